Context: an optimization exercise on an open-source flow, tuned for small area and a short achievable clock period. The choices shown serve that exercise and are no tape-out recipe. Only simulation tests tie the RTL to the original design; equivalence was not proved. Runs are listed by start time; runs that overlapped did not see each other's results, and the first one shown may already differ from the original design. Not every run is shown, and edits may drop behaviour that the tests do not exercise. Power figures rest on the tool's default switching activity, not on a simulated workload.

### flow/run.sh
#!/bin/bash
# synth_recipe.tcl (not shown) runs the flow's synth.tcl, then flattens the netlist and writes it again
# the make line also repeats each setting of config.mk as NAME=value (left out here)
make -C /OpenROAD-flow-scripts/flow DESIGN_CONFIG=/design/flow/config.mk WORK_HOME=/design/flow/orfs CLKGATE_MAP_FILE= SYNTH_SCRIPT=/design/flow/synth_recipe.tcl finish
### flow/constraint.sdc
create_clock -name core_clock -period 5.2 [get_ports {clk}]
set_input_delay 1.0400 -clock core_clock [delete_from_list [all_inputs] [get_ports {clk}]]
set_output_delay 1.0400 -clock core_clock [all_outputs]
set_load 0.01 [all_outputs]
### flow/design.v
package intra_geom_pkg;
	localparam int TB_SIZE = 4;
	localparam int NUM_SAMPLES = TB_SIZE * TB_SIZE;
	localparam int DEFAULT_BIT_DEPTH = 8;
	localparam int PRED_LATENCY = 2;
	localparam int TOTAL_LATENCY = PRED_LATENCY + 1;
endpackage
package intra_mode_pkg;
	typedef logic [5:0] mode_t;  
	localparam mode_t MODE_PLANAR = 6'd0;
	localparam mode_t MODE_DC     = 6'd1;
	localparam mode_t MODE_HOR    = 6'd10;
	localparam mode_t MODE_VER    = 6'd26;
	typedef logic [1:0] pred_kind_t;
	localparam pred_kind_t PK_PLANAR = 2'd0;
	localparam pred_kind_t PK_DC     = 2'd1;
	localparam pred_kind_t PK_HOR    = 2'd2;
	localparam pred_kind_t PK_VER    = 2'd3;
	function automatic pred_kind_t classify_mode(input mode_t mode);
		case (mode)
			intra_mode_pkg::MODE_PLANAR: classify_mode = intra_mode_pkg::PK_PLANAR;
			intra_mode_pkg::MODE_DC:     classify_mode = intra_mode_pkg::PK_DC;
			intra_mode_pkg::MODE_HOR:    classify_mode = intra_mode_pkg::PK_HOR;
			intra_mode_pkg::MODE_VER:    classify_mode = intra_mode_pkg::PK_VER;
			default:     classify_mode = intra_mode_pkg::PK_DC;
		endcase
	endfunction
endpackage
`timescale 1ns/1ps
module sample_delay #(
	parameter int  DEPTH = 2,
	parameter int  WIDTH = 1
) (
	input  logic clk,
	input  logic arst_n,
	input  logic i_valid,
	input  logic [WIDTH-1:0] i_data,
	output logic o_valid,
	output logic [WIDTH-1:0] o_data
);
	logic [DEPTH-1:0] vld;
	logic [WIDTH-1:0] data_q [DEPTH];
	always_ff @(posedge clk or negedge arst_n) begin
		if (!arst_n) begin
			vld <= '0;
		end else begin
			vld[0] <= i_valid;
			for (int k = 1; k < DEPTH; k++)
				vld[k] <= vld[k-1];
		end
	end
	always_ff @(posedge clk) begin
		if (i_valid)
			data_q[0] <= i_data;
		for (int k = 1; k < DEPTH; k++) begin
			if (vld[k-1])
				data_q[k] <= data_q[k-1];
		end
	end
	assign o_valid = vld[DEPTH-1];
	assign o_data  = data_q[DEPTH-1];
endmodule
`timescale 1ns/1ps
module intra_pred_4x4 #(
	parameter int BIT_DEPTH = intra_geom_pkg::DEFAULT_BIT_DEPTH
) (
	input  logic                                             clk,
	input  logic                                             arst_n,
	input  logic                                             i_valid,
	input  intra_mode_pkg::mode_t                            i_mode,
	input  logic [intra_geom_pkg::TB_SIZE*BIT_DEPTH-1:0]     i_above,
	input  logic [intra_geom_pkg::TB_SIZE*BIT_DEPTH-1:0]     i_left,
	input  logic [BIT_DEPTH-1:0]                             i_top_right,
	input  logic [BIT_DEPTH-1:0]                             i_bottom_left,
	output logic                                             o_pred_valid,
	output logic [intra_geom_pkg::NUM_SAMPLES*BIT_DEPTH-1:0] o_pred
);
	localparam int SUM_W = BIT_DEPTH + 3;
	localparam int SHIFT = $clog2(intra_geom_pkg::TB_SIZE) + 1;  
	logic [SUM_W-1:0] dc_sum;
	logic                           s1_valid;
	intra_mode_pkg::pred_kind_t                     s1_kind;
	logic [intra_geom_pkg::TB_SIZE*BIT_DEPTH-1:0]   s1_above;
	logic [intra_geom_pkg::TB_SIZE*BIT_DEPTH-1:0]   s1_left;
	logic [BIT_DEPTH-1:0]           s1_top_right;
	logic [BIT_DEPTH-1:0]           s1_bottom_left;
	logic [BIT_DEPTH-1:0]           s1_dc;
	logic [intra_geom_pkg::NUM_SAMPLES*BIT_DEPTH-1:0] pred_next;
	always_comb begin
		dc_sum = SUM_W'(intra_geom_pkg::TB_SIZE);
		for (int i = 0; i < intra_geom_pkg::TB_SIZE; i++) begin
			dc_sum = dc_sum + SUM_W'(i_above[i*BIT_DEPTH +: BIT_DEPTH])
				+ SUM_W'(i_left[i*BIT_DEPTH +: BIT_DEPTH]);
		end
	end
	always_ff @(posedge clk or negedge arst_n) begin
		if (!arst_n) begin
			s1_valid <= 1'b0;
		end else begin
			s1_valid <= i_valid;
		end
	end
	always_ff @(posedge clk) begin
		if (i_valid) begin
			s1_kind        <= intra_mode_pkg::classify_mode(i_mode);
			s1_above       <= i_above;
			s1_left        <= i_left;
			s1_top_right   <= i_top_right;
			s1_bottom_left <= i_bottom_left;
			s1_dc          <= dc_sum[SHIFT +: BIT_DEPTH];
		end
	end
	for (genvar y = 0; y < intra_geom_pkg::TB_SIZE; y++) begin : g_row
		for (genvar x = 0; x < intra_geom_pkg::TB_SIZE; x++) begin : g_col
			logic [SUM_W-1:0]     plan_sum;
			logic [BIT_DEPTH-1:0] above_x;
			logic [BIT_DEPTH-1:0] left_y;
			logic [BIT_DEPTH-1:0] smp;
			assign above_x = s1_above[x*BIT_DEPTH +: BIT_DEPTH];
			assign left_y  = s1_left[y*BIT_DEPTH +: BIT_DEPTH];
			assign plan_sum = SUM_W'(intra_geom_pkg::TB_SIZE - 1 - x) * left_y
				+ SUM_W'(x + 1) * s1_top_right
				+ SUM_W'(intra_geom_pkg::TB_SIZE - 1 - y) * above_x
				+ SUM_W'(y + 1) * s1_bottom_left
				+ SUM_W'(intra_geom_pkg::TB_SIZE);
			always_comb begin
				case (s1_kind)
					intra_mode_pkg::PK_PLANAR: smp = plan_sum[SHIFT +: BIT_DEPTH];
					intra_mode_pkg::PK_HOR:    smp = left_y;   
					intra_mode_pkg::PK_VER:    smp = above_x;  
					default:   smp = s1_dc;
				endcase
			end
			assign pred_next[(y*intra_geom_pkg::TB_SIZE + x)*BIT_DEPTH +: BIT_DEPTH] = smp;
		end
	end
	always_ff @(posedge clk or negedge arst_n) begin
		if (!arst_n) begin
			o_pred_valid <= 1'b0;
		end else begin
			o_pred_valid <= s1_valid;
		end
	end
	always_ff @(posedge clk) begin
		if (s1_valid)
			o_pred <= pred_next;
	end
endmodule
`timescale 1ns/1ps
module recon_clip #(
	parameter int BIT_DEPTH = intra_geom_pkg::DEFAULT_BIT_DEPTH
) (
	input  logic                                                 clk,
	input  logic                                                 arst_n,
	input  logic                                                 i_valid,
	input  logic                                                 i_is_inter,
	input  logic [intra_geom_pkg::NUM_SAMPLES*BIT_DEPTH-1:0]     i_pred_intra,
	input  logic [intra_geom_pkg::NUM_SAMPLES*BIT_DEPTH-1:0]     i_pred_inter,
	input  logic [intra_geom_pkg::NUM_SAMPLES*(BIT_DEPTH+1)-1:0] i_residuals,
	output logic                                                 o_valid,
	output logic [intra_geom_pkg::NUM_SAMPLES*BIT_DEPTH-1:0]     o_recon
);
	localparam int RES_W = BIT_DEPTH + 1;
	localparam int SUM_W = BIT_DEPTH + 2;  
	logic [intra_geom_pkg::NUM_SAMPLES*BIT_DEPTH-1:0] recon_next;
	for (genvar idx = 0; idx < intra_geom_pkg::NUM_SAMPLES; idx++) begin : g_smp
		logic [BIT_DEPTH-1:0]    pred;
		logic signed [SUM_W-1:0] sum;
		logic [BIT_DEPTH-1:0]    rec;
		assign pred = i_is_inter ? i_pred_inter[idx*BIT_DEPTH +: BIT_DEPTH]
			: i_pred_intra[idx*BIT_DEPTH +: BIT_DEPTH];
		assign sum  = $signed({2'b00, pred})
			+ SUM_W'($signed(i_residuals[idx*RES_W +: RES_W]));
		always_comb begin
			if (sum[SUM_W-1])
				rec = '0;  
			else if (sum[BIT_DEPTH])
				rec = '1;  
			else
				rec = sum[BIT_DEPTH-1:0];
		end
		assign recon_next[idx*BIT_DEPTH +: BIT_DEPTH] = rec;
	end
	always_ff @(posedge clk or negedge arst_n) begin
		if (!arst_n) begin
			o_valid <= 1'b0;
			o_recon <= '0;
		end else begin
			o_valid <= i_valid;
			if (i_valid)
				o_recon <= recon_next;  
		end
	end
endmodule
`timescale 1ns/1ps
module intra_recon_top #(
	parameter int BIT_DEPTH = intra_geom_pkg::DEFAULT_BIT_DEPTH
) (
	input  logic                                                 clk,
	input  logic                                                 arst_n,
	input  logic                                                 i_valid,
	input  intra_mode_pkg::mode_t                                i_mode,
	input  logic                                                 i_is_inter,
	input  logic [intra_geom_pkg::TB_SIZE*BIT_DEPTH-1:0]         i_above,
	input  logic [intra_geom_pkg::TB_SIZE*BIT_DEPTH-1:0]         i_left,
	input  logic [BIT_DEPTH-1:0]                                 i_top_right,
	input  logic [BIT_DEPTH-1:0]                                 i_bottom_left,
	input  logic [intra_geom_pkg::NUM_SAMPLES*(BIT_DEPTH+1)-1:0] i_residuals,
	input  logic [intra_geom_pkg::NUM_SAMPLES*BIT_DEPTH-1:0]     i_pred_inter,
	output logic                                                 o_valid,
	output logic [intra_geom_pkg::NUM_SAMPLES*BIT_DEPTH-1:0]     o_recon
);
	localparam int INTER_W = intra_geom_pkg::NUM_SAMPLES*BIT_DEPTH;
	localparam int RESID_W = intra_geom_pkg::NUM_SAMPLES*(BIT_DEPTH+1);
	localparam int SIDE_W  = 1 + INTER_W + RESID_W;
	logic                             pred_valid;
	logic [intra_geom_pkg::NUM_SAMPLES*BIT_DEPTH-1:0] pred;
	logic [SIDE_W-1:0]                side_in;
	logic [SIDE_W-1:0]                side_out;
	assign side_in = {i_is_inter, i_pred_inter, i_residuals};
	intra_pred_4x4 #(
		.BIT_DEPTH(BIT_DEPTH)
	) u_pred (
		.clk          (clk),
		.arst_n       (arst_n),
		.i_valid      (i_valid),
		.i_mode       (i_mode),
		.i_above      (i_above),
		.i_left       (i_left),
		.i_top_right  (i_top_right),
		.i_bottom_left(i_bottom_left),
		.o_pred_valid (pred_valid),
		.o_pred       (pred)
	);
	sample_delay #(
		.DEPTH(intra_geom_pkg::PRED_LATENCY),
		.WIDTH(SIDE_W)
	) u_side_delay (
		.clk    (clk),
		.arst_n (arst_n),
		.i_valid(i_valid),
		.i_data (side_in),
		.o_valid(),
		.o_data (side_out)
	);
	recon_clip #(
		.BIT_DEPTH(BIT_DEPTH)
	) u_recon (
		.clk         (clk),
		.arst_n      (arst_n),
		.i_valid     (pred_valid),
		.i_is_inter  (side_out[SIDE_W-1]),
		.i_pred_intra(pred),
		.i_pred_inter(side_out[RESID_W +: INTER_W]),
		.i_residuals (side_out[0 +: RESID_W]),
		.o_valid     (o_valid),
		.o_recon     (o_recon)
	);
endmodule
### flow/config.mk
export PLATFORM = sky130hd
export DESIGN_NAME = intra_recon_top
export DESIGN_NICKNAME = intra_recon_top
export VERILOG_FILES = /design/flow/design.v
export SDC_FILE = /design/flow/constraint.sdc
export NUM_CORES = 4
export LEC_CHECK = 0
export CAP_MARGIN = 20
export CORE_MARGIN = 2
export CORE_UTILIZATION = 40
export SLEW_MARGIN = 20
==> run_results.csv, run 1 <==
group,metric,value,unit
run_status,outcome,"finished clean",
timing,fmax,197.5,MHz
clocking,cts_tree,"built",
floorplanning,core_area,0.1333,sq mm
global_routing,grt_pass1_wl,239.6,mm
clocking,clock_latency,750,ps
power_and_ir_drop,p_per_area,520.2,mW/mm^2
placement,gp_congestion,0.9673,
final_layout,flow.area_growth_from_synthesis,21.60,%
global_routing,grt_usage,23.97,%
final_layout,n_fill_cell,11850,
power_and_ir_drop,leakage,26.75,nW
yosys,ys_seq_area_share,48.83,%
timing,layout_setup_ws,137.3,ps
worst_setup_path,critPathKind,"reg2reg",
drt,dr.pass1.iters,6,
worst_setup_path,startpoint,"u_pred.s1_top_right[1]$_DFFE_PP_",
clocking,clock-sinks,895,
worst_setup_path,end_kind,"register",
drt,final_antenna_net_count,0,
final_layout,layout.nets,6074,
yosys,netlist_area,0.05370,sq mm
final_layout,layout_commonest_cell,"edfxtp_1",
global_routing,overflow,0,
worst_setup_path,timing.rr.start,"u_pred.s1_top_right[1]$_DFFE_PP_",
timing,setup_viol,0,
drt,drc_errors,0,
floorplanning,fp-row-count,134,
power_and_ir_drop,ir_drop,0.3217,mV
drt,drt_iter0_drc,3132,
yosys,syn_avg_cell_area,12.54,sq um
clocking,clock_tree.root_cell,"clkbuf_16",
clocking,cts_made_buffers,101,
drt,wl_per_cell,24.27,microns
placement,io_buffers,490,
placement,dpl.cell_count,6625,
global_routing,antenna_found_initial,15,
yosys,async_reset_ff_share,14.64,%
floorplanning,start_util,40.28,%
flow_run,maxCapViolCount,0,
timing,max_slew_margin,14.47,%
clocking,path_clk_slew,60,ps
timing,period_needed,5063,ps
worst_setup_path,cp.arrival,5670,ps
worst_setup_path,cp_max_fo,3,
yosys,ys_types,72,
final_layout,mostFrequentLayoutCells,"edfxtp_1 (764), ha_1 (529), clkdlybuf4s50_1 (488)",
floorplanning,die_w,370.4,microns
timing,tightest_slew,1274,ps
power_and_ir_drop,p_total,0.03397,W
yosys,synth-edff-count,764,
floorplanning,fp.dieH,370.4,microns
placement,dp_hpwl,127.2,mm
floorplanning,ioPinCount,491,
drt,wl,165.6,mm
worst_setup_path,startpoint_type,"register",
floorplanning,die-area,0.1372,sq mm
timing,finalHoldViolations,0,
timing,skew,29.52,ps
global_routing,grt_start_max_net_pins,144,
yosys,synth_seq_cells,895,
yosys,synth_warnings,4,
clocking,cts_setup_buffers,0,
yosys,syn_nets,5395,
yosys,ys.flop_type,"edfxtp_1",
clocking,postCtsHoldBufs,0,
timing,slew_violations,0,
placement,pre_cts_ws,-397.1,ps
final_layout,final_cells,6823,
worst_hold_path,min_path_type,"in2async",
drt,viasPerCell,5.428,
worst_setup_path,crit_required,5810,ps
worst_setup_path,reg2reg_depth,17,
timing,rsz0062_at_grt,"false",
yosys,syn_inst,4281,
drt,vias,37040,
final_layout,drive_above_1_share,10.44,%
clocking,h-tree-depth,3,
global_routing,grt_pass1_vias,36580,
timing,period_share,97.36,%
clocking,cts_buffer_depth,3,
-- cell families after synthesis --
group                      after synthesis  share of synthesized area (%)
buffers and inverters                  478                          3.472
xor gates and xnor gates               196                          3.197
DFF                                    895                          48.83
and+or+nand+nor                        735                          7.112
muxes                                  137                          2.815
AOI/OAI and AO/OA                     1088                          13.93
adders and majority gates              752                          20.64
-- cell usage after synthesis, types with 104 or more instances --
cell,instances,area [sq um]
fa_1,223,4464
a21oi_1,235,1176
xnor2_1,104,910.9
a21o_1,142,1066
mux2_2,112,1261
edfxtp_1,764,22940
ha_1,529,6619
nand2_1,148,555.5
o2bb2ai_1,106,928.4
nor2_1,173,649.4
o21ai_0,242,1211
dfrtp_1,131,3278
inv_1,399,1498
-- registers in the layout, indices dropped and copies added (netlist names) --
| register | flops |
|---|---|
| u_pred.o_pred | 128 |
| u_pred.o_pred_valid | 1 |
| u_pred.s1_above | 32 |
| u_pred.s1_bottom_left | 8 |
| u_pred.s1_dc | 8 |
| u_pred.s1_kind | 2 |
| u_pred.s1_left | 32 |
| u_pred.s1_top_right | 8 |
| u_recon.o_recon | 128 |
| u_recon.o_valid | 1 |
| u_side_delay.data_q | 546 |
| u_side_delay.vld | 1 |
-- per-layer routing --
layer  GRT usage [%]  wire, microns  up-vias  share of wire [%]
li1                -              -    17210                  -
met1           32.63          70810    18340                 43
met2           38.40          76890     1213                 46
met3           3.993          11880      269                7.2
met4           8.998           5976        8                3.6
met5               0             57        -              0.034
-- layout make-up --
cell class                      instances  area (sq um)  area share [%]
Tap cell                             1768          2212           3.388
Antenna cell                            6         15.01         0.02299
Clock buffer                          137          2784           4.264
Clock inverter                         55         613.1          0.9389
Multi-Input combinational cell       2908         25680           39.34
Sequential cell                       895         26230           40.16
Inverter                              400          1506           2.307
Timing Repair Buffer                  654          6255           9.579
-- power by group --
group	switching (W)	total (W)	internal, W
clock	0.00304	0.00728	0.00424
combinational	0.00891	0.0166	0.00769
sequential	0.000777	0.0101	0.00932
-- critical path, cell delays in order, from the launching register on --
cell,delay [ps]
edfxtp_1,380
ha_1,220
inv_1,70
fa_1,410
xnor2_1,190
buf_4,140
inv_1,160
buf_4,190
fa_1,480
inv_1,50
fa_1,430
ha_1,310
ha_1,280
a21o_1,170
a311o_1,380
o21ba_2,240
o311ai_0,610
buf_4,230
-- stage by stage --
| stage | setup TNS (ps) | util (%) | area [sq um] | hold WS, ps |
|---|---|---|---|---|
| 4_1_cts | 0 | 48.93 | 65220 | 216.6 |
| 5_1_grt | 0 | 48.98 | 65280 | 256.6 |
| 2_1_floorplan | 0 | - | 53700 | 351.9 |
| 6_report | 0 | 48.99 | 65300 | 223.1 |
| 3_5_place_dp | -1499 | 46.39 | 61830 | 404.5 |
| 3_3_place_gp | -1314 | 46.39 | 61830 | 400.1 |
-- worst paths after layout --
path | slack, ps | end
setup reg to reg | 140 | u_pred.o_pred[22]$_DFFE_PP_
hold / removal | 220 | u_recon.o_recon[14]$_DFFE_PN0P_
setup / recovery | 140 | u_pred.o_pred[22]$_DFFE_PP_
max in group asynchronous | 4000 | u_recon.o_recon[61]$_DFFE_PN0P_
min in group core_clock | 400 | u_side_delay.data_q[1][87]$_DFFE_PP_
hold reg to reg | 400 | u_side_delay.data_q[1][87]$_DFFE_PP_
-- repair_timing --
action / in CTS / in global routing
setup endpoints to repair: 0 / 9
resized for setup: 0 / 11
endpoints found under the hold margin: 0 / 0
==> run 2, diff against run 1 <==
--- a/flow/design.v
+++ b/flow/design.v
@@ -211,49 +211,94 @@
 	output logic [intra_geom_pkg::NUM_SAMPLES*BIT_DEPTH-1:0]     o_recon
 );
-	localparam int INTER_W = intra_geom_pkg::NUM_SAMPLES*BIT_DEPTH;
-	localparam int RESID_W = intra_geom_pkg::NUM_SAMPLES*(BIT_DEPTH+1);
-	localparam int SIDE_W  = 1 + INTER_W + RESID_W;
-	logic                             pred_valid;
-	logic [intra_geom_pkg::NUM_SAMPLES*BIT_DEPTH-1:0] pred;
-	logic [SIDE_W-1:0]                side_in;
-	logic [SIDE_W-1:0]                side_out;
-	assign side_in = {i_is_inter, i_pred_inter, i_residuals};
-	intra_pred_4x4 #(
-		.BIT_DEPTH(BIT_DEPTH)
-	) u_pred (
-		.clk          (clk),
-		.arst_n       (arst_n),
-		.i_valid      (i_valid),
-		.i_mode       (i_mode),
-		.i_above      (i_above),
-		.i_left       (i_left),
-		.i_top_right  (i_top_right),
-		.i_bottom_left(i_bottom_left),
-		.o_pred_valid (pred_valid),
-		.o_pred       (pred)
-	);
-	sample_delay #(
-		.DEPTH(intra_geom_pkg::PRED_LATENCY),
-		.WIDTH(SIDE_W)
-	) u_side_delay (
-		.clk    (clk),
-		.arst_n (arst_n),
-		.i_valid(i_valid),
-		.i_data (side_in),
-		.o_valid(),
-		.o_data (side_out)
-	);
-	recon_clip #(
-		.BIT_DEPTH(BIT_DEPTH)
-	) u_recon (
-		.clk         (clk),
-		.arst_n      (arst_n),
-		.i_valid     (pred_valid),
-		.i_is_inter  (side_out[SIDE_W-1]),
-		.i_pred_intra(pred),
-		.i_pred_inter(side_out[RESID_W +: INTER_W]),
-		.i_residuals (side_out[0 +: RESID_W]),
-		.o_valid     (o_valid),
-		.o_recon     (o_recon)
-	);
+	localparam int N     = intra_geom_pkg::TB_SIZE;
+	localparam int NS    = intra_geom_pkg::NUM_SAMPLES;
+	localparam int BD    = BIT_DEPTH;
+	localparam int RES_W = BD + 1;
+	localparam int SUM_W = BD + 2;  
+	logic a_valid, b_valid;
+	always_ff @(posedge clk or negedge arst_n) begin
+		if (!arst_n) begin
+			a_valid <= 1'b0;
+			b_valid <= 1'b0;
+			o_valid <= 1'b0;
+		end else begin
+			a_valid <= i_valid;
+			b_valid <= a_valid;
+			o_valid <= b_valid;
+		end
+	end
+	localparam int OFF_ABOVE = 0;
+	localparam int OFF_LEFT  = N*BD;
+	localparam int OFF_TR    = 2*N*BD;
+	localparam int OFF_BL    = 2*N*BD + BD;
+	localparam int INTRA_W   = 2*N*BD + 2*BD;
+	logic               a_planar, a_hor, a_ver, a_inter;
+	logic [NS*BD-1:0]   a_op;
+	logic [NS*RES_W-1:0] a_res;
+	always_ff @(posedge clk) begin
+		a_inter  <= i_is_inter;
+		a_planar <= !i_is_inter && (i_mode == intra_mode_pkg::MODE_PLANAR);
+		a_hor    <= !i_is_inter && (i_mode == intra_mode_pkg::MODE_HOR);
+		a_ver    <= !i_is_inter && (i_mode == intra_mode_pkg::MODE_VER);
+		a_op[INTRA_W-1:0] <= i_is_inter ? i_pred_inter[INTRA_W-1:0]
+			: {i_bottom_left, i_top_right, i_left, i_above};
+		a_op[NS*BD-1:INTRA_W] <= i_pred_inter[NS*BD-1:INTRA_W];
+		a_res <= i_residuals;
+	end
+	logic [BD+2:0] dc_sum;
+	logic [BD-1:0] dc;
+	always_comb begin
+		dc_sum = (BD+3)'(N);
+		for (int k = 0; k < N; k++)
+			dc_sum = dc_sum + (BD+3)'(a_op[OFF_ABOVE + k*BD +: BD])
+				+ (BD+3)'(a_op[OFF_LEFT + k*BD +: BD]);
+	end
+	assign dc = dc_sum[3 +: BD];
+	logic [BD-1:0] tr, bl;
+	assign tr = a_op[OFF_TR +: BD];
+	assign bl = a_op[OFF_BL +: BD];
+	logic [NS*SUM_W-1:0] b_sum;
+	for (genvar y = 0; y < N; y++) begin : g_row
+		for (genvar x = 0; x < N; x++) begin : g_col
+			localparam int I = y*N + x;
+			logic [BD-1:0]          above_x, left_y, inter_i, v;
+			logic signed [RES_W-1:0] r;
+			logic [BD+2:0]          plan;
+			logic signed [BD+4:0]   plan_r;
+			logic signed [SUM_W-1:0] s_plan, s_other, s;
+			assign above_x = a_op[OFF_ABOVE + x*BD +: BD];
+			assign left_y  = a_op[OFF_LEFT + y*BD +: BD];
+			assign inter_i = a_op[I*BD +: BD];
+			assign r       = a_res[I*RES_W +: RES_W];
+			assign plan = (BD+3)'(N-1-x) * (BD+3)'(left_y)
+				+ (BD+3)'(x+1) * (BD+3)'(tr)
+				+ (BD+3)'(N-1-y) * (BD+3)'(above_x)
+				+ (BD+3)'(y+1) * (BD+3)'(bl)
+				+ (BD+3)'(N);
+			assign plan_r = $signed({2'b00, plan}) + $signed({r, 3'b000});
+			assign s_plan = plan_r[BD+4:3];
+			always_comb begin
+				if (a_inter)      v = inter_i;
+				else if (a_hor)   v = left_y;
+				else if (a_ver)   v = above_x;
+				else              v = dc;
+			end
+			assign s_other = $signed({2'b00, v}) + SUM_W'(r);
+			assign s = a_planar ? s_plan : s_other;
+			always_ff @(posedge clk)
+				b_sum[I*SUM_W +: SUM_W] <= s;
+		end
+	end
+	logic [NS*BD-1:0] recon_next;
+	for (genvar i = 0; i < NS; i++) begin : g_clip
+		logic [SUM_W-1:0] s;
+		assign s = b_sum[i*SUM_W +: SUM_W];
+		assign recon_next[i*BD +: BD] = s[SUM_W-1] ? '0 : (s[BD] ? '1 : s[BD-1:0]);
+	end
+	always_ff @(posedge clk or negedge arst_n) begin
+		if (!arst_n)
+			o_recon <= '0;
+		else if (b_valid)
+			o_recon <= recon_next;
+	end
 endmodule
==> run_results.csv, run 2 <==
group,metric,value,unit
run_status,outcome,"complete, but fails checks",
run_status,so_faults,"setup timing",
yosys,ys_types,78,
drt,vias,31540,
yosys,synth-edff-count,0,
yosys,ys_seq_area_share,31.99,%
worst_setup_path,cp_slowest_stage_delay,570,ps
yosys,synth_seq_cells,567,
placement,io_buffers,490,
worst_setup_path,timing.rr.start,"a_op[28]$_DFF_P_",
timing,finalHoldViolations,0,
drt,drc_errors,0,
yosys,syn_inst,3689,
drt,viasPerCell,5.130,
yosys,yosys-top-cells-count,"inv_1 (456), dfxtp_1 (436), ha_1 (406), nor2_1 (379), fa_1 (303)",
timing,skew,33.80,ps
worst_setup_path,r2r_slack,-890,ps
final_layout,top_regs,"b_sum: 160 flops, a_res: 144 flops",
final_layout,mostFrequentLayoutCells,"buf_4 (624), clkdlybuf4s50_1 (488), inv_1 (424)",
worst_setup_path,critPathTopFamily,"adder cells",
clocking,postCtsHoldBufs,0,
worst_setup_path,startpoint_type,"register",
floorplanning,fp-row-count,112,
timing,layout_setup_ws,-893.6,ps
yosys,ys.flop_type,"dfxtp_1",
final_layout,multi_input_area,0.02627,sq mm
floorplanning,fp.dieH,310.3,microns
worst_hold_path,min_path_type,"in2async",
floorplanning,start_util,40.28,%
worst_setup_path,path_buf_inv,6,
timing,tns,-67750,ps
yosys,syn_avg_cell_area,10.18,sq um
final_layout,final_cells,6147,
yosys,async_reset_ff_share,23.10,%
yosys,synth_warnings,1,
timing,tightest_slew,1287,ps
floorplanning,die_w,310.3,microns
yosys,syn_nets,4760,
timing,rsz0062_at_grt,"true",
final_layout,utilization,58.34,%
timing,max_slew_margin,13.87,%
final_layout,largest_reg_flops,160,
placement,dp_hpwl,114.2,mm
global_routing,antenna_found_initial,11,
final_layout,top_register,"b_sum",
placement,dpl.cell_count,5961,
placement,gp_congestion,0.9899,
final_layout,layout_commonest_cell,"buf_4",
clocking,h-tree-depth,3,
timing,setup_viol,126,
worst_setup_path,reg2reg_depth,21,
clocking,clock-sinks,567,
timing,slew_violations,0,
placement,pre_cts_ws,-1096,ps
timing,fmax,164.1,MHz
worst_setup_path,r2r-end,"b_sum[39]$_DFF_P_",
clocking,cts_made_buffers,66,
drt,drt_iter0_drc,2549,
timing,period_needed,6094,ps
clocking,cts_buffer_depth,3,
worst_setup_path,crit_chain,"inv_2, fa_1, inv_2, fa_1, fa_1, inv_2, fa_1, inv_1, ha_2, or3_4, o22a_4, a221o_2, a21oi_4, buf_6, xor2_4, o31a_1, o221ai_2, buf_6, ha_4, or4_4, a311oi_2",
yosys,synth_most_common_cell,"inv_1",
worst_setup_path,critPathKind,"reg2reg",
global_routing,grt_start_max_net_pins,65,
final_layout,n_fill_cell,7991,
global_routing,grt_usage,28.91,%
flow_run,maxCapViolCount,0,
clocking,path_clk_slew,60,ps
clocking,cts_tree,"built",
worst_setup_path,crit_required,5710,ps
yosys,synth_top_area_cell,"dfxtp_1",
worst_setup_path,end_kind,"register",
floorplanning,core_area,0.09319,sq mm
drt,wl_per_cell,22.81,microns
floorplanning,die-area,0.09631,sq mm
worst_setup_path,crit_slowest_cell,"fa_1",
drt,dr.pass1.iters,9,
worst_setup_path,cp.arrival,6600,ps
clocking,clock_latency,630,ps
yosys,netlist_area,0.03754,sq mm
drt,wl,140.2,mm
clocking,clock_tree.root_cell,"clkbuf_16",
drt,final_antenna_net_count,0,
yosys,synth.top_cell.area_share,23.25,%
final_layout,layout.nets,5912,
final_layout,drive_above_1_share,30.98,%
global_routing,grt_pass1_wl,203.6,mm
timing,period_share,117.2,%
final_layout,flow.area_growth_from_synthesis,44.83,%
global_routing,overflow,0,
global_routing,grt_pass1_vias,32020,
worst_setup_path,cp_max_fo,5,
worst_setup_path,cp_common_cell,"fa_1",
floorplanning,ioPinCount,491,
yosys,synth_area_leaders,"dfxtp_1 (23%), fa_1 (16%), ha_1 (14%)",
final_layout,seqCellArea,0.01207,sq mm
[run 2: changes by cell type after synthesis, moves of 44 or more]
cell and delta:
inv_1 +57, edfxtp_1 -764, o2bb2ai_1 -104, nand2b_1 -54
a221oi_1 +44, a21o_1 -50, o211ai_1 -44, mux2_2 +97
o21ai_0 -133, nor2_1 +206, fa_1 +80, nand2_1 -50
ha_1 -123, dfxtp_1 +436
[run 2: layout make-up]
| type | count | share of cell area (%) |
|---|---|---|
| inverter | 458 | 3.178 |
| antenna | 3 | 0.01381 |
| tap | 1254 | 2.886 |
| sequential | 567 | 22.20 |
| clock inverter | 24 | 0.3752 |
| multi-input combinational | 2552 | 48.32 |
| timing repair buffer | 1196 | 19.49 |
| clock buffer | 93 | 3.544 |
[run 2: routing by layer]
layer	GRT usage, %	routed length, microns	vias up
li1	-	-	14750
met1	37.25	56830	15230
met2	47.04	64680	1189
met3	5.013	10780	352
met4	13.91	7819	10
met5	0	74	-
[run 2: through the flow]
| stage | instance area [sq um] | hold slack [ps] |
|---|---|---|
| floorplan | 37990 | 331.2 |
| global placement | 48910 | 341.7 |
| detailed placement | 48910 | 341.1 |
| CTS | 53080 | 320.1 |
| global route | 54360 | 347.0 |
| finish | 54360 | 330.3 |
[run 2: how the worst max path moves through the flow]
stage                                 from  depth (start not counted)           endpoint
final                     a_op[28]$_DFF_P_                         21  b_sum[39]$_DFF_P_
after global routing      a_op[28]$_DFF_P_                         23  b_sum[58]$_DFF_P_
after CTS                 a_op[18]$_DFF_P_                         23  b_sum[79]$_DFF_P_
after detailed placement  a_op[18]$_DFF_P_                         27  b_sum[96]$_DFF_P_
after global placement    a_op[18]$_DFF_P_                         27  b_sum[96]$_DFF_P_
after floorplan           a_op[18]$_DFF_P_                         23  b_sum[79]$_DFF_P_
[run 2: kinds of logic (layout without fill, tap and decap cells)]
family	after synthesis	count (layout)	share of synthesized area, %
AO/OA/AOI/OAI	651	651	11.59
XOR/XNOR	225	225	5.270
adder cells (fa/ha/maj)	709	709	29.69
buffers and inverters	570	1771	5.730
flip-flops	567	567	31.99
multiplexers	217	217	6.496
other	0	3	0
AND/OR/NAND/NOR	750	750	9.236
[run 2: what timing repair did]
| item | 4_1_cts | 5_1_grt |
|---|---|---|
| pin swaps | 179 | 128 |
| setup buffers | 74 | 25 |
| setup endpoints to repair | 136 | 144 |
| resized for setup | 351 | 244 |
Power of run 2 is not shown: default switching activity piles up to over one toggle a cycle in this logic, so the estimate is an artifact.
==> run 3, diff against run 2 <==
--- a/flow/design.v
+++ b/flow/design.v
@@ -216,4 +216,7 @@
 	localparam int RES_W = BD + 1;
 	localparam int SUM_W = BD + 2;  
+	localparam int PW    = BD + 3;  
+	localparam int EW    = BD + 1;  
+	localparam int TW    = BD + 2;  
 	logic a_valid, b_valid;
 	always_ff @(posedge clk or negedge arst_n) begin
@@ -229,10 +232,40 @@
 	end
 	localparam int OFF_ABOVE = 0;
-	localparam int OFF_LEFT  = N*BD;
-	localparam int OFF_TR    = 2*N*BD;
-	localparam int OFF_BL    = 2*N*BD + BD;
-	localparam int INTRA_W   = 2*N*BD + 2*BD;
-	logic               a_planar, a_hor, a_ver, a_inter;
-	logic [NS*BD-1:0]   a_op;
+	localparam int OFF_LEFT  = OFF_ABOVE + N*BD;
+	localparam int OFF_TR    = OFF_LEFT + N*BD;
+	localparam int OFF_BL    = OFF_TR + BD;
+	localparam int OFF_U     = OFF_BL + BD;       
+	localparam int OFF_W     = OFF_U + N*EW;      
+	localparam int OFF_H0    = OFF_W + N*EW;      
+	localparam int OFF_H2    = OFF_H0 + N*TW;     
+	localparam int OFF_V0    = OFF_H2 + N*TW;     
+	localparam int OFF_V2    = OFF_V0 + N*TW;     
+	localparam int OFF_DC    = OFF_V2 + N*TW;     
+	localparam int INTRA_W   = OFF_DC + 3*TW;
+	localparam int SHARED_W  = NS*BD;
+	logic [BD-1:0] in_a [N];
+	logic [BD-1:0] in_l [N];
+	for (genvar k = 0; k < N; k++) begin : g_unpack
+		assign in_a[k] = i_above[k*BD +: BD];
+		assign in_l[k] = i_left[k*BD +: BD];
+	end
+	logic [INTRA_W-1:0] intra_in;
+	assign intra_in[OFF_ABOVE +: N*BD] = i_above;
+	assign intra_in[OFF_LEFT +: N*BD]  = i_left;
+	assign intra_in[OFF_TR +: BD]      = i_top_right;
+	assign intra_in[OFF_BL +: BD]      = i_bottom_left;
+	for (genvar k = 0; k < N; k++) begin : g_in
+		assign intra_in[OFF_U + k*EW +: EW]  = EW'(in_l[k]) + EW'(i_top_right);
+		assign intra_in[OFF_W + k*EW +: EW]  = EW'(in_a[k]) + EW'(i_bottom_left);
+		assign intra_in[OFF_H0 + k*TW +: TW] = TW'(in_l[k]) + (TW'(in_l[k]) << 1) + TW'(i_top_right);
+		assign intra_in[OFF_H2 + k*TW +: TW] = TW'(in_l[k]) + TW'(i_top_right) + (TW'(i_top_right) << 1);
+		assign intra_in[OFF_V0 + k*TW +: TW] = TW'(in_a[k]) + (TW'(in_a[k]) << 1) + TW'(i_bottom_left);
+		assign intra_in[OFF_V2 + k*TW +: TW] = TW'(in_a[k]) + TW'(i_bottom_left) + (TW'(i_bottom_left) << 1);
+	end
+	assign intra_in[OFF_DC + 0*TW +: TW] = TW'(in_a[0]) + TW'(in_a[1]) + TW'(in_a[2]);
+	assign intra_in[OFF_DC + 1*TW +: TW] = TW'(in_a[3]) + TW'(in_l[0]) + TW'(in_l[1]);
+	assign intra_in[OFF_DC + 2*TW +: TW] = TW'(in_l[2]) + TW'(in_l[3]) + TW'(N);
+	logic                a_planar, a_dc, a_hor, a_ver, a_inter;
+	logic [INTRA_W-1:0]  a_op;
 	logic [NS*RES_W-1:0] a_res;
 	always_ff @(posedge clk) begin
@@ -241,57 +274,56 @@
 		a_hor    <= !i_is_inter && (i_mode == intra_mode_pkg::MODE_HOR);
 		a_ver    <= !i_is_inter && (i_mode == intra_mode_pkg::MODE_VER);
-		a_op[INTRA_W-1:0] <= i_is_inter ? i_pred_inter[INTRA_W-1:0]
-			: {i_bottom_left, i_top_right, i_left, i_above};
-		a_op[NS*BD-1:INTRA_W] <= i_pred_inter[NS*BD-1:INTRA_W];
+		a_dc     <= !i_is_inter && (i_mode != intra_mode_pkg::MODE_PLANAR)
+			&& (i_mode != intra_mode_pkg::MODE_HOR) && (i_mode != intra_mode_pkg::MODE_VER);
+		a_op[SHARED_W-1:0]       <= i_is_inter ? i_pred_inter : intra_in[SHARED_W-1:0];
+		a_op[INTRA_W-1:SHARED_W] <= intra_in[INTRA_W-1:SHARED_W];
 		a_res <= i_residuals;
 	end
-	logic [BD+2:0] dc_sum;
+	logic [PW-1:0] dc_sum;
 	logic [BD-1:0] dc;
-	always_comb begin
-		dc_sum = (BD+3)'(N);
-		for (int k = 0; k < N; k++)
-			dc_sum = dc_sum + (BD+3)'(a_op[OFF_ABOVE + k*BD +: BD])
-				+ (BD+3)'(a_op[OFF_LEFT + k*BD +: BD]);
-	end
+	assign dc_sum = PW'(a_op[OFF_DC + 0*TW +: TW])
+		+ PW'(a_op[OFF_DC + 1*TW +: TW])
+		+ PW'(a_op[OFF_DC + 2*TW +: TW]);
 	assign dc = dc_sum[3 +: BD];
 	logic [BD-1:0] tr, bl;
 	assign tr = a_op[OFF_TR +: BD];
 	assign bl = a_op[OFF_BL +: BD];
-	logic [NS*SUM_W-1:0] b_sum;
+	logic [NS*BD-1:0]    b_pred;
+	logic [NS*RES_W-1:0] b_res;
 	for (genvar y = 0; y < N; y++) begin : g_row
 		for (genvar x = 0; x < N; x++) begin : g_col
 			localparam int I = y*N + x;
-			logic [BD-1:0]          above_x, left_y, inter_i, v;
-			logic signed [RES_W-1:0] r;
-			logic [BD+2:0]          plan;
-			logic signed [BD+4:0]   plan_r;
-			logic signed [SUM_W-1:0] s_plan, s_other, s;
+			logic [BD-1:0] above_x, left_y, inter_i, p;
+			logic [PW-1:0] h, v, plan;
 			assign above_x = a_op[OFF_ABOVE + x*BD +: BD];
 			assign left_y  = a_op[OFF_LEFT + y*BD +: BD];
 			assign inter_i = a_op[I*BD +: BD];
-			assign r       = a_res[I*RES_W +: RES_W];
-			assign plan = (BD+3)'(N-1-x) * (BD+3)'(left_y)
-				+ (BD+3)'(x+1) * (BD+3)'(tr)
-				+ (BD+3)'(N-1-y) * (BD+3)'(above_x)
-				+ (BD+3)'(y+1) * (BD+3)'(bl)
-				+ (BD+3)'(N);
-			assign plan_r = $signed({2'b00, plan}) + $signed({r, 3'b000});
-			assign s_plan = plan_r[BD+4:3];
+			if (x == 0)      assign h = PW'(a_op[OFF_H0 + y*TW +: TW]);
+			else if (x == 1) assign h = PW'(a_op[OFF_U + y*EW +: EW]) << 1;
+			else if (x == 2) assign h = PW'(a_op[OFF_H2 + y*TW +: TW]);
+			else             assign h = PW'(tr) << 2;
+			if (y == 0)      assign v = PW'(a_op[OFF_V0 + x*TW +: TW]);
+			else if (y == 1) assign v = PW'(a_op[OFF_W + x*EW +: EW]) << 1;
+			else if (y == 2) assign v = PW'(a_op[OFF_V2 + x*TW +: TW]);
+			else             assign v = PW'(bl) << 2;
+			assign plan = h + v + PW'(N);
 			always_comb begin
-				if (a_inter)      v = inter_i;
-				else if (a_hor)   v = left_y;
-				else if (a_ver)   v = above_x;
-				else              v = dc;
+				p = '0;
+				if (a_inter)  p = p | inter_i;
+				if (a_planar) p = p | plan[3 +: BD];
+				if (a_hor)    p = p | left_y;
+				if (a_ver)    p = p | above_x;
+				if (a_dc)     p = p | dc;
 			end
-			assign s_other = $signed({2'b00, v}) + SUM_W'(r);
-			assign s = a_planar ? s_plan : s_other;
 			always_ff @(posedge clk)
-				b_sum[I*SUM_W +: SUM_W] <= s;
+				b_pred[I*BD +: BD] <= p;
 		end
 	end
+	always_ff @(posedge clk)
+		b_res <= a_res;
 	logic [NS*BD-1:0] recon_next;
 	for (genvar i = 0; i < NS; i++) begin : g_clip
-		logic [SUM_W-1:0] s;
-		assign s = b_sum[i*SUM_W +: SUM_W];
+		logic signed [SUM_W-1:0] s;
+		assign s = $signed({2'b00, b_pred[i*BD +: BD]}) + SUM_W'($signed(b_res[i*RES_W +: RES_W]));
 		assign recon_next[i*BD +: BD] = s[SUM_W-1] ? '0 : (s[BD] ? '1 : s[BD-1:0]);
 	end
==> run_results.csv, run 3 <==
group,metric,value,unit
drt,drt_iter0_drc,3690,
global_routing,grt_usage,27.94,%
worst_setup_path,critPathKind,"reg2reg",
yosys,synth_top_area_cell,"dfxtp_1",
yosys,syn_avg_cell_area,10.35,sq um
worst_setup_path,path_buf_inv,1,
worst_hold_path,whs_path_depth,0,
clocking,h-tree-depth,3,
final_layout,layout_commonest_cell,"dfxtp_1",
final_layout,utilization,49.30,%
placement,pre_cts_ws,976.7,ps
power_and_ir_drop,ir_drop,0.3132,mV
floorplanning,die-area,0.1181,sq mm
power_and_ir_drop,internal-power,0.01976,W
yosys,ys.flop_type,"dfxtp_1",
yosys,synth_area_leaders,"dfxtp_1 (32%), ha_1 (16%), fa_1 (8.3%)",
timing,period_share,69.04,%
clocking,path_clk_slew,60,ps
yosys,synth_most_common_cell,"dfxtp_1",
drt,wl_per_cell,25.38,microns
clocking,clock-sinks,876,
floorplanning,start_util,40.35,%
yosys,syn_nets,5605,
worst_setup_path,end_kind,"register",
worst_hold_path,hp-start,"a_res[32]$_DFF_P_",
clocking,cts_resized,0,
worst_setup_path,crit_chain,"fa_1, ha_1, a21oi_2, o221ai_2, a211o_1, o211ai_2, buf_4, a21boi_2, nand2_1",
final_layout,top_register,"a_op",
yosys,ys_seq_area_share,39.43,%
global_routing,grt_pass1_vias,35300,
power_and_ir_drop,p_total,0.03365,W
yosys,netlist_area,0.04614,sq mm
timing,max_slew_margin,25.16,%
clocking,clock_latency,710,ps
timing,layout_setup_ws,1610,ps
worst_hold_path,min_path_type,"reg2reg",
run_status,outcome,"finished clean",
power_and_ir_drop,p_sw_share,41.28,%
final_layout,top_regs,"a_op: 324 flops, a_res: 144 flops, b_res: 144 flops",
worst_setup_path,cp_slowest_stage_delay,660,ps
clocking,postCtsHoldBufs,0,
yosys,async_reset_ff_share,14.95,%
drt,final_antenna_net_count,0,
power_and_ir_drop,seqPwrFrac,29.1,%
drt,wl,167.5,mm
timing,skew,37.27,ps
yosys,syn_inst,4457,
final_layout,largest_reg_flops,324,
drt,dr.pass1.iters,14,
power_and_ir_drop,power.share.clock,22.4,%
global_routing,antenna_found_initial,25,
worst_hold_path,hold_end,"b_res[32]$_DFF_P_",
final_layout,drive_above_1_share,6.655,%
global_routing,overflow,0,
timing,period_needed,3590,ps
power_and_ir_drop,leakage,24.72,nW
yosys,synth.top_cell.area_share,32.33,%
timing,slew_violations,0,
floorplanning,core_area,0.1143,sq mm
floorplanning,ioPinCount,491,
worst_setup_path,r2r-end,"b_pred[3]$_DFF_P_",
drt,viasPerCell,5.501,
placement,io_buffers,490,
placement,dp_hpwl,132.9,mm
timing,rsz0062_at_grt,"false",
yosys,synth_warnings,3,
timing,tns,0,ps
worst_setup_path,cp.arrival,4060,ps
placement,gp_congestion,0.9939,
yosys,synth-edff-count,0,
yosys,ys_types,74,
clocking,clock_tree.root_cell,"clkbuf_16",
clocking,cts_tree,"built",
final_layout,stdcell_area,0.05638,sq mm
worst_setup_path,critPathTopFamily,"compound AO/OA/AOI/OAI gates",
flow_run,maxCapViolCount,0,
global_routing,grt_pass1_wl,237.9,mm
worst_setup_path,crit_slowest_cell,"a21boi_2",
timing,setup_viol,0,
floorplanning,die_w,343.6,microns
global_routing,grt_start_max_net_pins,90,
timing,tightest_slew,1123,ps
power_and_ir_drop,p_switching,0.01389,W
final_layout,n_fill_cell,10450,
drt,drc_errors,0,
clocking,cts_buffer_depth,3,
worst_setup_path,timing.rr.start,"a_op[335]$_DFF_P_",
worst_setup_path,reg2reg_depth,9,
worst_setup_path,cp_max_fo,10,
timing,finalHoldViolations,0,
final_layout,mostFrequentLayoutCells,"dfxtp_1 (741), ha_1 (594), clkdlybuf4s50_1 (478)",
floorplanning,fp.dieH,343.6,microns
timing,fmax,278.6,MHz
drt,vias,36300,
yosys,synth_seq_cells,876,
worst_setup_path,startpoint_type,"register",
clocking,cts_setup_buffers,0,
worst_setup_path,crit_required,5670,ps
power_and_ir_drop,p_comb_share,48.4,%
yosys,yosys-top-cells-count,"dfxtp_1 (745), ha_1 (594), nor2_1 (297), nand2_1 (294), inv_1 (291)",
floorplanning,fp-row-count,124,
worst_setup_path,startpoint,"a_op[335]$_DFF_P_",
final_layout,layout.nets,6142,
final_layout,flow.area_growth_from_synthesis,22.19,%
worst_setup_path,r2r_slack,1610,ps
placement,placed_area,0.05279,sq mm
power_and_ir_drop,p_per_area,597.0,mW/mm^2
clocking,cts_made_buffers,99,
## run 3: per-layer routing
layer	part of all wire, %	global-route usage, %
met5	0.035	0
met4	5.2	12.50
met3	9.1	6.537
met2	42	42.22
met1	43	37.97
## run 3: metrics by stage
| stage | hold slack (ps) | instances |
|---|---|---|
| after floorplan | 309.6 | 4457 |
| after global placement | 310.8 | 6405 |
| after detailed placement | 312.1 | 6405 |
| after CTS | 309.9 | 6591 |
| after global routing | 308.9 | 6592 |
| final | 308.0 | 6598 |
## run 3: layout make-up
class | count | area (sq um) | share of cell area, %
timing repair buffer | 521 | 5090 | 9.029
antenna | 7 | 17.52 | 0.03107
sequential | 876 | 18200 | 32.29
clock buffer | 138 | 2879 | 5.107
clock inverter | 48 | 685.7 | 1.216
inverter | 291 | 1092 | 1.938
multi-input combinational | 3205 | 26520 | 47.03
tap | 1512 | 1892 | 3.356
## run 3: kinds of logic (layout without fill, tap and decap cells)
| group | after synthesis | in the layout | synth area share, % |
|---|---|---|---|
| other | 0 | 7 | 0 |
| flip-flops | 876 | 876 | 39.43 |
| adder cells (fa/ha/maj) | 786 | 786 | 24.44 |
| multiplexers | 84 | 84 | 2.015 |
| AND/OR/NAND/NOR | 967 | 967 | 9.584 |
| XOR/XNOR | 336 | 336 | 6.378 |
| AO/OA/AOI/OAI | 1032 | 1032 | 15.05 |
| buffers and inverters | 376 | 998 | 3.097 |
## run 3: worst max-delay path by stage
stage / to / slack (ps) / depth (start not counted)
2_1_floorplan: a_op[319]$_DFF_P_ / 2090 / 10
3_3_place_gp: a_op[199]$_DFF_P_ / 1010 / 11
3_5_place_dp: a_op[329]$_DFF_P_ / 980 / 13
4_1_cts: a_op[329]$_DFF_P_ / 1650 / 13
5_1_grt: a_op[331]$_DFF_P_ / 1300 / 13
6_report: b_pred[3]$_DFF_P_ / 1610 / 9
## run 3: worst reg2reg max path, stage by stage, from the launching register on
cell	delay, ps
dfxtp_1	420
fa_1	450
ha_1	360
a21oi_2	220
o221ai_2	170
a211o_1	330
o211ai_2	70
buf_4	350
a21boi_2	670
nand2_1	330
## run 3: power groups by stage
stage          combinational, W  sequential (W)  clock (W)
4_1_cts                  0.0159         0.00980    0.00770
2_1_floorplan           0.00977         0.00955          0
5_1_grt                  0.0176         0.00994    0.00796
3_5_place_dp             0.0158         0.00992          0
3_3_place_gp             0.0157         0.00991          0
6_report                 0.0163         0.00980    0.00755
==> run 4, diff against run 3 <==
==> flow/flow/run.sh (new file) <==
#!/bin/bash
# The standard layout (standard.sh, all ORFS steps from synthesis to
# finish), with buf_2 as the port buffer instead of buffer_ports' default
# delay buffer. Every input and output port still gets its own buffer.
set -euo pipefail
export BUFFER_PORTS_ARGS="-buffer_cell sky130_fd_sc_hd__buf_2"
bash standard.sh finish > standard_run.log 2>&1
==> flow/standard.sh (new file) <==
#!/bin/bash
# synth_recipe.tcl (not shown) runs the flow's synth.tcl, then flattens the netlist and writes it again
# the make line also repeats each setting of config.mk as NAME=value (left out here)
make -C /OpenROAD-flow-scripts/flow DESIGN_CONFIG=/design/flow/config.mk WORK_HOME=/design/flow/orfs CLKGATE_MAP_FILE= SYNTH_SCRIPT=/design/flow/synth_recipe.tcl "${@:-finish}"
--- a/flow/config.mk
+++ b/flow/config.mk
@@ -9,3 +9,6 @@
 export CORE_MARGIN = 2
 export CORE_UTILIZATION = 40
+export CTS_CLUSTER_DIAMETER = 100
+export CTS_CLUSTER_SIZE = 20
+export SETUP_SLACK_MARGIN = 2.4
 export SLEW_MARGIN = 20
removed: flow/run.sh
==> run_results.csv, run 4 <==
group,metric,value,unit
worst_setup_path,cp_max_fo,4,
timing,holdWs,321.5,ps
yosys,synth_area_leaders,"dfxtp_1 (32%), ha_1 (16%), fa_1 (8.3%)",
yosys,yosys.area_share.adder,24.44,%
placement,gp_congestion,0.9814,
yosys,syn_nets,5605,
placement,dp_hpwl,132.8,mm
yosys,syn_inst,4457,
clocking,path_clk_slew,80,ps
global_routing,grt_usage,27.70,%
drt,drc_errors,0,
yosys,synth-xor-area-share,6.378,%
drt,wl,166.7,mm
clocking,clock_tree.root_cell,"clkbuf_16",
yosys,async_reset_ff_share,14.95,%
placement,io_buffers,490,
timing,tightest_slew,1031,ps
global_routing,grt_pass1_wl,235.2,mm
global_routing,grt_pass1_vias,34430,
timing,tns,0,ps
run_status,outcome,"finished clean",
worst_setup_path,end_kind,"register",
timing,slew_violations,0,
worst_setup_path,cp.arrival,3350,ps
clocking,clock-sinks,876,
yosys,netlist_area,0.04614,sq mm
power_and_ir_drop,p_per_area,582.8,mW/mm^2
drt,final_antenna_net_count,0,
yosys,synth-edff-count,0,
clocking,cts_buffer_depth,3,
worst_setup_path,critPathKind,"reg2reg",
clocking,cts_made_buffers,52,
drt,wl_per_cell,25.62,microns
worst_setup_path,r2r_slack,2310,ps
yosys,synth_simple_gate_area_share,9.584,%
power_and_ir_drop,ir_drop,0.3640,mV
final_layout,flow.area_growth_from_synthesis,14.49,%
floorplanning,fp-row-count,124,
final_layout,mostFrequentLayoutCells,"dfxtp_1 (721), ha_1 (575), buf_2 (474)",
drt,viasPerCell,5.511,
final_layout,layout.nets,6101,
timing,fmax,346.5,MHz
worst_hold_path,min_path_type,"reg2reg",
floorplanning,core_area,0.1143,sq mm
drt,dr.pass1.iters,9,
timing,max_slew_margin,31.25,%
yosys,ys_types,74,
drt,vias,35860,
global_routing,overflow,0,
timing,period_share,55.49,%
timing,finalHoldViolations,0,
floorplanning,ioPinCount,491,
timing,skew,32.16,ps
yosys,synthMuxAreaShare,2.015,%
final_layout,largest_reg_flops,324,
clocking,clock_latency,700,ps
yosys,ys.flop_type,"dfxtp_1",
floorplanning,start_util,40.35,%
timing,rsz0062_at_grt,"true",
yosys,synth.top_cell.area_share,32.33,%
floorplanning,fp.dieH,343.6,microns
yosys,synth_compound_area_share,15.05,%
final_layout,top_register,"a_op",
final_layout,n_fill_cell,10670,
yosys,ys_seq_area_share,39.43,%
flow_run,maxCapViolCount,0,
yosys,syn_avg_cell_area,10.35,sq um
floorplanning,die_w,343.6,microns
global_routing,antenna_found_initial,31,
yosys,synth_most_common_cell,"dfxtp_1",
yosys,synth_top_area_cell,"dfxtp_1",
worst_setup_path,startpoint_type,"register",
yosys,synth_comb_area_leader,"adder cells",
final_layout,top_regs,"a_op: 324 flops, a_res: 144 flops, b_res: 144 flops",
yosys,yosys-top-cells-count,"dfxtp_1 (745), ha_1 (594), nor2_1 (297), nand2_1 (294), inv_1 (291)",
timing,period_needed,2886,ps
final_layout,layout_commonest_cell,"dfxtp_1",
power_and_ir_drop,leakage,23.87,nW
drt,drt_iter0_drc,3994,
clocking,h-tree-depth,2,
power_and_ir_drop,p_total,0.03079,W
final_layout,drive_above_1_share,17.26,%
yosys,synth_seq_cells,876,
clocking,cts_tree,"built",
floorplanning,die-area,0.1181,sq mm
global_routing,grt_start_max_net_pins,109,
worst_setup_path,crit_required,5660,ps
yosys,synth_warnings,3,
timing,setup_viol,0,
-- run 4: cells by family (layout without fill, tap and decap cells) --
family,count (synthesis),count (layout)
compound gates,1032,1032
xor+xnor,336,336
fa+ha+maj,786,786
buf+inv,376,906
flops,876,876
mux,84,84
other cells,0,8
simple gates,967,967
-- run 4: path summary, 6_finish.rpt --
path / startpoint / end / cells past startpoint
worst min register to register: a_res[12]$_DFF_P_ / b_res[12]$_DFF_P_ / 0
worst max-delay path: a_op[314]$_DFF_P_ / b_pred[112]$_DFF_P_ / 8
worst min-delay path: a_res[12]$_DFF_P_ / b_res[12]$_DFF_P_ / 0
worst max register to register: a_op[314]$_DFF_P_ / b_pred[112]$_DFF_P_ / 8
max in group asynchronous: arst_n / b_valid$_DFF_PN0_ / 2
min in group asynchronous: arst_n / o_recon[39]$_DFFE_PN0P_ / 1
-- run 4: worst max-delay path, cell delays in order, from the launching register on --
cell     delay [ps]
dfxtp_1         320
fa_1            480
ha_1            360
nand2_1          70
o21ba_2         210
xnor2_1         110
and2_1          290
a21oi_2         430
nand3_1         370
-- run 4: what timing repair did --
item / in CTS / in global routing
hold endpoints to repair: 0 / 0
setup endpoints to repair: 146 / 73
hold buffers: 0 / 0
resized for setup: 62 / 72
gates cloned: 0 / 0
pin swaps: 13 / 32
setup buffers: 7 / 13
-- run 4: area by class of cell --
| cell class | count | area [sq um] | area share [%] |
|---|---|---|---|
| well taps | 1512 | 1892 | 3.581 |
| diodes | 8 | 20.02 | 0.03790 |
| multi-input cells | 3205 | 27200 | 51.50 |
| repair buffers | 527 | 2843 | 5.382 |
| clock buffers | 76 | 1391 | 2.634 |
| inverters | 291 | 1096 | 2.075 |
| flip-flops and latches | 876 | 18240 | 34.53 |
| clock inverters | 12 | 135.1 | 0.2558 |
-- run 4: layer usage --
layer | global-route usage, % | vias to the layer above | wire length [microns] | part of all wire (%)
li1 | - | 16830 | - | -
met1 | 37.86 | 17120 | 72440 | 43
met2 | 41.67 | 1541 | 70890 | 43
met3 | 5.957 | 352 | 14250 | 8.5
met4 | 13.07 | 12 | 9043 | 5.4
met5 | 0 | - | 87 | 0.052
-- run 4: report_power, final --
part           switching (W)  leakage [nW]  internal, W  total (W)
Combinational         0.0100          15.3      0.00662     0.0167
Sequential           0.00119          7.79      0.00858    0.00976
Clock                0.00246         0.729      0.00190    0.00436
-- run 4: metrics by stage --
step / utilization (%) / worst slack [ps] / cell area, sq um / cells
2_1_floorplan: - / 2334 / 46380 / 4457
3_3_place_gp: 44.20 / 1568 / 50530 / 6391
3_5_place_dp: 44.20 / 1534 / 50530 / 6391
4_1_cts: 45.84 / 2297 / 52410 / 6486
5_1_grt: 46.19 / 2351 / 52810 / 6502
6_report: 46.20 / 2314 / 52820 / 6507
==> run 5, diff against run 4 <==
--- a/flow/design.v
+++ b/flow/design.v
@@ -256,10 +256,13 @@
 	assign intra_in[OFF_BL +: BD]      = i_bottom_left;
 	for (genvar k = 0; k < N; k++) begin : g_in
-		assign intra_in[OFF_U + k*EW +: EW]  = EW'(in_l[k]) + EW'(i_top_right);
-		assign intra_in[OFF_W + k*EW +: EW]  = EW'(in_a[k]) + EW'(i_bottom_left);
-		assign intra_in[OFF_H0 + k*TW +: TW] = TW'(in_l[k]) + (TW'(in_l[k]) << 1) + TW'(i_top_right);
-		assign intra_in[OFF_H2 + k*TW +: TW] = TW'(in_l[k]) + TW'(i_top_right) + (TW'(i_top_right) << 1);
-		assign intra_in[OFF_V0 + k*TW +: TW] = TW'(in_a[k]) + (TW'(in_a[k]) << 1) + TW'(i_bottom_left);
-		assign intra_in[OFF_V2 + k*TW +: TW] = TW'(in_a[k]) + TW'(i_bottom_left) + (TW'(i_bottom_left) << 1);
+		logic [EW-1:0] u, w;
+		assign u = EW'(in_l[k]) + EW'(i_top_right);
+		assign w = EW'(in_a[k]) + EW'(i_bottom_left);
+		assign intra_in[OFF_U + k*EW +: EW]  = u;
+		assign intra_in[OFF_W + k*EW +: EW]  = w;
+		assign intra_in[OFF_H0 + k*TW +: TW] = TW'(u) + (TW'(in_l[k]) << 1);
+		assign intra_in[OFF_H2 + k*TW +: TW] = TW'(u) + (TW'(i_top_right) << 1);
+		assign intra_in[OFF_V0 + k*TW +: TW] = TW'(w) + (TW'(in_a[k]) << 1);
+		assign intra_in[OFF_V2 + k*TW +: TW] = TW'(w) + (TW'(i_bottom_left) << 1);
 	end
 	assign intra_in[OFF_DC + 0*TW +: TW] = TW'(in_a[0]) + TW'(in_a[1]) + TW'(in_a[2]);
==> run_results.csv, run 5 <==
group,metric,value,unit
timing,max_slew_margin,21.67,%
floorplanning,die_w,333.3,microns
worst_setup_path,endpoint,"b_pred[53]$_DFF_P_",
worst_setup_path,startpoint_type,"register",
clocking,cts_made_buffers,52,
power_and_ir_drop,seqPwrFrac,30.1,%
yosys,ys.flop_type,"dfxtp_1",
timing,tns,0,ps
clocking,h-tree-depth,2,
timing,finalHoldViolations,0,
clocking,clock-sinks,876,
timing,rsz0062_at_grt,"true",
yosys,synth_seq_cells,876,
power_and_ir_drop,power.share.clock,13.5,%
power_and_ir_drop,ir_drop,0.5304,mV
timing,tightest_slew,1173,ps
worst_setup_path,critPathKind,"reg2reg",
placement,dp_hpwl,125.9,mm
final_layout,mostFrequentLayoutCells,"dfxtp_1 (722), ha_1 (541), buf_2 (468)",
floorplanning,fp.dieH,333.3,microns
yosys,synth_most_common_cell,"dfxtp_1",
power_and_ir_drop,p_sw_share,44.57,%
final_layout,largest_reg_flops,324,
yosys,ys_seq_area_share,41.94,%
global_routing,grt_pass1_vias,32690,
timing,period_needed,2957,ps
final_layout,layout.nets,5757,
power_and_ir_drop,p_switching,0.01477,W
drt,viasPerCell,5.557,
clocking,clock_latency,710,ps
timing,setup_viol,0,
worst_setup_path,startpoint,"a_op[135]$_DFF_P_",
yosys,async_reset_ff_share,14.95,%
worst_setup_path,end_kind,"register",
drt,drt_iter0_drc,3304,
drt,wl_per_cell,25.88,microns
placement,placed_area,0.04780,sq mm
worst_setup_path,crit_required,5720,ps
clocking,path_clk_slew,90,ps
timing,fmax,338.2,MHz
worst_setup_path,reg2reg_depth,11,
worst_hold_path,min_path_type,"in2async",
timing,skew,32.34,ps
yosys,yosys-top-cells-count,"dfxtp_1 (745), ha_1 (594), nor2_1 (297), a21oi_1 (263), inv_1 (228)",
worst_setup_path,r2r-end,"b_pred[53]$_DFF_P_",
yosys,synth_warnings,3,
final_layout,layout_commonest_cell,"dfxtp_1",
worst_setup_path,r2r_slack,2240,ps
timing,slew_violations,0,
yosys,syn_inst,4158,
floorplanning,core_area,0.1074,sq mm
global_routing,grt_start_max_net_pins,100,
worst_setup_path,cp_max_fo,2,
yosys,synth-edff-count,0,
power_and_ir_drop,internal-power,0.01836,W
global_routing,overflow,0,
final_layout,drive_above_1_share,24.45,%
yosys,syn_nets,5194,
clocking,postCtsHoldBufs,0,
yosys,synth.top_cell.area_share,34.38,%
power_and_ir_drop,leakage,23.42,nW
final_layout,top_regs,"a_op: 324 flops, a_res: 144 flops, b_res: 144 flops",
drt,vias,34280,
clocking,cts_buffer_depth,3,
power_and_ir_drop,p_comb_share,56.4,%
yosys,netlist_area,0.04338,sq mm
worst_setup_path,timing.rr.start,"a_op[135]$_DFF_P_",
clocking,cts_tree,"built",
floorplanning,fp-row-count,120,
flow_run,maxCapViolCount,0,
drt,drc_errors,0,
yosys,ys_types,77,
global_routing,antenna_found_initial,29,
placement,gp_congestion,0.9724,
global_routing,grt_usage,27.67,%
worst_setup_path,cp.arrival,3470,ps
floorplanning,die-area,0.1111,sq mm
yosys,synth_area_leaders,"dfxtp_1 (34%), ha_1 (17%), dfrtp_1 (7.6%)",
drt,final_antenna_net_count,0,
drt,wl,159.6,mm
run_status,outcome,"finished clean",
clocking,clock_tree.root_cell,"clkbuf_16",
yosys,synth_top_area_cell,"dfxtp_1",
floorplanning,ioPinCount,491,
drt,dr.pass1.iters,11,
global_routing,grt_pass1_wl,222.9,mm
placement,io_buffers,490,
final_layout,stdcell_area,0.05213,sq mm
yosys,syn_avg_cell_area,10.43,sq um
power_and_ir_drop,p_per_area,635.5,mW/mm^2
final_layout,flow.area_growth_from_synthesis,20.15,%
final_layout,top_register,"a_op",
timing,period_share,56.86,%
floorplanning,start_util,40.41,%
final_layout,n_fill_cell,9896,
## run 5: final cells by class
| class | count | area [sq um] | area share [%] |
|---|---|---|---|
| multi-input combinational | 2972 | 26080 | 50.03 |
| sequential | 876 | 18240 | 35.00 |
| timing repair buffer | 591 | 3560 | 6.829 |
| tap | 1403 | 1755 | 3.368 |
| clock buffer | 77 | 1395 | 2.676 |
| inverter | 228 | 858.3 | 1.647 |
| clock inverter | 13 | 214.0 | 0.4105 |
| antenna | 9 | 22.52 | 0.04321 |
## run 5: worst min path at each step
stage,from,to,slack (ps),depth (start not counted)
after floorplan,a_res[0]$_DFF_P_,b_res[0]$_DFF_P_,310,0
after global placement,a_res[79]$_DFF_P_,b_res[79]$_DFF_P_,310,0
after detailed placement,a_res[47]$_DFF_P_,b_res[47]$_DFF_P_,310,0
after CTS,a_res[30]$_DFF_P_,b_res[30]$_DFF_P_,320,0
after global routing,arst_n,o_recon[13]$_DFFE_PN0P_,220,1
final,arst_n,o_recon[13]$_DFFE_PN0P_,240,1
## run 5: worst max-delay path, cell delays in order, from the launching register on
cell and delay [ps]:
dfxtp_2 340, inv_2 50, ha_4 260, nor2_2 40, fa_2 340, a21o_1 210
a211oi_2 200, nor2_1 90, nor2_1 130, xnor2_1 120, a222oi_1 730, nand2_1 270
## run 5: kinds of logic after synthesis
| group | share of synthesized area [%] |
|---|---|
| buffers and inverters | 2.694 |
| AND/OR/NAND/NOR | 9.648 |
| flip-flops | 41.94 |
| XOR/XNOR | 6.723 |
| adder cells (fa/ha/maj) | 20.82 |
| multiplexers | 3.187 |
| AO/OA/AOI/OAI | 14.99 |
## run 5: power by group through the flow
stage / Clock (W) / Combinational [W] / Sequential (W)
global route: 0.00482 / 0.0200 / 0.0101
detailed placement: 0 / 0.0156 / 0.0101
floorplan: 0 / 0.0101 / 0.00963
global placement: 0 / 0.0155 / 0.0101
finish: 0.00447 / 0.0187 / 0.00997
CTS: 0.00459 / 0.0167 / 0.00997
## run 5: through the flow
stage / hold slack, ps / setup WS, ps / total power, W / cells / util [%]
after floorplan: 309.6 / 1923 / 0.01970 / 4158 / -
after global placement: 310.0 / 1222 / 0.02557 / 5984 / 44.53
after detailed placement: 312.1 / 1240 / 0.02568 / 5984 / 44.53
after CTS: 322.4 / 2302 / 0.03125 / 6119 / 47.15
after global routing: 220.1 / 2145 / 0.03498 / 6164 / 48.54
final: 241.9 / 2243 / 0.03313 / 6169 / 48.55
## run 5: timing repair
action,4_1_cts,5_1_grt
setup buffers,44,38
hold endpoints to repair,0,0
pin swaps,87,133
setup endpoints to repair,192,143
cloned,1,2
gates resized for setup,169,214
## run 5: routing by layer
metal	wire, microns	vias to the layer above	global-route usage, %
li1	-	16030	-
met2	69270	1454	42.58
met3	12690	393	5.477
met4	10970	4	16.06
met5	22	-	0
met1	66690	16400	36.12
==> run 6, diff against run 5 <==
--- a/flow/design.v
+++ b/flow/design.v
@@ -242,5 +242,5 @@
 	localparam int OFF_V2    = OFF_V0 + N*TW;     
 	localparam int OFF_DC    = OFF_V2 + N*TW;     
-	localparam int INTRA_W   = OFF_DC + 3*TW;
+	localparam int INTRA_W   = OFF_DC + 2*PW;
 	localparam int SHARED_W  = NS*BD;
 	logic [BD-1:0] in_a [N];
@@ -256,17 +256,31 @@
 	assign intra_in[OFF_BL +: BD]      = i_bottom_left;
 	for (genvar k = 0; k < N; k++) begin : g_in
-		logic [EW-1:0] u, w;
-		assign u = EW'(in_l[k]) + EW'(i_top_right);
-		assign w = EW'(in_a[k]) + EW'(i_bottom_left);
-		assign intra_in[OFF_U + k*EW +: EW]  = u;
-		assign intra_in[OFF_W + k*EW +: EW]  = w;
-		assign intra_in[OFF_H0 + k*TW +: TW] = TW'(u) + (TW'(in_l[k]) << 1);
-		assign intra_in[OFF_H2 + k*TW +: TW] = TW'(u) + (TW'(i_top_right) << 1);
-		assign intra_in[OFF_V0 + k*TW +: TW] = TW'(w) + (TW'(in_a[k]) << 1);
-		assign intra_in[OFF_V2 + k*TW +: TW] = TW'(w) + (TW'(i_bottom_left) << 1);
-	end
-	assign intra_in[OFF_DC + 0*TW +: TW] = TW'(in_a[0]) + TW'(in_a[1]) + TW'(in_a[2]);
-	assign intra_in[OFF_DC + 1*TW +: TW] = TW'(in_a[3]) + TW'(in_l[0]) + TW'(in_l[1]);
-	assign intra_in[OFF_DC + 2*TW +: TW] = TW'(in_l[2]) + TW'(in_l[3]) + TW'(N);
+		assign intra_in[OFF_U + k*EW +: EW]  = EW'(in_l[k]) + EW'(i_top_right);
+		assign intra_in[OFF_W + k*EW +: EW]  = EW'(in_a[k]) + EW'(i_bottom_left);
+		assign intra_in[OFF_H0 + k*TW +: TW] = TW'(in_l[k]) + (TW'(in_l[k]) << 1) + TW'(i_top_right);
+		assign intra_in[OFF_H2 + k*TW +: TW] = TW'(in_l[k]) + TW'(i_top_right) + (TW'(i_top_right) << 1);
+		assign intra_in[OFF_V0 + k*TW +: TW] = TW'(in_a[k]) + (TW'(in_a[k]) << 1) + TW'(i_bottom_left);
+		assign intra_in[OFF_V2 + k*TW +: TW] = TW'(in_a[k]) + TW'(i_bottom_left) + (TW'(i_bottom_left) << 1);
+	end
+	logic [PW-1:0] cs_in [8];
+	for (genvar k = 0; k < N; k++) begin : g_cs_in
+		assign cs_in[k]     = PW'(in_a[k]);
+		assign cs_in[N + k] = PW'(in_l[k]);
+	end
+	logic [PW-1:0] s1, c1, s2, c2, s3, c3, s4, c4, s5, c5, s6, c6;
+	assign s1 = cs_in[0] ^ cs_in[1] ^ cs_in[2];
+	assign c1 = ((cs_in[0] & cs_in[1]) | (cs_in[0] & cs_in[2]) | (cs_in[1] & cs_in[2])) << 1;
+	assign s2 = cs_in[3] ^ cs_in[4] ^ cs_in[5];
+	assign c2 = ((cs_in[3] & cs_in[4]) | (cs_in[3] & cs_in[5]) | (cs_in[4] & cs_in[5])) << 1;
+	assign s3 = s1 ^ c1 ^ s2;
+	assign c3 = ((s1 & c1) | (s1 & s2) | (c1 & s2)) << 1;
+	assign s4 = c2 ^ cs_in[6] ^ cs_in[7];
+	assign c4 = ((c2 & cs_in[6]) | (c2 & cs_in[7]) | (cs_in[6] & cs_in[7])) << 1;
+	assign s5 = s3 ^ c3 ^ s4;
+	assign c5 = ((s3 & c3) | (s3 & s4) | (c3 & s4)) << 1;
+	assign s6 = s5 ^ c5 ^ c4;
+	assign c6 = ((s5 & c5) | (s5 & c4) | (c5 & c4)) << 1;
+	assign intra_in[OFF_DC +: PW]      = s6;
+	assign intra_in[OFF_DC + PW +: PW] = c6;
 	logic                a_planar, a_dc, a_hor, a_ver, a_inter;
 	logic [INTRA_W-1:0]  a_op;
@@ -284,18 +298,17 @@
 	end
 	logic [PW-1:0] dc_sum;
-	logic [BD-1:0] dc;
-	assign dc_sum = PW'(a_op[OFF_DC + 0*TW +: TW])
-		+ PW'(a_op[OFF_DC + 1*TW +: TW])
-		+ PW'(a_op[OFF_DC + 2*TW +: TW]);
-	assign dc = dc_sum[3 +: BD];
+	logic [BD:0]   dc;    
+	assign dc_sum = a_op[OFF_DC +: PW] + a_op[OFF_DC + PW +: PW];
+	assign dc = dc_sum[2 +: BD+1];
 	logic [BD-1:0] tr, bl;
 	assign tr = a_op[OFF_TR +: BD];
 	assign bl = a_op[OFF_BL +: BD];
-	logic [NS*BD-1:0]    b_pred;
+	logic [NS*(BD+1)-1:0] b_pred;  
 	logic [NS*RES_W-1:0] b_res;
 	for (genvar y = 0; y < N; y++) begin : g_row
 		for (genvar x = 0; x < N; x++) begin : g_col
 			localparam int I = y*N + x;
-			logic [BD-1:0] above_x, left_y, inter_i, p;
+			logic [BD-1:0] above_x, left_y, inter_i;
+			logic [BD:0]   p;
 			logic [PW-1:0] h, v, plan;
 			assign above_x = a_op[OFF_ABOVE + x*BD +: BD];
@@ -310,15 +323,15 @@
 			else if (y == 2) assign v = PW'(a_op[OFF_V2 + x*TW +: TW]);
 			else             assign v = PW'(bl) << 2;
-			assign plan = h + v + PW'(N);
+			assign plan = h + v;
 			always_comb begin
 				p = '0;
-				if (a_inter)  p = p | inter_i;
-				if (a_planar) p = p | plan[3 +: BD];
-				if (a_hor)    p = p | left_y;
-				if (a_ver)    p = p | above_x;
+				if (a_inter)  p = p | {inter_i, 1'b0};
+				if (a_planar) p = p | plan[2 +: BD+1];
+				if (a_hor)    p = p | {left_y, 1'b0};
+				if (a_ver)    p = p | {above_x, 1'b0};
 				if (a_dc)     p = p | dc;
 			end
 			always_ff @(posedge clk)
-				b_pred[I*BD +: BD] <= p;
+				b_pred[I*(BD+1) +: BD+1] <= p;
 		end
 	end
@@ -327,6 +340,9 @@
 	logic [NS*BD-1:0] recon_next;
 	for (genvar i = 0; i < NS; i++) begin : g_clip
+		logic signed [SUM_W:0] s2;   
 		logic signed [SUM_W-1:0] s;
-		assign s = $signed({2'b00, b_pred[i*BD +: BD]}) + SUM_W'($signed(b_res[i*RES_W +: RES_W]));
+		assign s2 = $signed({2'b00, b_pred[i*(BD+1) +: BD+1]})
+			+ $signed({b_res[i*RES_W +: RES_W], 1'b1});
+		assign s  = s2[SUM_W:1];
 		assign recon_next[i*BD +: BD] = s[SUM_W-1] ? '0 : (s[BD] ? '1 : s[BD-1:0]);
 	end
==> run_results.csv, run 6 <==
group,metric,value,unit
yosys,synth_top_area_cell,"dfxtp_1",
worst_hold_path,min_path_type,"reg2reg",
clocking,path_clk_slew,90,ps
yosys,synth_comb_area_leader,"adder cells",
yosys,synth_compound_area_share,17.23,%
yosys,synth-xor-area-share,5.309,%
timing,rsz0062_at_grt,"true",
worst_setup_path,crit_required,5630,ps
drt,vias,36270,
placement,io_buffers,490,
clocking,cts_made_buffers,52,
power_and_ir_drop,p_total,0.02854,W
drt,wl,165.5,mm
placement,dp_hpwl,132.2,mm
worst_setup_path,cp.arrival,3340,ps
yosys,synth-edff-count,0,
timing,max_slew_margin,35.90,%
clocking,clock-sinks,878,
global_routing,antenna_found_initial,23,
timing,slew_violations,0,
timing,period_share,55.79,%
timing,period_needed,2901,ps
worst_setup_path,end_kind,"register",
floorplanning,core_area,0.1142,sq mm
yosys,syn_inst,4571,
floorplanning,fp-row-count,124,
global_routing,overflow,0,
clocking,cts_setup_buffers,0,
worst_setup_path,startpoint_type,"register",
timing,skew,36.86,ps
yosys,synth.top_cell.area_share,32.49,%
yosys,ys_types,75,
timing,layout_setup_ws,2299,ps
clocking,cts_tree,"built",
yosys,yosys-top-cells-count,"dfxtp_1 (747), ha_1 (457), inv_1 (411), nor2_1 (288), nand2_1 (266)",
timing,fmax,344.7,MHz
placement,gp_congestion,0.9708,
yosys,synthMuxAreaShare,1.764,%
worst_setup_path,critPathKind,"reg2reg",
timing,tns,0,ps
floorplanning,start_util,40.31,%
yosys,synth_seq_cells,878,
yosys,ys.flop_type,"dfxtp_1",
drt,drt_iter0_drc,3069,
floorplanning,ioPinCount,491,
worst_setup_path,cp_max_fo,5,
yosys,yosys.area_share.adder,21.56,%
drt,viasPerCell,5.497,
power_and_ir_drop,leakage,23.82,nW
final_layout,top_register,"a_op",
clocking,h-tree-depth,2,
flow_run,maxCapViolCount,0,
power_and_ir_drop,p_per_area,547.6,mW/mm^2
clocking,cts_buffer_depth,3,
yosys,syn_avg_cell_area,10.07,sq um
timing,setup_viol,0,
timing,tightest_slew,959.8,ps
global_routing,grt_usage,27.56,%
yosys,synth_simple_gate_area_share,10.35,%
final_layout,seqCellArea,0.01824,sq mm
yosys,async_reset_ff_share,14.92,%
yosys,ys_seq_area_share,39.61,%
final_layout,flow.area_growth_from_synthesis,13.26,%
drt,final_antenna_net_count,0,
final_layout,layout.nets,6077,
drt,dr.pass1.iters,8,
floorplanning,fp.dieH,343.2,microns
yosys,synth_most_common_cell,"dfxtp_1",
yosys,synth_area_leaders,"dfxtp_1 (32%), ha_1 (12%), fa_1 (9.1%)",
global_routing,grt_start_max_net_pins,101,
clocking,clock_latency,690,ps
final_layout,multi_input_area,0.02611,sq mm
timing,holdWs,320.7,ps
floorplanning,die_w,343.2,microns
timing,finalHoldViolations,0,
power_and_ir_drop,ir_drop,0.2979,mV
yosys,syn_nets,5600,
final_layout,n_fill_cell,11010,
yosys,netlist_area,0.04603,sq mm
clocking,postCtsHoldBufs,0,
clocking,clock_tree.root_cell,"clkbuf_16",
global_routing,grt_pass1_wl,234.7,mm
floorplanning,die-area,0.1178,sq mm
drt,drc_errors,0,
global_routing,grt_pass1_vias,35120,
placement,placed_area,0.05042,sq mm
yosys,synth_warnings,4,
run_status,outcome,"finished clean",
final_layout,drive_above_1_share,14.71,%
placement,pre_cts_ws,1513,ps
drt,wl_per_cell,25.09,microns
final_layout,mostFrequentLayoutCells,"dfxtp_1 (742), buf_2 (454), ha_1 (445)",
final_layout,stdcell_area,0.05213,sq mm
final_layout,layout_commonest_cell,"dfxtp_1",
final_layout,largest_reg_flops,310,
-- run 6: power breakdown --
group          switching [W]  leakage (nW)  internal, W
combinational        0.00866          15.2      0.00572
clock                0.00241         0.734      0.00196
sequential           0.00119          7.89      0.00860
total                 0.0123          23.8       0.0163
-- run 6: final timing paths --
check	slack [ps]	startpoint	depth (start not counted)	endpoint
setup reg to reg	2300	a_op[315]$_DFF_P_	7	b_pred[25]$_DFF_P_
hold / removal	320	a_res[31]$_DFF_P_	0	b_res[31]$_DFF_P_
min in group asynchronous	340	arst_n	1	o_recon[108]$_DFFE_PN0P_
hold reg to reg	320	a_res[31]$_DFF_P_	0	b_res[31]$_DFF_P_
setup / recovery	2300	a_op[315]$_DFF_P_	7	b_pred[25]$_DFF_P_
max in group asynchronous	3950	arst_n	2	b_valid$_DFF_PN0_
-- run 6: cells by family (layout without fill, tap and decap cells) --
| logic type | after synthesis | in the layout |
|---|---|---|
| XOR/XNOR | 279 | 279 |
| AO/OA/AOI/OAI | 1170 | 1170 |
| AND/OR/NAND/NOR | 1002 | 1002 |
| buffers and inverters | 502 | 1009 |
| other | 0 | 7 |
| flip-flops | 878 | 878 |
| adder cells (fa/ha/maj) | 667 | 667 |
| multiplexers | 73 | 73 |
-- run 6: area by class of cell --
cell class	instances	share of cell area, %
Sequential cell	878	34.99
Inverter	411	2.969
Clock buffer	75	2.722
Tap cell	1512	3.629
Clock inverter	9	0.1944
Antenna cell	7	0.03360
Multi-Input combinational cell	3191	50.09
Timing Repair Buffer	514	5.367
-- run 6: repair_timing --
| action | in CTS | in global routing |
|---|---|---|
| setup endpoints to repair | 68 | 49 |
| resized for setup | 26 | 42 |
| pin swaps | 0 | 5 |
| cloned | 0 | 0 |
-- run 6: metrics by stage --
step                      instances  util, %
after floorplan                4571        -
after global placement         6506    44.16
after detailed placement       6506    44.16
after CTS                      6590    45.54
after global routing           6590    45.64
final                          6597    45.65
-- run 6: critical path, cell delays in order, from the launching register on --
cell      delay (ps)
dfxtp_1          330
ha_1             270
a21o_1           130
nand4_1          150
a31o_2           250
and4_1           320
a211oi_2         790
o211ai_1         420
-- run 6: metal layers --
layer	vias up	global-route usage, %	wire, microns
li1	17060	-	-
met2	1442	42.70	72540
met1	17430	36.82	70710
met5	-	0	59
met4	8	13.25	8823
met3	328	5.554	13400
==> run 7, diff against run 6 <==
--- a/flow/config.mk
+++ b/flow/config.mk
@@ -11,4 +11,5 @@
 export CTS_CLUSTER_DIAMETER = 100
 export CTS_CLUSTER_SIZE = 20
+export PLACE_DENSITY = 0.9
 export SETUP_SLACK_MARGIN = 2.4
 export SLEW_MARGIN = 20
==> run_results.csv, run 7 <==
group,metric,value,unit
run_status,so_faults,"antenna rules",
yosys,async_reset_ff_share,14.92,%
global_routing,grt_start_max_net_pins,109,
yosys,netlist_area,0.04603,sq mm
worst_setup_path,crit_required,5650,ps
timing,skew,27.16,ps
yosys,synth_seq_cells,878,
timing,fmax,354.0,MHz
drt,wl_met3,18.35,mm
clocking,cts_made_buffers,52,
final_layout,largest_reg_flops,310,
yosys,syn_inst,4571,
power_and_ir_drop,p_sw_share,43.33,%
worst_hold_path,min_path_type,"reg2reg",
worst_setup_path,r2r_slack,2370,ps
timing,setup_viol,0,
worst_setup_path,end_kind,"register",
flow_run,maxCapViolCount,0,
yosys,ys.flop_type,"dfxtp_1",
yosys,ys_seq_area_share,39.61,%
placement,dp_hpwl,133.7,mm
worst_setup_path,crit_slowest_cell,"a211oi_2",
worst_setup_path,crit_chain,"ha_1, o21ai_0, a31o_2, a21oi_1, a211oi_2, o211ai_1",
clocking,cts_tree,"built",
drt,wl,167.7,mm
yosys,synth_most_common_cell,"dfxtp_1",
power_and_ir_drop,ir_drop,0.2790,mV
clocking,clock_latency,690,ps
power_and_ir_drop,p_switching,0.01247,W
drt,wl_per_cell,25.34,microns
final_layout,stdcell_area,0.05220,sq mm
yosys,synth_top_area_cell,"dfxtp_1",
final_layout,drive_above_1_share,14.79,%
drt,vias,37950,
final_layout,mostFrequentLayoutCells,"dfxtp_1 (742), buf_2 (453), ha_1 (445)",
clocking,clock-sinks,878,
drt,dr.pass1.iters,11,
timing,rsz0062_at_grt,"false",
clocking,postCtsHoldBufs,0,
drt,routed-wl-met2,72.04,mm
final_layout,layout.nets,6084,
timing,period_share,54.33,%
yosys,ys_types,75,
drt,m1WireLength,64.77,mm
floorplanning,core_area,0.1142,sq mm
global_routing,antenna_found_initial,34,
timing,tns,0,ps
timing,holdWs,323.4,ps
final_layout,top_register,"a_op",
drt,drt_iter0_drc,4219,
worst_setup_path,critPathTopFamily,"compound AO/OA/AOI/OAI gates",
clocking,cts_setup_buffers,0,
yosys,syn_avg_cell_area,10.07,sq um
final_layout,layout_commonest_cell,"dfxtp_1",
floorplanning,fp.dieH,343.2,microns
power_and_ir_drop,p_per_area,551.3,mW/mm^2
timing,period_needed,2825,ps
global_routing,grt_pass1_vias,36770,
worst_setup_path,path_buf_inv,0,
timing,finalHoldViolations,0,
yosys,synth-edff-count,0,
worst_setup_path,startpoint_type,"register",
placement,placed_area,0.05045,sq mm
timing,tightest_slew,1015,ps
floorplanning,fp-row-count,124,
power_and_ir_drop,power.share.clock,15.1,%
clocking,cts_buffer_depth,3,
global_routing,overflow,0,
floorplanning,start_util,40.31,%
clocking,path_clk_slew,90,ps
yosys,yosys-top-cells-count,"dfxtp_1 (747), ha_1 (457), inv_1 (411), nor2_1 (288), nand2_1 (266)",
power_and_ir_drop,internal-power,0.01631,W
power_and_ir_drop,leakage,23.84,nW
global_routing,grt_usage,27.72,%
placement,gp_congestion,1.044,
run_status,outcome,"complete, but fails checks",
worst_setup_path,cp_max_fo,5,
clocking,h-tree-depth,2,
floorplanning,die-area,0.1178,sq mm
yosys,synth_warnings,4,
drt,viasPerCell,5.733,
drt,drc_errors,0,
yosys,syn_nets,5600,
floorplanning,die_w,343.2,microns
floorplanning,ioPinCount,491,
placement,io_buffers,490,
worst_setup_path,cp_slowest_stage_delay,800,ps
drt,final_antenna_net_count,1,
final_layout,flow.area_growth_from_synthesis,13.42,%
yosys,synth.top_cell.area_share,32.49,%
timing,max_slew_margin,32.35,%
worst_setup_path,critPathKind,"reg2reg",
power_and_ir_drop,p_comb_share,50.6,%
worst_setup_path,cp.arrival,3280,ps
clocking,clock_tree.root_cell,"clkbuf_16",
drt,routed.top_layer,"met5",
global_routing,grt_pass1_wl,238.9,mm
timing,slew_violations,0,
yosys,synth_area_leaders,"dfxtp_1 (32%), ha_1 (12%), fa_1 (9.1%)",
power_and_ir_drop,seqPwrFrac,34.3,%
-- run 7: cell count changes in the layout (fill, tap and decap cells not counted), sizes merged --
cell | previous run | this run
diode | 7 | 23
inv | 414 | 416
bufinv | 1 | 0
buf | 499 | 508
clkbuf | 90 | 88
clkinvlp | 1 | 0
clkinv | 4 | 3
-- run 7: repair_timing --
action | 4_1_cts | 5_1_grt
resized for setup | 21 | 48
pin swaps | 0 | 9
endpoints found under the setup margin | 56 | 52
hold endpoints to repair | 0 | 0
-- run 7: cells by family after synthesis --
| kind of cell | synth area share (%) |
|---|---|
| buffers and inverters | 4.167 |
| XOR/XNOR | 5.309 |
| multiplexers | 1.764 |
| AND/OR/NAND/NOR | 10.35 |
| flip-flops | 39.61 |
| adder cells (fa/ha/maj) | 21.56 |
| AO/OA/AOI/OAI | 17.23 |
-- run 7: layout make-up --
type | count | area (sq um)
antenna | 23 | 57.56
clock buffer | 75 | 1419
clock inverter | 8 | 88.84
fill | 10540 | 61990
inverter | 411 | 1544
multi-input combinational | 3191 | 26120
sequential | 878 | 18240
tap | 1512 | 1892
timing repair buffer | 521 | 2839
-- run 7: routing by layer --
metal | GRT usage (%) | vias to the layer above
met4 | 17.22 | 24
met5 | 0 | -
li1 | - | 17100
met1 | 34.62 | 18200
met2 | 42.10 | 2092
met3 | 8.140 | 531
-- run 7: final timing paths --
check | startpoint | to | cells after the start
worst min register to register | a_res[5]$_DFF_P_ | b_res[5]$_DFF_P_ | 0
max in group asynchronous | arst_n | o_recon[50]$_DFFE_PN0P_ | 2
worst max register to register | a_op[319]$_DFF_P_ | b_pred[25]$_DFF_P_ | 6
min in group asynchronous | arst_n | o_recon[1]$_DFFE_PN0P_ | 1
worst max-delay path | a_op[319]$_DFF_P_ | b_pred[25]$_DFF_P_ | 6
worst min-delay path | a_res[5]$_DFF_P_ | b_res[5]$_DFF_P_ | 0
-- run 7: stage by stage --
stage               setup WS (ps)  cells  total power (W)  utilization, %
floorplan                    2011   4571          0.01889               -
global placement             1598   6513          0.02362           44.18
detailed placement           1550   6513          0.02404           44.18
CTS                          2412   6596          0.02843           45.55
global route                 2399   6602          0.03042           45.68
finish                       2375   6619          0.02878           45.72
-- run 7: worst reg2reg max path, stage by stage, from the launching register on --
cell and delay, ps:
dfxtp_1 330, ha_1 350, o21ai_0 300, a31o_2 170, a21oi_1 230, a211oi_2 800, o211ai_1 400
-- run 7: power by group through the flow --
stage	Combinational [W]	Sequential (W)	Clock, W
after global placement	0.0137	0.00995	0
after detailed placement	0.0141	0.00998	0
final	0.0146	0.00987	0.00435
after global routing	0.0158	0.00998	0.00464
after floorplan	0.00931	0.00958	0
after CTS	0.0142	0.00984	0.00441
==> run 8, diff against run 7 <==
--- a/flow/config.mk
+++ b/flow/config.mk
@@ -11,5 +11,4 @@
 export CTS_CLUSTER_DIAMETER = 100
 export CTS_CLUSTER_SIZE = 20
-export PLACE_DENSITY = 0.9
-export SETUP_SLACK_MARGIN = 2.4
+export SETUP_SLACK_MARGIN = 2.6
 export SLEW_MARGIN = 20
==> run_results.csv, run 8 <==
group,metric,value,unit
worst_setup_path,crit_chain,"ha_2, inv_1, fa_2, nor2b_1, a21oi_1, o2111ai_1",
power_and_ir_drop,p_per_area,550.1,mW/mm^2
worst_setup_path,reg2reg_depth,6,
placement,pre_cts_ws,1528,ps
timing,rsz0062_at_grt,"true",
run_status,outcome,"finished clean",
timing,finalHoldViolations,0,
clocking,clock_latency,710,ps
clocking,h-tree-depth,2,
floorplanning,fp.dieH,343.2,microns
drt,dr.pass1.iters,9,
power_and_ir_drop,seqPwrFrac,33.6,%
yosys,synth_area_leaders,"dfxtp_1 (32%), ha_1 (12%), fa_1 (9.1%)",
floorplanning,ioPinCount,491,
worst_hold_path,hp-start,"a_res[129]$_DFF_P_",
placement,dp_hpwl,132.6,mm
floorplanning,start_util,40.31,%
yosys,synth_warnings,4,
floorplanning,fp-row-count,124,
timing,slew_violations,0,
drt,final_antenna_net_count,0,
floorplanning,die-area,0.1178,sq mm
yosys,synth_seq_cells,878,
power_and_ir_drop,leakage,24.09,nW
timing,period_needed,2686,ps
worst_setup_path,cp_max_fo,5,
clocking,clock-sinks,878,
final_layout,drive_above_1_share,16.21,%
power_and_ir_drop,p_comb_share,50.2,%
global_routing,overflow,0,
global_routing,antenna_found_initial,13,
yosys,syn_nets,5600,
flow_run,maxCapViolCount,0,
clocking,cts_made_buffers,55,
global_routing,grt_start_max_net_pins,112,
clocking,path_clk_slew,90,ps
yosys,yosys-top-cells-count,"dfxtp_1 (747), ha_1 (457), inv_1 (411), nor2_1 (288), nand2_1 (266)",
floorplanning,core_area,0.1142,sq mm
final_layout,largest_reg_flops,310,
worst_setup_path,cp_slowest_stage_delay,650,ps
clocking,postCtsHoldBufs,0,
worst_setup_path,crit_slowest_cell,"a21oi_1",
final_layout,top_register,"a_op",
worst_setup_path,r2r_slack,2510,ps
final_layout,layout.nets,6089,
timing,tightest_slew,1041,ps
worst_setup_path,crit_required,5610,ps
timing,skew,30.95,ps
timing,layout_setup_ws,2514,ps
drt,drc_errors,0,
worst_setup_path,critPathTopFamily,"compound AO/OA/AOI/OAI gates",
yosys,ys_types,75,
final_layout,layout_commonest_cell,"dfxtp_1",
drt,wl_per_cell,25.20,microns
worst_hold_path,min_path_type,"reg2reg",
yosys,synth-edff-count,0,
power_and_ir_drop,p_sw_share,42.91,%
placement,io_buffers,490,
floorplanning,die_w,343.2,microns
global_routing,grt_usage,27.75,%
clocking,clock_tree.root_cell,"clkbuf_16",
yosys,ys.flop_type,"dfxtp_1",
power_and_ir_drop,p_switching,0.01249,W
drt,viasPerCell,5.472,
worst_setup_path,timing.rr.start,"a_op[325]$_DFF_P_",
yosys,syn_avg_cell_area,10.07,sq um
timing,tns,0,ps
clocking,cts_tree,"built",
final_layout,flow.area_growth_from_synthesis,14.96,%
yosys,async_reset_ff_share,14.92,%
timing,max_slew_margin,29.50,%
drt,drt_iter0_drc,3333,
yosys,netlist_area,0.04603,sq mm
global_routing,grt_pass1_wl,236.0,mm
global_routing,grt_pass1_vias,34740,
yosys,ys_seq_area_share,39.61,%
power_and_ir_drop,ir_drop,0.2981,mV
worst_setup_path,startpoint_type,"register",
worst_setup_path,critPathKind,"reg2reg",
timing,period_share,51.66,%
worst_hold_path,whs_path_depth,0,
drt,vias,36180,
worst_setup_path,path_buf_inv,1,
yosys,synth.top_cell.area_share,32.49,%
final_layout,mostFrequentLayoutCells,"dfxtp_1 (739), ha_1 (442), buf_2 (435)",
power_and_ir_drop,power.share.clock,16.2,%
power_and_ir_drop,internal-power,0.01662,W
yosys,syn_inst,4571,
drt,wl,166.6,mm
worst_setup_path,r2r-end,"b_pred[37]$_DFF_P_",
worst_setup_path,cp.arrival,3100,ps
worst_setup_path,end_kind,"register",
clocking,cts_buffer_depth,3,
yosys,synth_most_common_cell,"dfxtp_1",
timing,setup_viol,0,
worst_hold_path,hold_end,"b_res[129]$_DFF_P_",
placement,gp_congestion,0.9778,
yosys,synth_top_area_cell,"dfxtp_1",
timing,fmax,372.2,MHz
-- run 8: cells by family (layout without fill, tap and decap cells) --
family	after synthesis	after routing	share of synthesized area, %
AO/OA/AOI/OAI	1170	1170	17.23
XOR/XNOR	279	279	5.309
adder cells (fa/ha/maj)	667	667	21.56
buffers and inverters	502	1028	4.167
flip-flops	878	878	39.61
multiplexers	73	73	1.764
other	0	4	0
AND/OR/NAND/NOR	1002	1002	10.35
-- run 8: power by group through the flow --
| stage | Sequential (W) | Clock (W) | Combinational [W] |
|---|---|---|---|
| after floorplan | 0.00958 | 0 | 0.00936 |
| after global placement | 0.00995 | 0 | 0.0140 |
| after detailed placement | 0.00996 | 0 | 0.0141 |
| after CTS | 0.00982 | 0.00481 | 0.0143 |
| after global routing | 0.00995 | 0.00504 | 0.0159 |
| final | 0.00979 | 0.00471 | 0.0146 |
-- run 8: how the worst max path moves through the flow --
stage	start	endpoint	depth (start not counted)
after floorplan	i_left[11]	a_op[315]$_DFF_P_	6
after global placement	i_top_right[2]	a_op[220]$_DFF_P_	9
after detailed placement	i_top_right[2]	a_op[190]$_DFF_P_	9
after CTS	a_op[315]$_DFF_P_	b_pred[124]$_DFF_P_	7
after global routing	i_above[4]	a_op[316]$_DFF_P_	7
final	a_op[325]$_DFF_P_	b_pred[37]$_DFF_P_	6
-- run 8: metal layers --
| layer | track usage (%) | up-vias | wire length (microns) | part of all wire (%) |
|---|---|---|---|---|
| met3 | 5.333 | 284 | 13750 | 8.2 |
| li1 | - | 17090 | - | - |
| met5 | 0 | - | 55 | 0.033 |
| met2 | 44.05 | 1438 | 74630 | 45 |
| met1 | 37.31 | 17370 | 70880 | 43 |
| met4 | 10.88 | 8 | 7337 | 4.4 |
-- run 8: what timing repair did --
item,CTS,global route
setup buffers,6,5
gates resized for setup,134,51
endpoints found under the setup margin,122,83
pin swaps,21,11
gates cloned,0,0
-- run 8: area by class of cell --
| class | count | area (sq um) |
|---|---|---|
| Fill cell | 10890 | 61280 |
| Multi-Input combinational cell | 3191 | 26330 |
| Sequential cell | 878 | 18250 |
| Timing Repair Buffer | 523 | 3171 |
| Tap cell | 1512 | 1892 |
| Inverter | 411 | 1544 |
| Clock buffer | 78 | 1515 |
| Clock inverter | 16 | 201.4 |
| Antenna cell | 4 | 10.01 |
-- run 8: through the flow --
step	hold WS [ps]	power, W	utilization, %	area, sq um	instances
floorplan	309.6	0.01894	-	46290	4571
CTS	320.7	0.02894	46.15	52700	6604
detailed placement	312.1	0.02404	44.22	50490	6504
finish	321.6	0.02911	46.34	52910	6613
global route	329.6	0.03093	46.33	52900	6609
global placement	310.0	0.02392	44.21	50480	6504
==> run 9, diff against run 8 <==
--- a/flow/design.v
+++ b/flow/design.v
@@ -301,4 +301,6 @@
 	assign dc_sum = a_op[OFF_DC +: PW] + a_op[OFF_DC + PW +: PW];
 	assign dc = dc_sum[2 +: BD+1];
+	logic [BD:0] dcg;    
+	assign dcg = dc & {(BD+1){a_dc}};
 	logic [BD-1:0] tr, bl;
 	assign tr = a_op[OFF_TR +: BD];
@@ -324,12 +326,13 @@
 			else             assign v = PW'(bl) << 2;
 			assign plan = h + v;
+			logic [BD:0] p_early, p_late;
 			always_comb begin
-				p = '0;
-				if (a_inter)  p = p | {inter_i, 1'b0};
-				if (a_planar) p = p | plan[2 +: BD+1];
-				if (a_hor)    p = p | {left_y, 1'b0};
-				if (a_ver)    p = p | {above_x, 1'b0};
-				if (a_dc)     p = p | dc;
+				p_early = '0;
+				if (a_inter)  p_early = p_early | {inter_i, 1'b0};
+				if (a_hor)    p_early = p_early | {left_y, 1'b0};
+				if (a_ver)    p_early = p_early | {above_x, 1'b0};
 			end
+			assign p_late = a_planar ? plan[2 +: BD+1] : dcg;
+			assign p = p_early | p_late;
 			always_ff @(posedge clk)
 				b_pred[I*(BD+1) +: BD+1] <= p;
==> run_results.csv, run 9 <==
group,metric,value,unit
run_status,outcome,"finished clean",
timing,skew,51.81,ps
global_routing,overflow,0,
yosys,synth_top_area_cell,"dfxtp_1",
yosys,ys_types,71,
worst_setup_path,critPathKind,"in2reg",
drt,vias,36260,
worst_setup_path,cp.arrival,3400,ps
clocking,cts_made_buffers,52,
timing,slew_violations,0,
worst_setup_path,timing.rr.start,"a_op[315]$_DFF_P_",
final_layout,drive_above_1_share,17.46,%
worst_setup_path,crit_slowest_cell,"fa_2",
floorplanning,core_area,0.1139,sq mm
power_and_ir_drop,ir_drop,0.3034,mV
drt,dr.pass1.iters,9,
floorplanning,die_w,342.3,microns
final_layout,largest_reg_flops,310,
clocking,cts_tree,"built",
timing,setup_viol,0,
global_routing,grt_pass1_wl,231.9,mm
global_routing,grt_pass1_vias,34770,
worst_setup_path,r2r_slack,2560,ps
worst_setup_path,r2r-end,"b_pred[93]$_DFF_P_",
worst_setup_path,path_buf_inv,5,
global_routing,antenna_found_initial,14,
worst_hold_path,min_path_type,"in2async",
drt,wl_per_cell,24.86,microns
worst_setup_path,cp_max_fo,2,
clocking,clock-sinks,878,
final_layout,mostFrequentLayoutCells,"dfxtp_1 (737), ha_1 (442), buf_2 (432)",
yosys,synth-edff-count,0,
clocking,cts_buffer_depth,3,
yosys,syn_inst,4521,
yosys,netlist_area,0.04579,sq mm
yosys,synth_warnings,4,
yosys,yosys-top-cells-count,"dfxtp_1 (747), ha_1 (457), inv_1 (391), a21oi_1 (284), nor2_1 (277)",
final_layout,layout.nets,6067,
final_layout,top_register,"a_op",
placement,gp_congestion,0.9999,
yosys,syn_nets,5550,
global_routing,grt_usage,27.30,%
timing,max_slew_margin,40.13,%
timing,rsz0062_at_grt,"true",
timing,period_share,52.60,%
yosys,synth_area_leaders,"dfxtp_1 (33%), ha_1 (12%), fa_1 (9.2%)",
clocking,path_clk_slew,100,ps
final_layout,n_fill_cell,10770,
worst_setup_path,end_kind,"register",
timing,finalHoldViolations,0,
floorplanning,fp.dieH,342.3,microns
worst_setup_path,startpoint_type,"primary input",
yosys,synth_most_common_cell,"dfxtp_1",
yosys,synth_seq_cells,878,
worst_setup_path,critPathTopFamily,"adder cells",
power_and_ir_drop,leakage,24.13,nW
drt,drt_iter0_drc,3526,
placement,pre_cts_ws,1495,ps
floorplanning,ioPinCount,491,
placement,dp_hpwl,130.8,mm
floorplanning,fp-row-count,124,
flow_run,maxCapViolCount,0,
final_layout,utilization,46.57,%
yosys,async_reset_ff_share,14.92,%
yosys,ys_seq_area_share,39.82,%
clocking,h-tree-depth,2,
yosys,synth.top_cell.area_share,32.66,%
drt,viasPerCell,5.510,
timing,fmax,365.6,MHz
timing,tightest_slew,888.7,ps
drt,wl,163.6,mm
drt,drc_errors,0,
worst_setup_path,crit_required,5860,ps
final_layout,layout_commonest_cell,"dfxtp_1",
yosys,syn_avg_cell_area,10.13,sq um
timing,period_needed,2735,ps
worst_setup_path,crit_chain,"buf_12, inv_6, fa_2, inv_2, fa_1, inv_2, fa_1, inv_1, fa_2",
timing,tns,0,ps
power_and_ir_drop,p_per_area,546.2,mW/mm^2
clocking,clock_tree.root_cell,"clkbuf_16",
placement,io_buffers,490,
worst_setup_path,reg2reg_depth,7,
worst_setup_path,cp_slowest_stage_delay,610,ps
timing,layout_setup_ws,2465,ps
floorplanning,start_util,40.21,%
global_routing,grt_start_max_net_pins,103,
clocking,clock_latency,710,ps
drt,final_antenna_net_count,0,
final_layout,flow.area_growth_from_synthesis,15.82,%
floorplanning,die-area,0.1172,sq mm
yosys,ys.flop_type,"dfxtp_1",
run 9: cell count changes in the layout (fill, tap and decap cells not counted), sizes merged, moves of 13 or more:
| cell | delta |
|---|---|
| xnor2 | +13 |
| nor2b | -24 |
| inv | -28 |
| o21bai | +23 |
| buf | +33 |
| nand2b | -19 |
| a21oi | +24 |
run 9: report_power, final:
| part | switching, W | internal, W | total [W] |
|---|---|---|---|
| logic | 0.00879 | 0.00600 | 0.0148 |
| registers | 0.00124 | 0.00860 | 0.00985 |
| clock network | 0.00243 | 0.00190 | 0.00433 |
| total | 0.0125 | 0.0165 | 0.0290 |
run 9: per-stage QoR:
| step | area [sq um] | std cells | hold WS [ps] | total power [W] |
|---|---|---|---|---|
| 2_1_floorplan | 46160 | 4521 | 309.6 | 0.01918 |
| 3_3_place_gp | 50320 | 6449 | 309.7 | 0.02399 |
| 3_5_place_dp | 50320 | 6449 | 312.1 | 0.02413 |
| 4_1_cts | 52550 | 6559 | 198.9 | 0.02870 |
| 5_1_grt | 53030 | 6581 | 223.6 | 0.03079 |
| 6_report | 53030 | 6582 | 225.0 | 0.02897 |
run 9: worst max path at each step:
stage	startpoint	to	slack, ps	cells past startpoint
floorplan	i_above[6]	a_op[318]$_DFF_P_	2030	8
global placement	i_top_right[2]	a_op[180]$_DFF_P_	1560	9
detailed placement	i_bottom_left[0]	a_op[301]$_DFF_P_	1500	11
CTS	i_above[22]	a_op[318]$_DFF_P_	2490	9
global route	i_above[22]	a_op[318]$_DFF_P_	2420	9
finish	i_above[22]	a_op[318]$_DFF_P_	2460	9
run 9: timing repair:
action	in CTS	in global routing
setup endpoints to repair	146	75
setup buffers	26	21
pin swaps	39	53
hold buffers	0	0
gates resized for setup	159	86
run 9: layout make-up:
class / count / area [sq um] / area share [%]
clock buffers: 73 / 1390 / 2.621
inverters: 392 / 1513 / 2.852
repair buffers: 556 / 3578 / 6.748
diodes: 2 / 5.005 / 0.009438
multi-input cells: 3158 / 26280 / 49.56
clock inverters: 11 / 120.1 / 0.2265
flip-flops and latches: 878 / 18250 / 34.42
well taps: 1512 / 1892 / 3.567
run 9: metal layers:
metal,part of all wire (%),global-route usage [%],up-vias
met5,0.0043,0,-
met4,5.3,12.51,2
met3,8.4,4.960,336
li1,-,-,17000
met1,44,38.10,17400
met2,42,40.96,1528
run 9: logic make-up after synthesis:
family	synth area share (%)
AND/OR/NAND/NOR	9.693
multiplexers	1.555
buffers and inverters	4.066
flip-flops	39.82
adder cells (fa/ha/maj)	21.67
AO/OA/AOI/OAI	17.49
XOR/XNOR	5.700

==> static timing again, ports no longer ideal <==
The results above use ideal ports. As a check the final layouts listed here were re-extracted and re-timed, cells and wires unchanged. Step 1: set_driving_cell puts a clkbuf_16 on clk and a buf_2 on each other input, an assumption about the parent block. Step 2 times the ports against the registers' clock, not the clock port: input delays grow and output delays shrink by t, the midpoint of the rising clock arrivals with the driver on. Three values: ideal ports, drivers, drivers and shift; two values: the first two.
run	t (ns)	setup WS [ns]	cell pins on the clock port's net
run 1	0.803	0.137 / 0.137 / -0.527	1
run 2	0.686	-0.894 / -0.894 / -0.894	1
run 3	0.768	1.610 / 1.550 / 0.781	1
run 4	0.772	2.314 / 2.314 / 1.786	1
run 5	0.766	2.243 / 2.243 / 1.537	1
run 6	0.754	2.299 / 2.299 / 1.698	1
run 7	0.751	2.375 / 2.375 / 1.655	1
run 8	0.764	2.514 / 2.514 / 1.814	1
run 9	0.756	2.465 / 2.368 / 1.612	1
With both steps, setup timing fails in run 1, where it was met with ideal ports. The setup slack of run 9, which loses most, moves by -0.097 ns with the drivers and by -0.853 ns with both steps.
